Background: an optimization exercise with open tools, aiming at small area and a short achievable clock period. Do not read the settings as production practice. Function was checked by simulation only, so behaviour that the tests miss may differ from the original. The runs stand in the order in which they began. Some may have run side by side, so a run need not build on the results above it, and the first need not be the original design. The series may have gaps, and a smaller design here may also do less where the tests do not look. The flow treats the clock pin as an ideal source, which a real chip does not have. Power figures rest on the tool's default switching activity, not on a simulated workload.

`flow/config.mk`:
```
export PLATFORM = sky130hd
export DESIGN_NAME = scratch_stack_ram
export DESIGN_NICKNAME = scratch_stack_ram
export VERILOG_FILES = /design/flow/design.v
export SDC_FILE = /design/flow/constraint.sdc
export NUM_CORES = 4
export LEC_CHECK = 0
export CAP_MARGIN = 20
export CORE_MARGIN = 2
export CORE_UTILIZATION = 40
export SLEW_MARGIN = 20
```
`flow/constraint.sdc`:
```
create_clock -name core_clock -period 8.0 [get_ports {CLK}]
set_input_delay 1.6000 -clock core_clock [delete_from_list [all_inputs] [get_ports {CLK}]]
set_output_delay 1.6000 -clock core_clock [all_outputs]
set_load 0.01 [all_outputs]
```
`flow/design.v`:
```
module scratch_stack_ram #(
    parameter int DATA_WIDTH     = 10,
    parameter int ADDR_WIDTH     = 8,
    parameter int CLEAR_ON_RESET = 1
) (
    input  logic                  CLK,
    input  logic                  RST,
    input  logic [DATA_WIDTH-1:0] DATA_IN,
    input  logic                  SCR_WE,
    input  logic [ADDR_WIDTH-1:0] SCR_ADDR,
    input  logic                  PUSH,
    input  logic                  POP,
    input  logic                  SP_LD,
    input  logic [ADDR_WIDTH-1:0] SP_DATA,
    input  logic                  ERR_CLR,
    output logic [DATA_WIDTH-1:0] DATA_OUT,
    output logic [ADDR_WIDTH-1:0] SP_OUT,
    output logic                  BUSY,
    output logic                  STK_EMPTY,
    output logic                  STK_FULL,
    output logic                  OVF,
    output logic                  UNF,
    output logic                  ILL
);
    localparam int DEPTH = 2 ** ADDR_WIDTH;
    localparam logic [ADDR_WIDTH:0]   FULL = (ADDR_WIDTH + 1)'(DEPTH);
    localparam logic [ADDR_WIDTH-1:0] LAST = ADDR_WIDTH'(DEPTH - 1);
    typedef enum logic {INIT, READY} state_t;
    state_t                state_q, state_d;
    logic [ADDR_WIDTH-1:0] sp_q, sp_d, clr_q, clr_d, wa;
    logic [ADDR_WIDTH:0]   cnt_q, cnt_d;
    logic                  ovf_q, ovf_d, unf_q, unf_d, ill_q, ill_d, we;
    logic [DATA_WIDTH-1:0] wd;
    logic [DATA_WIDTH-1:0] mem [DEPTH];
    always_ff @(posedge CLK or posedge RST) begin
        if (RST) begin
            state_q <= CLEAR_ON_RESET != 0 ? INIT : READY;
            sp_q    <= '0;
            cnt_q   <= '0;
            clr_q   <= '0;
            ovf_q   <= 1'b0;
            unf_q   <= 1'b0;
            ill_q   <= 1'b0;
        end else begin
            state_q <= state_d;
            sp_q    <= sp_d;
            cnt_q   <= cnt_d;
            clr_q   <= clr_d;
            ovf_q   <= ovf_d;
            unf_q   <= unf_d;
            ill_q   <= ill_d;
        end
    end
    always_ff @(posedge CLK) begin
        if (we && !RST) mem[wa] <= wd;
    end
    always_comb begin
        state_d = state_q;
        sp_d    = sp_q;
        cnt_d   = cnt_q;
        clr_d   = clr_q;
        ovf_d   = ovf_q;
        unf_d   = unf_q;
        ill_d   = ill_q;
        we      = 1'b0;
        wa      = SCR_ADDR;
        wd      = DATA_IN;
        if (state_q == INIT) begin
            we    = 1'b1;
            wa    = clr_q;
            wd    = '0;
            clr_d = clr_q + 1'b1;
            if (clr_q == LAST) state_d = READY;
        end else begin
            if (ERR_CLR) begin
                ovf_d = 1'b0;
                unf_d = 1'b0;
                ill_d = 1'b0;
            end
            if (SP_LD) begin
                sp_d  = SP_DATA;
                cnt_d = '0;
            end else if (PUSH && POP) begin
                ill_d = 1'b1;
            end else if (PUSH) begin
                we    = 1'b1;
                wa    = sp_q - 1'b1;
                sp_d  = sp_q - 1'b1;
                ovf_d = (cnt_q == FULL) ? 1'b1 : ovf_d;
                cnt_d = (cnt_q == FULL) ? cnt_q : cnt_q + 1'b1;
            end else if (POP) begin
                sp_d  = sp_q + 1'b1;
                unf_d = (cnt_q == '0) ? 1'b1 : unf_d;
                cnt_d = (cnt_q == '0) ? cnt_q : cnt_q - 1'b1;
            end else if (SCR_WE) begin
                we = 1'b1;
            end
        end
    end
    assign DATA_OUT  = (state_q == INIT) ? '0 : mem[POP ? sp_q : SCR_ADDR];
    assign SP_OUT    = sp_q;
    assign BUSY      = state_q == INIT;
    assign STK_EMPTY = cnt_q == '0;
    assign STK_FULL  = cnt_q == FULL;
    assign OVF       = ovf_q;
    assign UNF       = unf_q;
    assign ILL       = ill_q;
endmodule
```
`flow/run.sh`:
```
#!/bin/bash
# synth_recipe.tcl (not shown) runs the flow's synth.tcl, then flattens the netlist and writes it again
# the make line also repeats each setting of config.mk as NAME=value (left out here)
make -C /OpenROAD-flow-scripts/flow DESIGN_CONFIG=/design/flow/config.mk WORK_HOME=/design/flow/orfs CLKGATE_MAP_FILE= SYNTH_SCRIPT=/design/flow/synth_recipe.tcl finish
```
==> summary.md, run 1 <==
| Metric | Value |
|---|---|
| FF+latch count, synth | `2,589` |
| TritonCTS buffer count | `286` |
| CP Launch Type | `input port` |
| Clock transition at path regs | `about 60 ps` |
| Initial Utilization | `between 40% and 50%` |
| Final hold vios | `0` |
| Max IR drop VDD | `between 0.2 and 0.25 mV` |
| Share of flip-flops with an asynchronous set or reset | `between 1 and 1.5%` |
| Largest net degree at the start of global routing | `between 200 and 250` |
| Routability congestion estimate | `roughly 0.9` |
| CTS Hold Bufs | `0` |
| Antenna Nets Post-Route | `0` |
| Total gr overflow | `0` |
| Syn_nets | `about 8,100` |
| Clock tree buffer depth | `4` |
| Via count | `70,330` |
| Die Y | `between 500 and 600 um` |
| Num rows | `approximately 190` |
| GR Util All Layers | `24.7%` |
| Initial antenna violation count | `11` |
| Synthesis warning total | `1` |
| Critical path arrival | `6310 ps` |
| Required @ worst endpoint | `about 6400 ps` |
| Post-synth EDFFs | `2,560` |
| CP Max Fanout | `27` |
| Crit Path Class | `input port to primary output` |
| Fraction of layout cells with a size suffix above 1 | `a little under an eighth` |
| Root buf cell | `clkbuf_16` |
| Period Utilization, post-route | `between 90% and 100%` |
| Sequential element share of the synthesized area | `between 70% and 80%` |
| Tmin final | `7910 ps` |
| Die X | `between 500 and 600 um` |
| Relative slew slack | `between 20% and 30%` |
| Distinct cells, synth | `75` |
| Power Dens Cells | `237 mW/mm2` |
| Status | `no timing/DRC/antenna violations` |
| Most used flip-flop cell after synthesis | `edfxtp_1` |
| CTS tree | `built` |
| DIE AREA | `roughly 0.27 mm2` |
| Area growth from synthesis to layout | `15.7%` |
| Post-Syn Area | `around 0.10 mm2` |
| Crit end category | `primary output` |
| Max-slew violation count | `0` |
| Core area | `roughly 0.26 mm2` |
| Max Clk Rate | `roughly 0.13 GHz` |
| Vias in the first global route | `approximately 67,000` |
| Post-Route WL | `about 330 mm` |
| Hold Path Class | `flip-flop to flip-flop` |
| Dpl hpwl | `202 mm` |
| Final setup fails | `0` |
| Maxcap violations | `0` |
| Skew final | `~54 ps` |
| # DRC | `0` |
| I/O pin cnt | `57` |
| 1st-pass router iterations | `6` |
| RSZ-0062 raised after global routing | `false` |
| Setup ws final | `approximately 88 ps` |
| Port Buffer Count | `56` |
| Sink Count | `2,589` |
| Post-place setup slack | `-330 ps` |
| Global-route wire length before repair | `roughly 480 mm` |
| 1st-iter DRT viols | `around 9,400` |
| Pleak | `between 30 and 40 nW` |
| Least-Margin Pin Slew | `1180 ps` |
| Total power | `about 29 mW` |
| Final #Nets | `~8,400` |
| Avg Inst Size Synth | `around 13 um2` |
| Routed len/inst | `roughly 28 um` |
| Vias per cell | `5.83` |
| Post-synthesis cell count | `about 8,000` |
| Clk latency of the worst-skew pair | `between 900 and 1000 ps` |
| H-tree depth | `5` |
==> per-layer routing <==
metal / up-vias / part of all wire [%] / wire length (um) / track usage (%)
met5: - / 0.013 / 42 / 0
met3: 734 / 9.3 / 31000 / 4.38
met1: 35427 / 40 / 132000 / 33.7
met4: 6 / 4.7 / 15700 / 11.1
met2: 3893 / 46 / 155000 / 38.7
li1: 30270 / - / - / -
==> registers in the layout, indices dropped and copies added (netlist names) <==
name,count
mem,2560
cnt_q,9
clr_q,8
sp_q,8
ill_q,1
ovf_q,1
state_q,1
unf_q,1
==> cell families after synthesis <==
logic type                 Yosys count  synth area share [%]
and+or+nand+nor                   3740                  15.0
DFF                               2589                  74.1
AOI/OAI and AO/OA                  889                  5.76
buffers and inverters              545                  2.48
muxes                              227                  2.35
xor gates and xnor gates            19                 0.159
adders and majority gates           11                 0.139
==> critical path, stage by stage <==
cell	delay [ps]
clkdlybuf4s50_1	710
nor2_1	160
a32o_4	390
buf_12	170
buf_12	160
a221oi_1	520
o21ai_0	170
a31oi_1	460
o22ai_1	280
o22ai_1	640
a21o_1	360
clkdlybuf4s50_1	600
==> report_power, final <==
part	leakage, nW	internal, mW	total (mW)	switching [mW]
clock network	4.22	7.26	12.5	5.22
logic	16.9	0.509	1.58	1.07
registers	18.2	14.7	14.7	0.00402
==> Yosys cell counts, drive strengths merged (34+ instances only) <==
library cell | instances | area share (%)
nor2 | 311 | 1.1
a21oi | 256 | 1.2
clkbuf | 115 | 0.41
o22ai | 65 | 0.39
a221oi | 63 | 0.55
nand3 | 965 | 4.6
nand2 | 2256 | 8.1
and3 | 103 | 0.62
edfxtp | 2560 | 73
o21ai | 86 | 0.41
a32o | 62 | 0.59
a31oi | 134 | 0.80
buf | 414 | 2.0
nand4 | 34 | 0.20
mux2i | 204 | 2.0
==> what timing repair did <==
item,in CTS,in global routing
endpoints found under the setup margin,1,2
setup buffers,3,0
resized for setup,3,2
==> layout make-up <==
class | count | area, um2
Fill cell | 22739 | 139000
Sequential cell | 2589 | 77600
Multi-Input combinational cell | 4886 | 24900
Clock buffer | 352 | 7570
Timing Repair Buffer | 579 | 5640
Tap cell | 3496 | 4370
Clock inverter | 130 | 1070
Inverter | 16 | 60.1
Antenna cell | 7 | 17.5
==> cell usage in the layout, fill, tap and decap left out, drive strengths merged, types with 10 or more instances in the layout <==
master / instances
inv: 19
a221oi: 63
dfrtp: 29
nor2: 311
o21ai: 86
a31o: 14
nand3: 965
buf: 527
mux2: 10
a22oi: 16
a211oi: 28
o2111ai: 22
a32o: 62
a21oi: 256
clkbuf: 352
o211ai: 19
nor2b: 11
mux2i: 204
clkinv: 101
xnor2: 13
mux4: 13
a311o: 12
nor3: 19
nand4: 34
bufinv: 18
clkdlybuf4s50: 52
and3: 103
nand2: 2256
and2: 13
o22ai: 65
nor4: 13
ha: 10
a311oi: 31
edfxtp: 2560
a31oi: 134
a21o: 11
a32oi: 13
==> final timing paths <==
check                      slack, ps  cells past startpoint         from          end
min in group asynchronous       1050                      3          RST        ill_q
hold / removal                   500                      1     clr_q[6]     clr_q[6]
max in group asynchronous       6640                      3          RST      state_q
hold reg to reg                  500                      1     clr_q[6]     clr_q[6]
setup reg to reg                3010                      9      sp_q[1]  mem[158][4]
setup / recovery                  90                     12  SCR_ADDR[1]  DATA_OUT[0]
==> per-stage QoR <==
stage          hold slack [ps]  TNS, ps  utilization, %  area (um2)  instances
3_5_place_dp               489     -330            43.2      112000      11560
2_1_floorplan              459        0               -      105000       8020
5_1_grt                    532        0            46.6      121000      12051
3_3_place_gp               484    -1210            43.2      112000      11557
6_report                   501        0            46.6      121000      12055
4_1_cts                    500        0            46.6      121000      12045
==> run 2: changes to the inputs <==
==> flow/design.v (replaced) <==
module scratch_stack_ram #(
    parameter int DATA_WIDTH     = 10,
    parameter int ADDR_WIDTH     = 8,
    parameter int CLEAR_ON_RESET = 1
) (
    input  logic                  CLK,
    input  logic                  RST,
    input  logic [DATA_WIDTH-1:0] DATA_IN,
    input  logic                  SCR_WE,
    input  logic [ADDR_WIDTH-1:0] SCR_ADDR,
    input  logic                  PUSH,
    input  logic                  POP,
    input  logic                  SP_LD,
    input  logic [ADDR_WIDTH-1:0] SP_DATA,
    input  logic                  ERR_CLR,
    output logic [DATA_WIDTH-1:0] DATA_OUT,
    output logic [ADDR_WIDTH-1:0] SP_OUT,
    output logic                  BUSY,
    output logic                  STK_EMPTY,
    output logic                  STK_FULL,
    output logic                  OVF,
    output logic                  UNF,
    output logic                  ILL
);
    localparam int DW = DATA_WIDTH;
    logic       busy_q;
    logic [7:0] sp_q;
    logic [8:0] cnt_q;
    logic       ovf_q, unf_q, ill_q;
    logic       cnt_zero, cnt_full;
    assign cnt_zero = cnt_q == 9'd0;
    assign cnt_full = cnt_q[8];    
    logic op_push, op_pop, op_ill, op_scr;
    assign op_ill  = !SP_LD && PUSH && POP;
    assign op_push = !SP_LD && PUSH && !POP;
    assign op_pop  = !SP_LD && POP && !PUSH;
    assign op_scr  = !SP_LD && !PUSH && !POP && SCR_WE;
    always_ff @(posedge CLK or posedge RST) begin
        if (RST) begin
            busy_q <= CLEAR_ON_RESET != 0;
            sp_q   <= '0;
            cnt_q  <= '0;
            ovf_q  <= 1'b0;
            unf_q  <= 1'b0;
            ill_q  <= 1'b0;
        end else if (busy_q) begin
            cnt_q  <= {1'b0, cnt_q[7:0] + 8'd1};
            if (cnt_q[7:0] == 8'hFF) busy_q <= 1'b0;
        end else begin
            if (SP_LD) begin
                sp_q  <= SP_DATA;
                cnt_q <= '0;
            end else if (op_push) begin
                sp_q <= sp_q - 8'd1;
                if (!cnt_full) cnt_q <= cnt_q + 9'd1;
            end else if (op_pop) begin
                sp_q <= sp_q + 8'd1;
                if (!cnt_zero) cnt_q <= cnt_q - 9'd1;
            end
            ovf_q <= (ovf_q && !ERR_CLR) || (op_push && cnt_full);
            unf_q <= (unf_q && !ERR_CLR) || (op_pop && cnt_zero);
            ill_q <= (ill_q && !ERR_CLR) || op_ill;
        end
    end
    logic [7:0]    wa;
    logic          we;
    logic [DW-1:0] wd;
    always_comb begin
        if (busy_q) begin
            wa = cnt_q[7:0];
            we = !RST;
        end else if (op_push) begin
            wa = sp_q - 8'd1;
            we = 1'b1;
        end else begin
            wa = SCR_ADDR;
            we = op_scr;
        end
    end
    assign wd = busy_q ? '0 : DATA_IN;
    logic [15:0] wlo, whi;
    always_comb begin
        for (int k = 0; k < 16; k++) begin
            wlo[k] = wa[3:0] == 4'(k);
            whi[k] = we && wa[7:4] == 4'(k);
        end
    end
    logic [7:0]  ra;
    logic [15:0] rlo, rhi;
    assign ra = POP ? sp_q : SCR_ADDR;
    always_comb begin
        for (int k = 0; k < 16; k++) begin
            rlo[k] = ra[3:0] == 4'(k);
            rhi[k] = !busy_q && ra[7:4] == 4'(k);
        end
    end
    logic [DW-1:0] grp [16];
    for (genvar h = 0; h < 16; h++) begin : g_hi
        logic [DW-1:0] word [16];
        for (genvar l = 0; l < 16; l++) begin : g_lo
            logic          wl;
            logic [DW-1:0] q;
            assign wl = whi[h] && wlo[l];
            always_ff @(posedge CLK) q <= (q & {DW{!wl}}) | (wd & {DW{wl}});
            assign word[l] = q & {DW{rlo[l]}};
        end
        always_comb begin
            grp[h] = '0;
            for (int l = 0; l < 16; l++) grp[h] = grp[h] | word[l];
        end
    end
    always_comb begin
        DATA_OUT = '0;
        for (int h = 0; h < 16; h++) DATA_OUT = DATA_OUT | (grp[h] & {DW{rhi[h]}});
    end
    assign SP_OUT    = sp_q;
    assign BUSY      = busy_q;
    assign STK_EMPTY = busy_q || cnt_zero;
    assign STK_FULL  = cnt_full;
    assign OVF       = ovf_q;
    assign UNF       = unf_q;
    assign ILL       = ill_q;
endmodule
--- a/flow/config.mk
+++ b/flow/config.mk
@@ -8,4 +8,5 @@
 export CAP_MARGIN = 20
 export CORE_MARGIN = 2
-export CORE_UTILIZATION = 40
+export CORE_UTILIZATION = 60
+export SETUP_SLACK_MARGIN = 2.5
 export SLEW_MARGIN = 20
==> summary.md, run 2 <==
| Metric | Value |
|---|---|
| 1st-pass router iterations | `9` |
| CTS tree | `built` |
| Crit Path Class | `input port to primary output` |
| Root buf cell | `clkbuf_16` |
| Sequential share of power | `50.1%` |
| Final std cells w/o fill | `8,362` |
| TritonCTS buffer count | `approximately 280` |
| Clk latency of the worst-skew pair | `a little over 900 ps` |
| FF+latch count, synth | `approximately 2,600` |
| Power Dens Cells | `between 200 and 300 mW/mm2` |
| Post-Route WL | `310 mm` |
| CP Launch Type | `input port` |
| Hold Path Class | `flip-flop to flip-flop` |
| Area post-placement | `about 0.1 mm2` |
| Combinational share of power | `between 10% and 20%` |
| Initial antenna violation count | `16` |
| Core area | `between 0.15 and 0.2 mm2` |
| Final #Nets | `~6,000` |
| CP Max Fanout | `8` |
| Skew final | `roughly 37 ps` |
| Avg Inst Size Synth | `~18 um2` |
| Share of flip-flops with an asynchronous set or reset | `less than 1%` |
| Post-synth top area share | `roughly four fifths` |
| Final hold vios | `0` |
| Post-synthesis cell count | `about 5,500` |
| Final setup fails | `0` |
| 1st-iter DRT viols | `11,891` |
| Most used flip-flop cell after synthesis | `edfxtp_1` |
| Critical path arrival | `between 5000 and 6000 ps` |
| Initial Utilization | `60.2%` |
| Required @ worst endpoint | `roughly 6400 ps` |
| P_sw | `7.13 mW` |
| Largest net degree at the start of global routing | `a little under 200` |
| Least-Margin Pin Slew | `approximately 1200 ps` |
| Relative slew slack | `roughly 17%` |
| Routed len/inst | `roughly 37 um` |
| Maxcap violations | `0` |
| Clk pwr share | `between 30 and 40%` |
| Global-route wire length before repair | `approximately 430 mm` |
| Post-Syn Area | `slightly below 0.1 mm2` |
| Syn_nets | `roughly 5,500` |
| Clock tree buffer depth | `4` |
| Die X | `between 400 and 500 um` |
| DIE AREA | `between 0.15 and 0.2 mm2` |
| Die Y | `405 um` |
| GR Util All Layers | `between 30% and 40%` |
| Num rows | `roughly 150` |
| Total gr overflow | `0` |
| Design Area, Final | `between 0.1 and 0.15 mm2` |
| Cell with the most instances after synthesis | `edfxtp_1` |
| Yosys top cell by area | `edfxtp_1` |
| Core Util, Final | `a little under three quarters` |
| Post-synth EDFFs | `2,560` |
| Top cells by area, synth | `edfxtp_1 80%, a22oi_1 4.7%, a222oi_1 2.4%` |
| H-tree depth | `5` |
| Max Clk Rate | `about 0.15 GHz` |
| Crit end category | `primary output` |
| Sw Share | `roughly a quarter` |
| Sink Count | `2,581` |
| Dpl hpwl | `183 mm` |
| Fraction of layout cells with a size suffix above 1 | `around a fifth` |
| Max IR drop VDD | `roughly 0.25 mV` |
| Status | `no timing/DRC/antenna violations` |
| Port Buffer Count | `56` |
| Total power | `about 30 mW` |
| Internal Power | `about 23 mW` |
| Synthesis warning total | `18` |
| Placed cells | `7,745` |
| Fin Setup TNS | `0 ps` |
| Max-slew violation count | `0` |
| Vias in the first global route | `about 56,000` |
| Via count | `59,787` |
| RSZ-0062 raised after global routing | `true` |
| Distinct cells, synth | `between 70 and 80` |
| Routability congestion estimate | `0.945` |
| Antenna Nets Post-Route | `0` |
| Area growth from synthesis to layout | `17.7%` |
| Sequential element share of the synthesized area | `80.3%` |
| Pleak | `around 36 nW` |
| Most frequent cells after synthesis | `2,560 x edfxtp_1, 598 x a22oi_1, 353 x nor2_1` |
| I/O pin cnt | `between 50 and 60` |
| Clock transition at path regs | `roughly 60 ps` |
| Period Utilization, post-route | `between 80% and 90%` |
| Most common cell after layout, fill and taps aside | `edfxtp_1` |
| # DRC | `0` |
| Vias per cell | `between 7 and 8` |
| Tmin final | `6760 ps` |
| Most frequent cells in the layout | `2,560 x edfxtp_1, 586 x a22oi_1, 488 x buf_4` |
run 2: changes by cell type after synthesis, sizes merged, moves of 55 or more:
cell	before	now
nand2	2256	232
nand3	965	89
a22oi	16	598
a222oi	0	234
buf	414	238
a21oi	256	83
mux2i	204	52
a22o	7	130
a31oi	134	50
a32o	62	0
and3	103	48
run 2: final cells by class:
class                           count  area (um2)
Antenna cell                        9        22.5
Tap cell                         2086        2610
Multi-Input combinational cell   2535       18500
Clock buffer                      355        7460
Sequential cell                  2581       77400
Fill cell                       10180       46600
Clock inverter                    116         801
Timing Repair Buffer              662        6520
Inverter                           18        67.6
run 2: cell families (layout without fill, tap and decap cells):
group	Yosys count	after routing	share of synthesized area (%)
flip-flops	2581	2581	80.3
AO/OA/AOI/OAI	1518	1519	12.4
AND/OR/NAND/NOR	936	936	4.57
multiplexers	65	66	0.692
XOR/XNOR	9	9	0.0818
other	0	9	0
buffers and inverters	384	1151	1.84
adder cells (fa/ha/maj)	5	5	0.0649
run 2: worst max-delay path: stages:
cell and delay (ps):
buf_16 120, buf_8 140, or3b_4 150, buf_4 110
buf_4 110, o22ai_4 110, buf_12 190, buf_16 170
buf_4 160, a222oi_1 570, and3_1 310, a31oi_1 100
nor4_1 650, nand4_1 390, buf_2 250
run 2: metrics by stage:
step           hold slack [ps]  setup slack (ps)
2_1_floorplan              498              2850
3_3_place_gp               468              -958
3_5_place_dp               478              -352
4_1_cts                    489              1470
5_1_grt                    508              1400
6_report                   487              1240
run 2: worst paths after layout:
kind / depth (start not counted) / endpoint / slack (ps) / start
setup / recovery: 15 / DATA_OUT[0] / 1240 / POP
hold / removal: 1 / ovf_q / 490 / ovf_q
setup reg to reg: 11 / flip-flop / 2950 / sp_q[1]
hold reg to reg: 1 / ovf_q / 490 / ovf_q
max in group asynchronous: 2 / sp_q[2] / 6110 / RST
min in group asynchronous: 2 / cnt_q[8] / 1370 / RST
run 2: power groups by stage:
stage          clock network (mW)  logic (mW)  registers (mW)
2_1_floorplan                   0        1.31            15.2
3_3_place_gp                    0        2.53            15.3
3_5_place_dp                    0        2.55            15.3
4_1_cts                      11.9        2.84            15.0
5_1_grt                      12.5        3.04            15.0
6_report                     11.9        2.98            15.0
run 2: what timing repair did:
item,4_1_cts,5_1_grt
endpoints found under the hold margin,0,0
setup buffers,95,18
hold buffers,0,0
gates cloned,22,1
resized for setup,274,36
pin swaps,100,51
endpoints found under the setup margin,10,10
run 2: metal layers:
metal / share of wire [%] / track usage, %
met1: 38 / 55.3
met2: 44 / 54.2
met3: 14 / 10.4
met4: 4.4 / 14.7
met5: 0.022 / 0
==> run 3: changes to the inputs <==
--- a/flow/config.mk
+++ b/flow/config.mk
@@ -9,4 +9,4 @@
 export CORE_MARGIN = 2
 export CORE_UTILIZATION = 60
-export SETUP_SLACK_MARGIN = 2.5
+export SETUP_SLACK_MARGIN = 3.5
 export SLEW_MARGIN = 20
==> summary.md, run 3 <==
| Metric | Value |
|---|---|
| Placed cells | `approximately 7,700` |
| Distinct cells, synth | `a little under 80` |
| Area growth from synthesis to layout | `18.5%` |
| Critical path's slowest cell | `nor4_1` |
| Power Dens Cells | `~260 mW/mm2` |
| Final #Nets | `between 6,000 and 7,000` |
| TritonCTS buffer count | `279` |
| Crit Path Class | `input port to primary output` |
| Fraction of layout cells with a size suffix above 1 | `just over 20%` |
| Pleak | `36.4 nW` |
| Via count | `about 60,000` |
| Post-Route WL | `311 mm` |
| Period Utilization, post-route | `approximately 83%` |
| Initial antenna violation count | `14` |
| Antenna Nets Post-Route | `0` |
| Routed len/inst | `approximately 37 um` |
| Fin Setup TNS | `0 ps` |
| DIE AREA | `roughly 0.16 mm2` |
| Vias in the first global route | `approximately 56,000` |
| Vias per cell | `between 7 and 8` |
| Final hold vios | `0` |
| Combinational share of power | `roughly a tenth` |
| Relative slew slack | `between 15 and 20%` |
| Post-Syn Area | `0.0963 mm2` |
| Post-synth EDFFs | `between 2,000 and 3,000` |
| I/O pin cnt | `57` |
| Most common cell after layout, fill and taps aside | `edfxtp_1` |
| Critical path arrival | `~5000 ps` |
| H-tree depth | `5` |
| Required @ worst endpoint | `between 6000 and 7000 ps` |
| Avg Inst Size Synth | `17.5 um2` |
| GR Util All Layers | `37.7%` |
| CP Launch Type | `input port` |
| Initial Utilization | `60.2%` |
| Total gr overflow | `0` |
| Routability congestion estimate | `~0.95` |
| Clk latency of the worst-skew pair | `slightly above 900 ps` |
| Sequential element share of the synthesized area | `80.3%` |
| Max Clk Rate | `0.151 GHz` |
| Cell seen most often among critical-path stages | `buf_4` |
| Max-slew violation count | `0` |
| Clock transition at path regs | `roughly 60 ps` |
| FILL cells | `between 10,000 and 15,000` |
| Share of flip-flops with an asynchronous set or reset | `less than 1%` |
| Worst path max stage delay | `600 ps` |
| Hold Path Class | `flip-flop to flip-flop` |
| Post-synth top area share | `between 70% and 80%` |
| Footprint of the multi-input gates | `around 0.019 mm2` |
| 1st-pass router iterations | `10` |
| Yosys top cell by area | `edfxtp_1` |
| Least-Margin Pin Slew | `1270 ps` |
| Sink Count | `2,581` |
| CP Max Fanout | `8` |
| Dpl hpwl | `between 150 and 200 mm` |
| Status | `no timing/DRC/antenna violations` |
| Port Buffer Count | `56` |
| 1st-iter DRT viols | `around 11,000` |
| CTS tree | `built` |
| Num rows | `147` |
| Die Y | `~400 um` |
| Total power | `around 30 mW` |
| Reg area | `between 0.07 and 0.08 mm2` |
| Tmin final | `approximately 6600 ps` |
| Skew final | `~40 ps` |
| Root buf cell | `clkbuf_16` |
| Most frequent cells in the layout | `2,560 x edfxtp_1, 584 x a22oi_1, 496 x buf_4` |
| RSZ-0062 raised after global routing | `true` |
| Crit end category | `primary output` |
| Die X | `between 400 and 500 um` |
| # DRC | `0` |
| Sequential share of power | `between 50% and 60%` |
| Most frequent cells after synthesis | `2,560 x edfxtp_1, 598 x a22oi_1, 353 x nor2_1` |
| Synthesis warning total | `18` |
| Post-synthesis cell count | `5,498` |
| Clk pwr share | `around two fifths` |
| Syn_nets | `between 5,000 and 6,000` |
| Cell with the most instances after synthesis | `edfxtp_1` |
| Worst hold margin | `~490 ps` |
| CTS Hold Bufs | `0` |
| FF+latch count, synth | `2,581` |
| Maxcap violations | `0` |
| Most used flip-flop cell after synthesis | `edfxtp_1` |
| Top cells by area, synth | `edfxtp_1 80%, a22oi_1 4.7%, a222oi_1 2.4%` |
| Global-route wire length before repair | `between 400 and 500 mm` |
| Clock tree buffer depth | `4` |
| Max IR drop VDD | `about 0.25 mV` |
| Final setup fails | `0` |
| CP cell instances | `buf_12 > or3b_4 > buf_4 > buf_4 > o22ai_4 > buf_12 > buf_16 > buf_4 > a222oi_1 > and3_1 > a31oi_1 > nor4_1 > nand4_1 > buf_2` |
| Final std cells w/o fill | `approximately 8,400` |
| Core area | `about 0.16 mm2` |
| Largest net degree at the start of global routing | `approximately 200` |
| P_sw | `slightly above 7 mW` |
| Sw Share | `between 20% and 30%` |
| Internal Power | `around 23 mW` |
-- run 3: layer usage --
layer	vias to the layer above	share of wire [%]	wire, um	global-route usage, %
li1	24286	-	-	-
met1	30250	37	117000	55.2
met2	4467	44	136000	54.2
met3	710	14	44400	10.6
met4	12	4.4	13800	14.8
met5	-	0.027	84	0
-- run 3: cells by family (layout without fill, tap and decap cells) --
| group | count (synthesis) | in the layout | share of synthesized area (%) |
|---|---|---|---|
| DFF | 2581 | 2581 | 80.3 |
| AOI/OAI and AO/OA | 1518 | 1519 | 12.4 |
| and+or+nand+nor | 936 | 936 | 4.57 |
| buffers and inverters | 384 | 1165 | 1.84 |
| muxes | 65 | 66 | 0.692 |
| xor gates and xnor gates | 9 | 9 | 0.0818 |
| adders and majority gates | 5 | 5 | 0.0649 |
| other | 0 | 7 | 0 |
-- run 3: path summary, 6_finish.rpt --
check / from / to / slack, ps / cells past startpoint
max in group asynchronous: RST / sp_q[1] / 6070 / 2
max: SCR_ADDR[0] / DATA_OUT[0] / 1400 / 14
min: ill_q / ill_q / 490 / 2
min in group asynchronous: RST / cnt_q[8] / 1380 / 2
max reg2reg: sp_q[1] / flip-flop / 3690 / 10
min reg2reg: ill_q / ill_q / 490 / 2
-- run 3: power groups by stage --
stage	clock network, mW	logic (mW)	registers (mW)
6_report	11.9	3.03	15.0
5_1_grt	12.5	3.10	15.0
4_1_cts	11.9	2.85	15.0
3_5_place_dp	0	2.55	15.3
3_3_place_gp	0	2.53	15.3
2_1_floorplan	0	1.31	15.2
-- run 3: cell type report --
| type | instances | share of cell area, % |
|---|---|---|
| sequential | 2581 | 67.8 |
| multi-input combinational | 2535 | 16.7 |
| clock buffer | 355 | 6.53 |
| timing repair buffer | 676 | 5.90 |
| tap | 2086 | 2.29 |
| clock inverter | 116 | 0.701 |
| inverter | 18 | 0.0592 |
| antenna | 7 | 0.0153 |
-- run 3: repair_timing --
action	in CTS	in global routing
pin swaps	100	64
endpoints found under the setup margin	1780	1616
resized for setup	365	102
hold endpoints to repair	0	0
setup buffers	95	29
gates cloned	22	4
-- run 3: worst max-delay path, delay by kind of cell --
kind,cells,cell delay (ps)
and+or+nand+nor,4,1550
buffers and inverters,7,1110
AOI/OAI and AO/OA,3,720
-- run 3: metrics by stage --
step                util [%]  instance area (um2)  worst slack, ps
floorplan                  -                96400             2850
detailed placement      63.9               102000             -352
finish                  71.4               114000             1400
CTS                     70.8               113000             1470
global placement        63.9               102000             -958
global route            71.3               114000             1490
==> run 4: changes to the inputs <==
--- a/flow/design.v
+++ b/flow/design.v
@@ -1,2 +1,14 @@
+module ssr_o22ai (input logic a1, a2, b1, b2, output logic y);
+    assign y = ~((a1 | a2) & (b1 | b2));
+endmodule
+module ssr_nor2 (input logic a, b, output logic y);
+    assign y = ~(a | b);
+endmodule
+module ssr_nand4 (input logic a, b, c, d, output logic y);
+    assign y = ~(a & b & c & d);
+endmodule
+module ssr_inv (input logic a, output logic y);
+    assign y = ~a;
+endmodule
 module scratch_stack_ram #(
     parameter int DATA_WIDTH     = 10,
@@ -65,5 +77,5 @@
     logic [7:0]    wa;
     logic          we;
-    logic [DW-1:0] wd;
+    logic [DW-1:0] wd_n;
     always_comb begin
         if (busy_q) begin
@@ -78,5 +90,5 @@
         end
     end
-    assign wd = busy_q ? '0 : DATA_IN;
+    assign wd_n = busy_q ? '1 : ~DATA_IN;
     logic [15:0] wlo, whi;
     always_comb begin
@@ -95,22 +107,41 @@
         end
     end
-    logic [DW-1:0] grp [16];
+    logic [255:0]  rl_n;
+    logic [DW-1:0] q_n [256];
     for (genvar h = 0; h < 16; h++) begin : g_hi
-        logic [DW-1:0] word [16];
         for (genvar l = 0; l < 16; l++) begin : g_lo
             logic          wl;
             logic [DW-1:0] q;
             assign wl = whi[h] && wlo[l];
-            always_ff @(posedge CLK) q <= (q & {DW{!wl}}) | (wd & {DW{wl}});
-            assign word[l] = q & {DW{rlo[l]}};
-        end
-        always_comb begin
-            grp[h] = '0;
-            for (int l = 0; l < 16; l++) grp[h] = grp[h] | word[l];
+            always_ff @(posedge CLK) if (wl) q <= wd_n;
+            assign rl_n[h*16+l] = ~(rhi[h] && rlo[l]);
+            assign q_n[h*16+l]  = q;
         end
     end
-    always_comb begin
-        DATA_OUT = '0;
-        for (int h = 0; h < 16; h++) DATA_OUT = DATA_OUT | (grp[h] & {DW{rhi[h]}});
+    for (genvar b = 0; b < DW; b++) begin : g_bit
+        logic [127:0] t1;
+        logic [63:0]  t2;
+        logic [15:0]  t3;
+        logic [7:0]   t4;
+        logic [1:0]   t5;
+        logic         t6;
+        for (genvar j = 0; j < 128; j++) begin : g_l1
+            ssr_o22ai u (.a1(q_n[2*j][b]), .a2(rl_n[2*j]), .b1(q_n[2*j+1][b]), .b2(rl_n[2*j+1]),
+                         .y(t1[j]));
+        end
+        for (genvar j = 0; j < 64; j++) begin : g_l2
+            ssr_nor2 u (.a(t1[2*j]), .b(t1[2*j+1]), .y(t2[j]));
+        end
+        for (genvar j = 0; j < 16; j++) begin : g_l3
+            ssr_nand4 u (.a(t2[4*j]), .b(t2[4*j+1]), .c(t2[4*j+2]), .d(t2[4*j+3]), .y(t3[j]));
+        end
+        for (genvar j = 0; j < 8; j++) begin : g_l4
+            ssr_nor2 u (.a(t3[2*j]), .b(t3[2*j+1]), .y(t4[j]));
+        end
+        for (genvar j = 0; j < 2; j++) begin : g_l5
+            ssr_nand4 u (.a(t4[4*j]), .b(t4[4*j+1]), .c(t4[4*j+2]), .d(t4[4*j+3]), .y(t5[j]));
+        end
+        ssr_nor2 u_l6 (.a(t5[0]), .b(t5[1]), .y(t6));
+        ssr_inv  u_l7 (.a(t6), .y(DATA_OUT[b]));
     end
     assign SP_OUT    = sp_q;
--- a/flow/config.mk
+++ b/flow/config.mk
@@ -8,5 +8,7 @@
 export CAP_MARGIN = 20
 export CORE_MARGIN = 2
-export CORE_UTILIZATION = 60
-export SETUP_SLACK_MARGIN = 3.5
+export CORE_UTILIZATION = 75
+export SETUP_SLACK_MARGIN = 3.0
 export SLEW_MARGIN = 20
+export SYNTH_HIERARCHICAL = 1
+export SYNTH_MINIMUM_KEEP_SIZE = 0
==> summary.md, run 4 <==
| Metric | Value |
|---|---|
| RSZ-0062 raised after global routing | `true` |
| Required @ worst endpoint | `6400 ps` |
| Xor and xnor area share after synthesis | `less than 1%` |
| Hold Path Class | `flip-flop to flip-flop` |
| Core Util, Final | `approximately 90%` |
| Relative slew slack | `between 10% and 20%` |
| Vias in the first global route | `between 60,000 and 70,000` |
| Antenna Nets Post-Route | `0` |
| 1st-pass router iterations | `19` |
| Clock tree buffer depth | `3` |
| CP Max Fanout | `10` |
| Maxcap violations | `0` |
| Clk latency of the worst-skew pair | `a little under 900 ps` |
| Routed len/inst | `between 30 and 40 um` |
| I/O pin cnt | `between 50 and 60` |
| CTS tree | `built` |
| Total gr overflow | `0` |
| Status | `no timing/DRC/antenna violations` |
| Setup ws final | `1650 ps` |
| Post-place setup slack | `around 76 ps` |
| Period Utilization, post-route | `about 80%` |
| GR peak layer | `met2` |
| Crit end category | `primary output` |
| CP Launch Type | `input port` |
| Area growth from synthesis to layout | `18.9%` |
| Final #Nets | `6,493` |
| Synthesis warning total | `9` |
| H-tree depth | `4` |
| Post-Route WL | `about 300 mm` |
| Largest regs | `g_hi.g_lo.q x2560, cnt_q x9, sp_q x8` |
| Vias per cell | `about 7.8` |
| Cell with the most instances after synthesis | `edfxtp_1` |
| Final std cells w/o fill | `between 8,000 and 9,000` |
| Tmin final | `6350 ps` |
| GR Util All Layers | `a little under half` |
| Sink Count | `roughly 2,600` |
| Initial Utilization | `between 70% and 80%` |
| Max-slew violation count | `0` |
| Largest net degree at the start of global routing | `roughly 190` |
| Largest register FFs | `between 2,000 and 3,000` |
| Compound-Gate Fraction of Synth Area | `approximately a tenth` |
| Placed cells | `roughly 7,700` |
| Die Y | `359 um` |
| Most frequent cells in the layout | `2,560 x edfxtp_1, 1,251 x o22ai_1, 598 x nor2_1` |
| Global-route wire length before repair | `between 400 and 500 mm` |
| 1st-iter DRT viols | `13,246` |
| Port Buffer Count | `56` |
| Post-synthesis cell count | `between 5,000 and 6,000` |
| Max Clk Rate | `between 0.15 and 0.2 GHz` |
| Post-synth EDFFs | `2,560` |
| Most common cell after layout, fill and taps aside | `edfxtp_1` |
| Clock transition at path regs | `60 ps` |
| Met3 Track Usage GR | `~14%` |
| Pleak | `37.1 nW` |
| GR Util met1 | `60.8%` |
| Main combinational cell family by area after synthesis | `compound AO/OA/AOI/OAI gates` |
| Most used flip-flop cell after synthesis | `edfxtp_1` |
| Most frequent cells after synthesis | `2,560 x edfxtp_1, 1,286 x o22ai_1, 792 x nor2_1` |
| Via count | `between 60,000 and 70,000` |
| Initial antenna violation count | `23` |
| # DRC | `0` |
| Num rows | `130` |
| Skew final | `~38 ps` |
| Core area | `about 0.13 mm2` |
| Share of flip-flops with an asynchronous set or reset | `less than 1%` |
| Post-Syn Area | `between 0.09 and 0.1 mm2` |
| Final setup fails | `0` |
| Avg Inst Size Synth | `16.5 um2` |
| Fraction of layout cells with a size suffix above 1 | `22.4%` |
| Max IR drop VDD | `between 0.3 and 0.4 mV` |
| Largest Register | `g_hi.g_lo.q` |
| Fraction of synthesized area in multiplexers | `less than 1%` |
| Critical path arrival | `between 4000 and 5000 ps` |
| Yosys top cell by area | `edfxtp_1` |
| Routability congestion estimate | `between 0.9 and 1` |
| Distinct cells, synth | `70` |
| Power Dens Cells | `245 mW/mm2` |
| FILL cells | `4,402` |
| Final hold vios | `0` |
| FF+latch count, synth | `approximately 2,600` |
| Least-Margin Pin Slew | `1330 ps` |
| Dpl hpwl | `between 150 and 200 mm` |
| Sequential element share of the synthesized area | `approximately four fifths` |
| Top cells by area, synth | `edfxtp_1 81%, o22ai_1 8.5%, nor2_1 3.1%` |
| Fin Setup TNS | `0 ps` |
| DIE AREA | `0.129 mm2` |
| Syn_nets | `around 5,800` |
| Die X | `between 300 and 400 um` |
| Root buf cell | `clkbuf_16` |
| Post-synth top area share | `roughly 81%` |
| Fraction of the mapped netlist area in adder cells | `less than 1%` |
| Crit Path Class | `input port to primary output` |
| TritonCTS buffer count | `228` |
| Simple-gate area share of the yosys netlist | `under 10%` |
| Met2 usage | `between 60 and 70%` |
-- run 4: cell families after synthesis --
| logic type | after synthesis |
|---|---|
| AOI/OAI and AO/OA | 1396 |
| xor gates and xnor gates | 3 |
| adders and majority gates | 5 |
| buffers and inverters | 154 |
| DFF | 2581 |
| muxes | 7 |
| and+or+nand+nor | 1611 |
-- run 4: area by class of cell --
class / count / area [um2] / area share [%]
antenna: 13 / 32.5 / 0.0289
clock buffer: 280 / 6010 / 5.33
clock inverter: 139 / 1260 / 1.12
inverter: 25 / 97.6 / 0.0866
multi-input combinational: 3032 / 20000 / 17.8
sequential: 2581 / 77400 / 68.7
tap: 1650 / 2060 / 1.83
timing repair buffer: 587 / 5770 / 5.12
-- run 4: where the power goes --
group / internal (mW) / switching (mW)
registers: 14.9 / 0.0879
logic: 0.438 / 1.25
clock network: 6.02 / 4.88
-- run 4: Yosys stat by module (local to each module, per instance) --
module / flops+latches / cell area, um2
scratch_stack_ram: 2581 / 82800
ssr_nand4: 0 / 6.26
ssr_o22ai: 0 / 6.26
ssr_inv: 0 / 3.75
ssr_nor2: 0 / 3.75
-- run 4: timing repair --
| item | CTS | global route |
|---|---|---|
| hold buffers | 0 | 0 |
| setup endpoints to repair | 407 | 1126 |
| setup buffers | 111 | 44 |
| pin swaps | 223 | 93 |
| cloned | 29 | 4 |
| hold endpoints to repair | 0 | 0 |
| gates resized for setup | 736 | 162 |
-- run 4: critical path, stage by stage --
cell     delay [ps]
buf_16          110
buf_12          150
nor2_4           50
a32oi_4         310
buf_6           160
nor2_4           60
buf_12          170
buf_4           180
nand2_2         220
o22ai_1         140
nor2_1          210
nand4_1         300
nor2_1          250
nand4_1         320
nor2_4          300
inv_2            60
buf_6           130
-- run 4: final timing paths --
path | cells past startpoint | slack [ps] | end | start
max | 17 | 1650 | DATA_OUT[0] | POP
min | 1 | 500 | ovf_q | ovf_q
max reg2reg | 9 | 3120 | g_hi[7].g_lo[7].q[3] | sp_q[1]
min reg2reg | 1 | 500 | ovf_q | ovf_q
max in group asynchronous | 2 | 6120 | sp_q[7] | RST
min in group asynchronous | 2 | 1250 | ill_q | RST
-- run 4: routing by layer --
metal | share of wire [%] | vias up | wire length, um
met5 | 0.071 | - | 218
met1 | 30 | 30794 | 91500
met2 | 44 | 7002 | 135000
met3 | 18 | 1545 | 54000
li1 | - | 25072 | -
met4 | 8.6 | 30 | 26400
-- run 4: through the flow --
stage                     cell area [um2]  hold WS, ps  power, mW
after CTS                          111000          498       27.2
after global routing               113000          511       27.9
after detailed placement           100000          484       16.5
after floorplan                     94900          485       15.8
final                              113000          500       27.6
after global placement             100000          482       16.5
==> run 5: changes to the inputs <==
==> flow/flow/run.sh (new file) <==
#!/bin/bash
# The standard layout, with one extra step sourced before CTS (flow/boost.tcl) that gives
# the upper levels of the read tree more drive. Each make run's output goes to its own log.
set -euo pipefail
HERE=$(pwd)
bash standard.sh PRE_CTS_TCL="$HERE/flow/boost.tcl" finish > "$HERE/standard_finish.log" 2>&1
==> flow/flow/boost.tcl (new file) <==
# Sourced by ORFS's cts.tcl before clock tree synthesis (PRE_CTS_TCL). The read tree's
# upper levels (from the 16-word nodes to the output) drive long wires across the array,
# so give those few cells drive strength 2 before CTS and its timing repair.
proc upsize_read_tree {levels target} {
  set n 0
  set re "\\.(g_([join $levels |])\\\[\\d+\\\]\\.u|u_([join $levels |]))\\.y\$"
  foreach net [get_nets -hierarchical g_bit*] {
    if {![regexp $re [get_full_name $net]]} continue
    foreach pin [get_pins -of_objects $net -filter "direction==output"] {
      set inst [get_cells -of_objects $pin]
      set master [get_property $inst ref_name]
      if {[regexp {^(sky130_fd_sc_hd__[a-z0-9]+)_(\d+)$} $master -> base sz] && $sz < $target} {
        replace_cell $inst ${base}_$target
        incr n
      }
    }
  }
  puts "upsize_read_tree: resized $n cells to drive $target"
}
upsize_read_tree {l3 l4 l5 l6 l7} 2
==> flow/standard.sh (new file) <==
#!/bin/bash
# synth_recipe.tcl (not shown) runs the flow's synth.tcl, then flattens the netlist and writes it again
# the make line also repeats each setting of config.mk as NAME=value (left out here)
make -C /OpenROAD-flow-scripts/flow DESIGN_CONFIG=/design/flow/config.mk WORK_HOME=/design/flow/orfs CLKGATE_MAP_FILE= SYNTH_SCRIPT=/design/flow/synth_recipe.tcl "${@:-finish}"
--- a/flow/config.mk
+++ b/flow/config.mk
@@ -9,4 +9,6 @@
 export CORE_MARGIN = 2
 export CORE_UTILIZATION = 75
+export CTS_CLUSTER_DIAMETER = 100
+export CTS_CLUSTER_SIZE = 25
 export SETUP_SLACK_MARGIN = 3.0
 export SLEW_MARGIN = 20
removed: flow/run.sh
==> summary.md, run 5 <==
| Metric | Value |
|---|---|
| Status | `no timing/DRC/antenna violations` |
| Vias per cell | `7.76` |
| Post-synth EDFFs | `approximately 2,600` |
| Worst path max stage delay | `between 300 and 400 ps` |
| Final #Nets | `between 6,000 and 7,000` |
| Via count | `61,881` |
| Num rows | `between 100 and 150` |
| Post-synthesis cell count | `~5,800` |
| Core Util, Final | `88.5%` |
| Worst R2R End | `g_hi[6].g_lo[7].q[5]` |
| Tmin final | `between 5000 and 6000 ps` |
| Post-Route WL | `287 mm` |
| Initial Utilization | `approximately 76%` |
| Port Buffer Count | `56` |
| Required @ worst endpoint | `6400 ps` |
| Most used flip-flop cell after synthesis | `edfxtp_1` |
| Initial antenna violation count | `11` |
| Sink Count | `around 2,600` |
| CP Max Fanout | `16` |
| Worst r2r src | `sp_q[1]` |
| Core area | `0.125 mm2` |
| CP cell instances | `buf_2 > nor3b_1 > a31oi_2 > buf_6 > buf_4 > nor2_2 > buf_16 > nand2_2 > buf_4 > o22ai_1 > nor2_1 > nand4_2 > nor2_4 > nand4_4 > nor2_4 > inv_2 > buf_6` |
| Final hold vios | `0` |
| Internal Power | `between 15 and 20 mW` |
| Crit Path Class | `input port to primary output` |
| Share of flip-flops with an asynchronous set or reset | `less than 1%` |
| Clk latency of the worst-skew pair | `a little under 800 ps` |
| Period Utilization, post-route | `about 75%` |
| Max Clk Rate | `approximately 0.17 GHz` |
| CP Launch Type | `input port` |
| Largest register FFs | `2,560` |
| Die Y | `359 um` |
| Synthesis warning total | `9` |
| Critical path launch point | `SCR_ADDR[7]` |
| Routability congestion estimate | `around 0.98` |
| 1st-iter DRT viols | `roughly 12,000` |
| Worst hold margin | `506 ps` |
| Final setup fails | `0` |
| Depth of the most critical reg-to-reg path | `8` |
| Pleak | `around 36 nW` |
| RSZ-0062 raised after global routing | `true` |
| Top cells by area, synth | `edfxtp_1 81%, o22ai_1 8.5%, nor2_1 3.1%` |
| Post-place setup slack | `roughly 76 ps` |
| Critical path's top delay family | `simple AND/OR/NAND/NOR gates` |
| P_sw | `between 5 and 6 mW` |
| Post-Syn Area | `between 0.09 and 0.1 mm2` |
| Routed len/inst | `36.0 um` |
| Most frequent cells in the layout | `2,560 x edfxtp_1, 1,226 x o22ai_1, 456 x nor2_1` |
| TritonCTS buffer count | `between 100 and 150` |
| Relative slew slack | `between 10% and 20%` |
| Post-synth top area share | `between 80% and 90%` |
| 1st-pass router iterations | `8` |
| Critical path's slowest cell | `nor3b_1` |
| Max-slew violation count | `0` |
| Sequential share of power | `64.6%` |
| DIE AREA | `between 0.1 and 0.15 mm2` |
| Combinational share of power | `7.6%` |
| GR Util All Layers | `43.4%` |
| Total power | `between 20 and 25 mW` |
| Setup ws final | `around 2000 ps` |
| Area growth from synthesis to layout | `17.1%` |
| I/O pin cnt | `between 50 and 60` |
| Total gr overflow | `0` |
| FF+latch count, synth | `approximately 2,600` |
| CTS Hold Bufs | `0` |
| Clock transition at path regs | `100 ps` |
| Distinct cells, synth | `70` |
| Largest net degree at the start of global routing | `~190` |
| Reg2Reg Setup Slack | `between 3000 and 4000 ps` |
| Power Dens Cells | `209 mW/mm2` |
| CP Buf/Inv Count | `7` |
| Yosys top cell by area | `edfxtp_1` |
| CTS tree | `built` |
| Cell with the most instances after synthesis | `edfxtp_1` |
| Largest Register | `g_hi.g_lo.q` |
| Skew final | `slightly above 30 ps` |
| Maxcap violations | `0` |
| Worst path depth | `17` |
| Die X | `between 300 and 400 um` |
| Sw Share | `between 20 and 25%` |
| Most common cell after layout, fill and taps aside | `edfxtp_1` |
| Least-Margin Pin Slew | `~1300 ps` |
| Vias in the first global route | `a little under 60,000` |
| Avg Inst Size Synth | `about 16 um2` |
| Critical path arrival | `between 4000 and 5000 ps` |
| Dpl hpwl | `between 150 and 200 mm` |
| Clk pwr share | `between 20% and 30%` |
| Fin Setup TNS | `0 ps` |
| CP Capture Point | `DATA_OUT[2]` |
| # DRC | `0` |
| Syn_nets | `approximately 5,800` |
| Sequential element share of the synthesized area | `81.7%` |
| FILL cells | `4,757` |
| Most frequent cells after synthesis | `2,560 x edfxtp_1, 1,286 x o22ai_1, 792 x nor2_1` |
| Global-route wire length before repair | `400 mm` |
| Antenna Nets Post-Route | `0` |
| Largest regs | `g_hi.g_lo.q x2560, cnt_q x9, sp_q x8` |
| Crit end category | `primary output` |
| Hold Path Class | `flip-flop to flip-flop` |
| Max IR drop VDD | `between 0.2 and 0.25 mV` |
| Fraction of layout cells with a size suffix above 1 | `about 26%` |
## run 5: kinds of logic (layout without fill, tap and decap cells)
logic type | after synthesis | after routing | share of synthesized area (%)
flip-flops | 2581 | 2581 | 81.7
other | 0 | 11 | 0
AND/OR/NAND/NOR | 1611 | 1619 | 7.95
AO/OA/AOI/OAI | 1396 | 1397 | 9.37
buffers and inverters | 154 | 701 | 0.787
XOR/XNOR | 3 | 3 | 0.0277
adder cells (fa/ha/maj) | 5 | 5 | 0.0661
multiplexers | 7 | 7 | 0.0766
## run 5: routing by layer
metal	track usage, %	part of all wire (%)	vias to the layer above	routed length, um
met3	11.3	16	1154	47200
li1	-	-	24589	-
met1	59.9	31	30123	89700
met2	65.1	45	6009	130000
met5	0	0.013	-	38
met4	23.4	7.3	6	20900
## run 5: worst min-delay path by stage
stage / start / endpoint / cells past startpoint
6_report: ovf_q / ovf_q / 1
5_1_grt: ovf_q / ovf_q / 1
4_1_cts: ovf_q / ovf_q / 1
3_5_place_dp: ovf_q / ovf_q / 1
3_3_place_gp: ill_q / ill_q / 1
2_1_floorplan: cnt_q[7] / busy_q / 1
## run 5: worst reg2reg max path, stage by stage, from the launching register on
cell and delay [ps]:
dfrtp_1 560, inv_1 310, ha_1 300, nor3b_1 460
a211oi_2 160, nor2_1 500, nand3_4 790, buf_4 620
nor3_2 680
## run 5: final cells by class
class                           instances  area (um2)  share of cell area (%)
Clock buffer                          123        2910                    2.62
Multi-Input combinational cell       3031       22900                    20.6
Timing Repair Buffer                  549        5510                    4.97
Tap cell                             1650        2060                    1.86
Clock inverter                          4        53.8                  0.0485
Sequential cell                      2581       77400                    69.8
Antenna cell                           11        27.5                  0.0248
Inverter                               25        97.6                  0.0880
## run 5: power by group through the flow
stage | registers (mW) | logic, mW | clock network, mW
floorplan | 15.3 | 0.565 | 0
global placement | 15.3 | 1.22 | 0
detailed placement | 15.3 | 1.24 | 0
CTS | 15.0 | 1.59 | 6.34
global route | 15.0 | 1.77 | 6.77
finish | 15.0 | 1.77 | 6.43
## run 5: per-stage QoR
step	cell area, um2	std cells
after CTS	109000	7927
after detailed placement	100000	7687
after global routing	111000	7965
after floorplan	94900	5757
final	111000	7974
after global placement	100000	7685
## run 5: what timing repair did
item | 4_1_cts | 5_1_grt
setup buffers | 95 | 24
cloned | 18 | 10
pin swaps | 248 | 220
setup endpoints to repair | 501 | 1021
resized for setup | 852 | 348
endpoints found under the hold margin | 0 | 0
## run 5: Yosys stat by module, one instance, submodules excluded
module             flops+latches  copies in the design  cell area, um2  cells
ssr_nor2                       0                   730            3.75      1
ssr_nand4                      0                   180            6.26      1
ssr_o22ai                      0                  1280            6.26      1
scratch_stack_ram           2581                     1           82800   3557
ssr_inv                        0                    10            3.75      1
==> run 6: changes to the inputs <==
==> flow/flow/run.sh (replaced) <==
#!/bin/bash
# The standard layout with three changes: port buffers are buf_4 cells; before repair_design
# the fanout is capped at 40 (flow/fanout.tcl); before CTS the upper levels of the read tree
# get drive strength 2 (flow/boost.tcl). The make run's output goes to its own log.
set -euo pipefail
HERE=$(pwd)
bash standard.sh "BUFFER_PORTS_ARGS=-buffer_cell sky130_fd_sc_hd__buf_4" \
  PRE_RESIZE_TCL="$HERE/flow/fanout.tcl" PRE_CTS_TCL="$HERE/flow/boost.tcl" finish \
  > "$HERE/standard_finish.log" 2>&1
==> flow/flow/fanout.tcl (new file) <==
# Sourced by ORFS's resize.tcl before repair_design (PRE_RESIZE_TCL): cap the fanout so that
# the write-data and other wide nets get split into smaller buffered nets.
set_max_fanout 40 [current_design]
==> summary.md, run 6 <==
| Metric | Value |
|---|---|
| Status | `no timing/DRC/antenna violations` |
| Post-synth EDFFs | `2,560` |
| Min-Delay Endpoint | `ovf_q` |
| Clk latency of the worst-skew pair | `790 ps` |
| Initial antenna violation count | `13` |
| Port Buffer Count | `between 50 and 60` |
| Die X | `~360 um` |
| Power Dens Cells | `around 210 mW/mm2` |
| Vias in the first global route | `about 58,000` |
| Routability congestion estimate | `between 0.9 and 1` |
| Hold Path Class | `flip-flop to flip-flop` |
| Initial Utilization | `approximately three quarters` |
| Reg2Reg Setup Slack | `around 2800 ps` |
| Critical path arrival | `between 4000 and 5000 ps` |
| Post-Route WL | `about 300 mm` |
| Total gr overflow | `0` |
| Sink Count | `around 2,600` |
| Crit end category | `primary output` |
| Largest Register | `g_hi.g_lo.q` |
| I/O pin cnt | `57` |
| Largest register FFs | `2,560` |
| Sequential element share of the synthesized area | `81.7%` |
| Dpl hpwl | `between 150 and 200 mm` |
| Period Utilization, post-route | `around 77%` |
| DIE AREA | `about 0.13 mm2` |
| Routed len/inst | `about 38 um` |
| Setup ws final | `1810 ps` |
| Depth of the most critical reg-to-reg path | `7` |
| Avg Inst Size Synth | `between 15 and 20 um2` |
| Most frequent cells in the layout | `2,560 x edfxtp_1, 1,239 x o22ai_1, 496 x nor2_1` |
| Most frequent cells after synthesis | `2,560 x edfxtp_1, 1,286 x o22ai_1, 792 x nor2_1` |
| Area growth from synthesis to layout | `16.4%` |
| Most common cell after layout, fill and taps aside | `edfxtp_1` |
| Max IR drop VDD | `approximately 0.28 mV` |
| Skew final | `about 36 ps` |
| GR Util All Layers | `44.5%` |
| Crit Path Class | `input port to primary output` |
| Top cells by area, synth | `edfxtp_1 81%, o22ai_1 8.5%, nor2_1 3.1%` |
| Share of flip-flops with an asynchronous set or reset | `less than 1%` |
| CP Max Fanout | `10` |
| RSZ-0062 raised after global routing | `true` |
| Pleak | `35.4 nW` |
| Largest regs | `g_hi.g_lo.q x2560, cnt_q x9, sp_q x8` |
| CTS tree | `built` |
| Largest net degree at the start of global routing | `between 40 and 50` |
| Worst R2R End | `g_hi[9].g_lo[10].q[8]` |
| Fin Setup TNS | `0 ps` |
| Worst hold stages | `1` |
| FF+latch count, synth | `between 2,000 and 3,000` |
| Clock transition at path regs | `~100 ps` |
| Max-slew violation count | `0` |
| Via count | `~63,000` |
| Required @ worst endpoint | `6400 ps` |
| Post-Syn Area | `around 0.095 mm2` |
| Final setup fails | `0` |
| Syn_nets | `5,795` |
| Distinct cells, synth | `70` |
| Synthesis warning total | `9` |
| Final hold vios | `0` |
| # DRC | `0` |
| Die Y | `about 360 um` |
| Hold path startpoint | `ovf_q` |
| Post-synth top area share | `81.2%` |
| Least-Margin Pin Slew | `between 1000 and 1500 ps` |
| Post-synthesis cell count | `5,757` |
| Most used flip-flop cell after synthesis | `edfxtp_1` |
| Maxcap violations | `0` |
| 1st-iter DRT viols | `around 13,000` |
| Vias per cell | `a little under 8` |
| Antenna Nets Post-Route | `0` |
| 1st-pass router iterations | `7` |
| Total power | `23.3 mW` |
| Tmin final | `~6200 ps` |
| Global-route wire length before repair | `~400 mm` |
| Num rows | `between 100 and 150` |
| Fraction of layout cells with a size suffix above 1 | `26.3%` |
| Cell with the most instances after synthesis | `edfxtp_1` |
| Max Clk Rate | `roughly 0.16 GHz` |
| CP Launch Type | `input port` |
| Post-place setup slack | `just over 700 ps` |
| Yosys top cell by area | `edfxtp_1` |
| Worst r2r src | `busy_q` |
| TritonCTS buffer count | `113` |
| Core area | `0.125 mm2` |
| Relative slew slack | `between 10% and 20%` |
| Final #Nets | `approximately 6,400` |
## run 6: cell counts after synthesis
No cell type changed its count.
## run 6: layout make-up
| cell class | instances | area (um2) |
|---|---|---|
| inverters | 25 | 93.8 |
| fillers | 4743 | 15200 |
| flip-flops and latches | 2581 | 77400 |
| multi-input cells | 3051 | 22600 |
| repair buffers | 550 | 5080 |
| clock buffers | 124 | 2910 |
| clock inverters | 3 | 48.8 |
| well taps | 1650 | 2060 |
| diodes | 16 | 40.0 |
## run 6: through the flow
stage / instance area [um2] / hold slack [ps] / utilization, % / cells
CTS: 108000 / 510 / 86.2 / 7912
global route: 110000 / 528 / 87.9 / 7985
floorplan: 94900 / 485 / - / 5757
detailed placement: 99500 / 487 / 79.4 / 7650
finish: 110000 / 510 / 87.9 / 8000
global placement: 99000 / 478 / 78.9 / 7575
## run 6: kinds of logic (layout without fill, tap and decap cells)
kind of cell	after synthesis	in the layout	share of synthesized area, %
muxes	7	7	0.0766
buffers and inverters	154	702	0.787
other	0	16	0
AOI/OAI and AO/OA	1396	1396	9.37
and+or+nand+nor	1611	1640	7.95
adders and majority gates	5	5	0.0661
DFF	2581	2581	81.7
xor gates and xnor gates	3	3	0.0277
## run 6: worst max-delay path: stages
cell	delay (ps)
buf_16	110
buf_4	120
nor2_1	80
a32oi_4	280
buf_4	190
nor2_4	50
buf_12	210
nand2_2	210
o22ai_1	200
nor2_1	280
nand4_2	240
nor2_4	290
nand4_4	230
nor2_4	290
inv_2	50
buf_4	150
## run 6: worst max-delay path by stage
stage                    start              endpoint  slack, ps  depth (start not counted)
finish                     POP           DATA_OUT[2]       1810                         16
global route               POP           DATA_OUT[2]       1820                         16
CTS                        POP           DATA_OUT[0]       2130                         15
detailed placement         POP           DATA_OUT[0]        710                         15
global placement           POP           DATA_OUT[0]        720                         15
floorplan           DATA_IN[0]  g_hi[0].g_lo[0].q[0]       2600                          1
## run 6: per-layer routing
layer  wire length [um]  vias up  global-route usage [%]
met3              53100     1532                    13.1
met1              90200    30278                    60.2
met5                286        -                   0.666
met2             132000     6746                    66.4
li1                   -    24620                       -
met4              25100       14                    24.2
## run 6: modules after synthesis (local to each module, per instance)
module,copies in the design,flip-flops and latches
ssr_nor2,730,0
ssr_nand4,180,0
scratch_stack_ram,1,2581
ssr_inv,10,0
ssr_o22ai,1280,0
## run 6: report_power, final
group / internal, mW / leakage, nW / switching (mW) / total (mW)
combinational: 0.512 / 10.7 / 1.34 / 1.86
sequential: 14.9 / 23.3 / 0.0945 / 15.0
clock: 2.59 / 1.45 / 3.89 / 6.48
total: 18.0 / 35.4 / 5.33 / 23.3
## run 6: timing repair
item                                    4_1_cts  5_1_grt
resized for setup                           682      303
endpoints found under the setup margin      314      331
hold buffers                                  0        0
cloned                                       21       18
pin swaps                                   125      131
setup buffers                               114       54
==> run 7: changes to the inputs <==
--- a/flow/config.mk
+++ b/flow/config.mk
@@ -11,5 +11,5 @@
 export CTS_CLUSTER_DIAMETER = 100
 export CTS_CLUSTER_SIZE = 25
-export SETUP_SLACK_MARGIN = 3.0
+export SETUP_SLACK_MARGIN = 2.6
 export SLEW_MARGIN = 20
 export SYNTH_HIERARCHICAL = 1
==> summary.md, run 7 <==
| Metric | Value |
|---|---|
| Sink Count | `approximately 2,600` |
| Power Dens Cells | `about 210 mW/mm2` |
| Vias per cell | `7.78` |
| Critical path's top delay family | `simple AND/OR/NAND/NOR gates` |
| Fin Setup TNS | `0 ps` |
| Crit end category | `primary output` |
| Most frequent cells after synthesis | `2,560 x edfxtp_1, 1,286 x o22ai_1, 792 x nor2_1` |
| Max IR drop VDD | `0.283 mV` |
| Top cells by area, synth | `edfxtp_1 81%, o22ai_1 8.5%, nor2_1 3.1%` |
| Period Utilization, post-route | `between 70% and 80%` |
| Routed len/inst | `around 36 um` |
| Largest Register | `g_hi.g_lo.q` |
| Post-Syn Area | `about 0.095 mm2` |
| 1st-iter DRT viols | `12,913` |
| Post-synth EDFFs | `2,560` |
| FILL cells | `4,989` |
| Xor and xnor area share after synthesis | `less than 1%` |
| Area growth from synthesis to layout | `15.7%` |
| Num rows | `130` |
| Fraction of synthesized area in multiplexers | `less than 1%` |
| Crit Path Class | `input port to primary output` |
| I/O pin cnt | `57` |
| Largest regs | `g_hi.g_lo.q x2560, cnt_q x9, sp_q x8` |
| Initial Utilization | `between 70% and 80%` |
| Post-Route WL | `between 200 and 300 mm` |
| Cell seen most often among critical-path stages | `buf_12` |
| Largest net degree at the start of global routing | `~40` |
| Main combinational cell family by area after synthesis | `compound AO/OA/AOI/OAI gates` |
| Largest register FFs | `about 2,600` |
| Max-slew violation count | `0` |
| RSZ-0062 raised after global routing | `true` |
| Most common cell after layout, fill and taps aside | `edfxtp_1` |
| Sequential element share of the synthesized area | `between 80% and 90%` |
| Simple-gate area share of the yosys netlist | `under 10%` |
| Port Buffer Count | `56` |
| Hold Path Class | `flip-flop to flip-flop` |
| Critical path arrival | `approximately 4500 ps` |
| Fraction of layout cells with a size suffix above 1 | `approximately a quarter` |
| DIE AREA | `about 0.13 mm2` |
| Clock transition at path regs | `about 90 ps` |
| Skew final | `roughly 36 ps` |
| Total gr overflow | `0` |
| Synthesis warning total | `9` |
| CTS tree | `built` |
| FF+latch count, synth | `about 2,600` |
| Final setup fails | `0` |
| Die X | `359 um` |
| Share of flip-flops with an asynchronous set or reset | `less than 1%` |
| Antenna Nets Post-Route | `0` |
| TritonCTS buffer count | `roughly 110` |
| Least-Margin Pin Slew | `approximately 1200 ps` |
| Critical path's slowest cell | `nor2_4` |
| Initial antenna violation count | `5` |
| CP Buf/Inv Count | `7` |
| CP Max Fanout | `10` |
| Post-synthesis cell count | `between 5,000 and 6,000` |
| Final #Nets | `between 6,000 and 7,000` |
| Die Y | `between 300 and 400 um` |
| Required @ worst endpoint | `6400 ps` |
| Tmin final | `6090 ps` |
| # DRC | `0` |
| Most used flip-flop cell after synthesis | `edfxtp_1` |
| Distinct cells, synth | `70` |
| Via count | `slightly above 60,000` |
| Maxcap violations | `0` |
| GR Util All Layers | `42.6%` |
| Final hold vios | `0` |
| CTS Hold Bufs | `0` |
| Cell with the most instances after synthesis | `edfxtp_1` |
| Syn_nets | `between 5,000 and 6,000` |
| Max Clk Rate | `~0.16 GHz` |
| 1st-pass router iterations | `9` |
| Routability congestion estimate | `between 0.9 and 1` |
| Relative slew slack | `17.7%` |
| Avg Inst Size Synth | `around 16 um2` |
| Clk latency of the worst-skew pair | `between 700 and 800 ps` |
| CP cell instances | `buf_12 > buf_12 > and3b_1 > a31oi_2 > or2_4 > buf_4 > nor2_1 > clkbuf_16 > buf_12 > nand2_8 > o22ai_1 > nor2_1 > nand4_2 > nor2_4 > nand4_4 > nor2_4 > inv_2 > buf_4` |
| Most frequent cells in the layout | `2,560 x edfxtp_1, 1,244 x o22ai_1, 536 x nor2_1` |
| CP Launch Type | `input port` |
| Vias in the first global route | `55,936` |
| Total power | `23.2 mW` |
| Pleak | `~35 nW` |
| Post-synth top area share | `between 80% and 90%` |
| Yosys top cell by area | `edfxtp_1` |
| Global-route wire length before repair | `between 300 and 400 mm` |
| Core area | `roughly 0.13 mm2` |
| Worst path max stage delay | `around 260 ps` |
| Fraction of the mapped netlist area in adder cells | `less than 1%` |
| Compound-Gate Fraction of Synth Area | `9.37%` |
| Dpl hpwl | `175 mm` |
| Status | `no timing/DRC/antenna violations` |
run 7: layout make-up:
type / instances / area [um2] / share of cell area (%)
clock inverter: 2 / 32.5 / 0.0297
timing repair buffer: 491 / 4420 / 4.03
tap: 1650 / 2060 / 1.88
clock buffer: 141 / 3060 / 2.79
antenna: 6 / 15.0 / 0.0137
sequential: 2581 / 77400 / 70.6
inverter: 25 / 93.8 / 0.0856
multi-input combinational: 3040 / 22500 / 20.6
run 7: cell families after synthesis:
logic type,Yosys count
compound gates,1396
flops,2581
simple gates,1611
xor+xnor,3
fa+ha+maj,5
buf+inv,154
mux,7
run 7: path summary, 6_finish.rpt:
kind | from | to | slack, ps | cells after the start
setup / recovery | POP | DATA_OUT[0] | 1910 | 18
hold / removal | ovf_q | ovf_q | 500 | 1
setup reg to reg | busy_q | g_hi[6].g_lo[12].q[3] | 2670 | 8
hold reg to reg | ovf_q | ovf_q | 500 | 1
max in group asynchronous | RST | sp_q[6] | 6380 | 2
min in group asynchronous | RST | cnt_q[6] | 1010 | 2
run 7: what timing repair did:
action	CTS	global route
setup buffers	38	58
gates resized for setup	359	664
gates cloned	1	25
endpoints found under the setup margin	251	80
pin swaps	34	123
run 7: metal layers:
layer / track usage [%] / wire length [um] / share of wire, %
met5: 0 / 8 / 0.0028
met2: 62.4 / 129000 / 45
met1: 60.2 / 90900 / 31
met3: 11.2 / 49000 / 17
met4: 22.9 / 20500 / 7.1
run 7: Yosys stat by module, one instance, submodules excluded:
| module | cells inside | flops+latches |
|---|---|---|
| ssr_nand4 | 1 | 0 |
| ssr_o22ai | 1 | 0 |
| ssr_inv | 1 | 0 |
| ssr_nor2 | 1 | 0 |
| scratch_stack_ram | 3557 | 2581 |
run 7: per-stage QoR:
step / cell area (um2) / cells / hold slack (ps) / utilization [%] / setup slack, ps
finish: 110000 / 7936 / 500 / 87.4 / 1910
global route: 110000 / 7930 / 526 / 87.4 / 1960
CTS: 105000 / 7846 / 504 / 84.1 / 1800
detailed placement: 99400 / 7664 / 482 / 79.3 / 93.4
global placement: 98900 / 7587 / 477 / 78.9 / 496
floorplan: 94800 / 5757 / 485 / - / 2600
run 7: power breakdown:
part | internal (mW) | total (mW) | switching, mW
registers | 14.9 | 15.0 | 0.0770
logic | 0.459 | 1.76 | 1.30
clock network | 2.69 | 6.53 | 3.85
run 7: worst reg2reg max path: stages (launching register included):
cell and delay (ps):
dfstp_4 780, inv_1 120, buf_4 320, nand2_4 240, buf_2 800, buf_4 300
buf_2 910, buf_4 320, clkdlybuf4s50_1 1160
==> run 8: changes to the inputs <==
--- a/flow/config.mk
+++ b/flow/config.mk
@@ -8,8 +8,8 @@
 export CAP_MARGIN = 20
 export CORE_MARGIN = 2
-export CORE_UTILIZATION = 75
+export CORE_UTILIZATION = 80
 export CTS_CLUSTER_DIAMETER = 100
 export CTS_CLUSTER_SIZE = 25
-export SETUP_SLACK_MARGIN = 2.6
+export SETUP_SLACK_MARGIN = 3.0
 export SLEW_MARGIN = 20
 export SYNTH_HIERARCHICAL = 1
==> summary.md, run 8 <==
| Metric | Value |
|---|---|
| Synthesis warning total | `9` |
| Most frequent cells after synthesis | `2,560 x edfxtp_1, 1,286 x o22ai_1, 792 x nor2_1` |
| Avg Inst Size Synth | `roughly 16 um2` |
| Num rows | `approximately 130` |
| Share of flip-flops with an asynchronous set or reset | `0.814%` |
| Last step reached | `clock tree synthesis` |
| Post-synth EDFFs | `~2,600` |
| Error msg | `[ERROR DPL-0033] detailed placement checks failed during check placement.` |
| Initial Utilization | `between 80% and 90%` |
| Post-Syn Area | `around 0.095 mm2` |
| Die Y | `between 300 and 400 um` |
| Distinct cells, synth | `70` |
| Sink Count | `2,581` |
| FF+latch count, synth | `approximately 2,600` |
| Most used flip-flop cell after synthesis | `edfxtp_1` |
| Syn_nets | `just under 6,000` |
| Post-place setup slack | `approximately 300 ps` |
| Yosys top cell by area | `edfxtp_1` |
| Post-CTS Setup Inserts | `112` |
| Dpl hpwl | `176 mm` |
| Top cells by area, synth | `edfxtp_1 81%, o22ai_1 8.5%, nor2_1 3.1%` |
| Port Buffer Count | `between 50 and 60` |
| Status | `aborted with a tool error` |
| Die X | `between 300 and 400 um` |
| Cell with the most instances after synthesis | `edfxtp_1` |
| Sequential element share of the synthesized area | `a little over 80%` |
| Post-synthesis cell count | `around 5,800` |
| I/O pin cnt | `57` |
| Routability congestion estimate | `between 1 and 1.5` |
| Post-cts resize count | `about 660` |
| TritonCTS buffer count | `113` |
| Post-synth top area share | `slightly above 80%` |
| CTS Hold Bufs | `0` |
[run 8: cell counts after synthesis]
No cell type changed its count.
[run 8: how the worst max path moves through the flow]
stage,startpoint,to,slack (ps),cells past startpoint
after floorplan,DATA_IN[0],g_hi[0].g_lo[0].q[0],2600,1
after detailed placement,POP,DATA_OUT[9],300,16
after global placement,POP,DATA_OUT[9],690,15
[run 8: power groups by stage]
stage	sequential (mW)	clock [mW]	combinational (mW)
after global placement	15.3	0	1.13
after floorplan	15.3	0	0.565
after detailed placement	15.3	0	1.23
[run 8: per-module statistics from Yosys (local to each module, per instance)]
module | cell area, um2 | flip-flops and latches
ssr_o22ai | 6.26 | 0
ssr_inv | 3.75 | 0
ssr_nor2 | 3.75 | 0
scratch_stack_ram | 82800 | 2581
ssr_nand4 | 6.26 | 0
[run 8: metrics by stage]
stage	std cells	instance area [um2]
after detailed placement	7552	99600
after global placement	7470	98900
after floorplan	5757	94900
[run 8: cells by family after synthesis]
logic type / share of synthesized area, %
AOI/OAI and AO/OA: 9.37
xor gates and xnor gates: 0.0277
adders and majority gates: 0.0661
buffers and inverters: 0.787
DFF: 81.7
muxes: 0.0766
and+or+nand+nor: 7.95
==> run 9: changes to the inputs <==
--- a/flow/config.mk
+++ b/flow/config.mk
@@ -11,5 +11,5 @@
 export CTS_CLUSTER_DIAMETER = 100
 export CTS_CLUSTER_SIZE = 25
-export SETUP_SLACK_MARGIN = 3.0
+export SETUP_SLACK_MARGIN = 2.6
 export SLEW_MARGIN = 20
 export SYNTH_HIERARCHICAL = 1
==> summary.md, run 9 <==
| Metric | Value |
|---|---|
| Status | `no timing/DRC/antenna violations` |
| Power Dens Cells | `214 mW/mm2` |
| Reg2Reg Setup Slack | `between 2000 and 2500 ps` |
| Antenna Nets Post-Route | `0` |
| Critical path arrival | `~4800 ps` |
| Vias per cell | `8.49` |
| Initial Utilization | `between 80% and 90%` |
| WL met1 | `around 90 mm` |
| Min-Delay Endpoint | `ill_q` |
| Final setup fails | `0` |
| Largest regs | `g_hi.g_lo.q x2560, cnt_q x9, sp_q x8` |
| Hold Path Class | `flip-flop to flip-flop` |
| Post-Route WL | `roughly 320 mm` |
| CP Launch Type | `input port` |
| Avg Inst Size Synth | `roughly 16 um2` |
| Worst r2r src | `busy_q` |
| Post-synth top area share | `81.2%` |
| Most used flip-flop cell after synthesis | `edfxtp_1` |
| Design Area, Final | `between 0.1 and 0.15 mm2` |
| Die Y | `~350 um` |
| Vias in the first global route | `~60,000` |
| Top cells by area, synth | `edfxtp_1 81%, o22ai_1 8.5%, nor2_1 3.1%` |
| Via count | `between 60,000 and 70,000` |
| Clock transition at path regs | `approximately 100 ps` |
| Main combinational cell family by area after synthesis | `compound AO/OA/AOI/OAI gates` |
| Crit Path Class | `input port to primary output` |
| # DRC | `0` |
| Yosys top cell by area | `edfxtp_1` |
| Largest register FFs | `between 2,000 and 3,000` |
| Fraction of synthesized area in multiplexers | `less than 1%` |
| TritonCTS buffer count | `113` |
| Final #Nets | `about 6,300` |
| Sequential element share of the synthesized area | `81.7%` |
| Clk latency of the worst-skew pair | `roughly 780 ps` |
| Relative slew slack | `a little over a tenth` |
| Total gr overflow | `0` |
| Most frequent cells after synthesis | `2,560 x edfxtp_1, 1,286 x o22ai_1, 792 x nor2_1` |
| Critical path's slowest cell | `nor2_2` |
| Detail Route met2 WL | `approximately 140 mm` |
| Skew final | `roughly 40 ps` |
| Max Used Layer | `met5` |
| CTS tree | `built` |
| Port Buffer Count | `56` |
| Synthesis warning total | `9` |
| GR Util All Layers | `between 40 and 50%` |
| CP cell instances | `buf_12 > clkbuf_16 > and3_1 > o21ai_4 > nor2_1 > buf_6 > nand2_4 > o22ai_1 > nor2_2 > nand4_2 > nor2_2 > nand4_4 > nor2_4 > inv_2 > buf_6` |
| Routability congestion estimate | `0.972` |
| Depth of the most critical reg-to-reg path | `8` |
| Maxcap violations | `0` |
| Dpl hpwl | `between 150 and 200 mm` |
| Largest Register | `g_hi.g_lo.q` |
| Max Clk Rate | `between 0.15 and 0.2 GHz` |
| Fraction of the mapped netlist area in adder cells | `less than 1%` |
| Fraction of layout cells with a size suffix above 1 | `24.5%` |
| Critical path's top delay family | `simple AND/OR/NAND/NOR gates` |
| Area post-placement | `~0.1 mm2` |
| Sink Count | `between 2,000 and 3,000` |
| Post-synthesis cell count | `between 5,000 and 6,000` |
| Least-Margin Pin Slew | `about 1300 ps` |
| Tmin final | `roughly 6400 ps` |
| Share of flip-flops with an asynchronous set or reset | `0.814%` |
| FF+latch count, synth | `2,581` |
| Die X | `between 300 and 400 um` |
| Num rows | `about 130` |
| Worst path max stage delay | `about 480 ps` |
| Total power | `23.4 mW` |
| Cell with the most instances after synthesis | `edfxtp_1` |
| Met3 Wirelength | `around 66 mm` |
| 1st-iter DRT viols | `15,414` |
| DIE AREA | `roughly 0.12 mm2` |
| RSZ-0062 raised after global routing | `true` |
| Largest net degree at the start of global routing | `41` |
| Post-synth EDFFs | `2,560` |
| Most frequent cells in the layout | `2,560 x edfxtp_1, 1,267 x o22ai_1, 544 x nor2_1` |
| Syn_nets | `~5,800` |
| Worst hold stages | `1` |
| Worst R2R End | `g_hi[6].g_lo[15].q[4]` |
| Core area | `between 0.1 and 0.15 mm2` |
| Hold path startpoint | `ill_q` |
| Initial antenna violation count | `11` |
| Setup ws final | `between 1500 and 2000 ps` |
| I/O pin cnt | `57` |
| Compound-Gate Fraction of Synth Area | `around a tenth` |
| Post-Syn Area | `0.0947 mm2` |
| CP Buf/Inv Count | `5` |
| Global-route wire length before repair | `roughly 410 mm` |
| Simple-gate area share of the yosys netlist | `between 7 and 8%` |
| Pleak | `around 35 nW` |
| Required @ worst endpoint | `roughly 6400 ps` |
| Distinct cells, synth | `70` |
| CP Max Fanout | `16` |
| Most common cell after layout, fill and taps aside | `edfxtp_1` |
| Xor and xnor area share after synthesis | `0.0277%` |
| FILL cells | `3,273` |
| Period Utilization, post-route | `about four fifths` |
| Final hold vios | `0` |
| Worst hold margin | `between 500 and 600 ps` |
| Max-slew violation count | `0` |
| Core Util, Final | `92.9%` |
| 1st-pass router iterations | `19` |
| Crit end category | `primary output` |
| Post-place setup slack | `-496 ps` |
| Max IR drop VDD | `between 0.2 and 0.25 mV` |
| Routed len/inst | `41.3 um` |
| Area growth from synthesis to layout | `15.6%` |
## run 9: kinds of logic (layout without fill, tap and decap cells)
family,Yosys count,after routing
flops,2581,2581
mux,7,7
xor+xnor,3,3
buf+inv,154,685
fa+ha+maj,5,5
other cells,0,12
compound gates,1396,1396
simple gates,1611,1618
## run 9: stage by stage
| stage | setup TNS [ps] | instances |
|---|---|---|
| final | 0 | 7843 |
| after global routing | 0 | 7831 |
| after CTS | 0 | 7721 |
| after detailed placement | -2480 | 7551 |
| after global placement | 0 | 7479 |
| after floorplan | 0 | 5757 |
## run 9: final cells by class
cell class / count / area (um2) / area share, %
antenna: 12 / 30.0 / 0.0274
timing repair buffer: 531 / 4860 / 4.44
clock buffer: 122 / 2880 / 2.63
inverter: 25 / 93.8 / 0.0857
multi-input combinational: 3029 / 22100 / 20.2
tap: 1536 / 1920 / 1.76
sequential: 2581 / 77400 / 70.7
clock inverter: 7 / 101 / 0.0926
## run 9: what timing repair did
action / in CTS / in global routing
resized for setup: 574 / 385
pin swaps: 58 / 148
setup buffers: 39 / 93
hold buffers: 0 / 0
gates cloned: 2 / 17
endpoints found under the setup margin: 1731 / 36
## run 9: per-module statistics from Yosys (local to each module, per instance)
| module | cells inside | times used |
|---|---|---|
| ssr_inv | 1 | 10 |
| ssr_nand4 | 1 | 180 |
| ssr_o22ai | 1 | 1280 |
| ssr_nor2 | 1 | 730 |
| scratch_stack_ram | 3557 | 1 |
## run 9: layer usage
metal | vias up | track usage (%)
met2 | 8684 | 70.0
li1 | 24524 | -
met4 | 18 | 28.5
met3 | 2189 | 15.5
met5 | - | 0
met1 | 31156 | 64.3
## run 9: how the worst max path moves through the flow
stage / endpoint / startpoint / slack, ps / depth (start not counted)
final: DATA_OUT[5] / POP / 1630 / 15
after CTS: DATA_OUT[6] / POP / 2010 / 18
after global placement: DATA_OUT[9] / POP / 750 / 14
after detailed placement: DATA_OUT[9] / POP / -500 / 15
after global routing: DATA_OUT[5] / POP / 1750 / 15
after floorplan: g_hi[0].g_lo[0].q[0] / DATA_IN[0] / 2600 / 1
## run 9: worst reg2reg max path: stages, from the launching register on
cell and delay, ps:
dfstp_4 800, inv_1 190, buf_4 330, nand2_4 230, buf_2 880, buf_12 180, buf_2 710, buf_2 980
buf_2 950
## run 9: report_power, final
part | internal (mW) | switching, mW | total [mW]
clock network | 2.58 | 4.01 | 6.59
registers | 14.9 | 0.0848 | 15.0
logic | 0.469 | 1.38 | 1.85
total | 17.9 | 5.47 | 23.4
==> run 10: changes to the inputs <==
--- a/flow/design.v
+++ b/flow/design.v
@@ -10,4 +10,21 @@
 module ssr_inv (input logic a, output logic y);
     assign y = ~a;
+endmodule
+module ssr_rdec #(
+    parameter int HI_BASE = 0
+) (
+    input  logic        pop,
+    input  logic        busy,
+    input  logic [7:0]  scr_addr,
+    input  logic [7:0]  sp,
+    output logic [15:0] lo,
+    output logic [7:0]  hi
+);
+    logic [7:0] ra;
+    assign ra = pop ? sp : scr_addr;
+    always_comb begin
+        for (int k = 0; k < 16; k++) lo[k] = ra[3:0] == 4'(k);
+        for (int k = 0; k < 8; k++) hi[k] = !busy && ra[7:4] == 4'(HI_BASE + k);
+    end
 endmodule
 module scratch_stack_ram #(
@@ -98,12 +115,11 @@
         end
     end
-    logic [7:0]  ra;
-    logic [15:0] rlo, rhi;
-    assign ra = POP ? sp_q : SCR_ADDR;
-    always_comb begin
-        for (int k = 0; k < 16; k++) begin
-            rlo[k] = ra[3:0] == 4'(k);
-            rhi[k] = !busy_q && ra[7:4] == 4'(k);
-        end
+    logic [15:0] rlo [2];
+    logic [7:0]  rhi [2];
+    for (genvar c = 0; c < 2; c++) begin : g_rdec
+        ssr_rdec #(.HI_BASE(8 * c)) u (
+            .pop(POP), .busy(busy_q), .scr_addr(SCR_ADDR), .sp(sp_q),
+            .lo(rlo[c]), .hi(rhi[c])
+        );
     end
     logic [255:0]  rl_n;
@@ -115,5 +131,5 @@
             assign wl = whi[h] && wlo[l];
             always_ff @(posedge CLK) if (wl) q <= wd_n;
-            assign rl_n[h*16+l] = ~(rhi[h] && rlo[l]);
+            assign rl_n[h*16+l] = ~(rhi[h/8][h%8] && rlo[h/8][l]);
             assign q_n[h*16+l]  = q;
         end
--- a/flow/config.mk
+++ b/flow/config.mk
@@ -8,8 +8,8 @@
 export CAP_MARGIN = 20
 export CORE_MARGIN = 2
-export CORE_UTILIZATION = 80
+export CORE_UTILIZATION = 75
 export CTS_CLUSTER_DIAMETER = 100
 export CTS_CLUSTER_SIZE = 25
-export SETUP_SLACK_MARGIN = 2.6
+export SETUP_SLACK_MARGIN = 3.0
 export SLEW_MARGIN = 20
 export SYNTH_HIERARCHICAL = 1
==> summary.md, run 10 <==
| Metric | Value |
|---|---|
| GR Util All Layers | `between 40% and 50%` |
| Routed len/inst | `38.2 um` |
| CTS Hold Bufs | `0` |
| Placed cells | `between 7,000 and 8,000` |
| Power Dens Cells | `209 mW/mm2` |
| Crit Path Class | `input port to primary output` |
| Port Buffer Count | `56` |
| 1st-pass router iterations | `8` |
| TritonCTS buffer count | `113` |
| Initial antenna violation count | `15` |
| Critical path arrival | `between 4000 and 5000 ps` |
| Initial Utilization | `75.7%` |
| Reg area | `about 0.077 mm2` |
| CTS tree | `built` |
| Antenna Nets Post-Route | `0` |
| Max IR drop VDD | `around 0.25 mV` |
| Reg2Reg Setup Slack | `approximately 2900 ps` |
| Top cells by area, synth | `edfxtp_1 81%, o22ai_1 8.4%, nor2_1 2.9%` |
| Core area | `between 0.1 and 0.15 mm2` |
| FF+latch count, synth | `about 2,600` |
| Share of flip-flops with an asynchronous set or reset | `0.814%` |
| Die X | `360 um` |
| 1st-iter DRT viols | `between 10,000 and 15,000` |
| Total power | `23.4 mW` |
| Sink Count | `2,581` |
| Fin Setup TNS | `0 ps` |
| Maxcap violations | `0` |
| Final setup fails | `0` |
| Clk latency of the worst-skew pair | `~800 ps` |
| Largest net degree at the start of global routing | `a little over 40` |
| Final std cells w/o fill | `roughly 8,000` |
| Min-Delay Endpoint | `ovf_q` |
| Synthesis warning total | `13` |
| Final #Nets | `6,316` |
| Num rows | `130` |
| Vias per cell | `between 7 and 8` |
| Fraction of layout cells with a size suffix above 1 | `a little over a quarter` |
| Most frequent cells in the layout | `2,560 x edfxtp_1, 1,071 x o22ai_1, 514 x nor2_1` |
| Area post-placement | `0.101 mm2` |
| Post-synth EDFFs | `between 2,000 and 3,000` |
| Worst r2r src | `busy_q` |
| Required @ worst endpoint | `about 6400 ps` |
| Largest Register | `g_hi.g_lo.q` |
| Most used flip-flop cell after synthesis | `edfxtp_1` |
| Max-slew violation count | `0` |
| Status | `no timing/DRC/antenna violations` |
| Crit end category | `primary output` |
| Worst hold stages | `1` |
| FILL cells | `~4,600` |
| Relative slew slack | `16.6%` |
| I/O pin cnt | `between 50 and 60` |
| Yosys top cell by area | `edfxtp_1` |
| Post-Syn Area | `between 0.09 and 0.1 mm2` |
| Post-synthesis cell count | `about 5,800` |
| Post-Route WL | `between 300 and 400 mm` |
| Most frequent cells after synthesis | `2,560 x edfxtp_1, 1,283 x o22ai_1, 747 x nor2_1` |
| Die Y | `360 um` |
| CP Launch Type | `input port` |
| CP Max Fanout | `10` |
| Footprint of the multi-input gates | `~0.024 mm2` |
| Total gr overflow | `0` |
| RSZ-0062 raised after global routing | `true` |
| Sequential element share of the synthesized area | `between 80% and 90%` |
| DIE AREA | `about 0.13 mm2` |
| Largest register FFs | `around 2,600` |
| Max Clk Rate | `between 0.15 and 0.2 GHz` |
| Design Area, Final | `~0.11 mm2` |
| Depth of the most critical reg-to-reg path | `8` |
| # DRC | `0` |
| Distinct cells, synth | `86` |
| Post-synth top area share | `80.8%` |
| Hold path startpoint | `ovf_q` |
| Period Utilization, post-route | `roughly four fifths` |
| Skew final | `25.6 ps` |
| Tmin final | `6270 ps` |
| Syn_nets | `5,846` |
| Routability congestion estimate | `0.974` |
| Largest regs | `g_hi.g_lo.q x2560, cnt_q x9, sp_q x8` |
| Pleak | `~35 nW` |
| Dpl hpwl | `175 mm` |
| Hold Path Class | `flip-flop to flip-flop` |
| Most common cell after layout, fill and taps aside | `edfxtp_1` |
| Worst R2R End | `g_hi[1].g_lo[9].q[0]` |
| Least-Margin Pin Slew | `approximately 1200 ps` |
| Area growth from synthesis to layout | `17.4%` |
| Via count | `63,650` |
| Cell with the most instances after synthesis | `edfxtp_1` |
| Final hold vios | `0` |
| Avg Inst Size Synth | `approximately 16 um2` |
| Clock transition at path regs | `about 100 ps` |
| Global-route wire length before repair | `slightly below 400 mm` |
| Vias in the first global route | `57,294` |
==> run 10: worst max-delay path by stage <==
stage                     from  slack [ps]                   end  cells after the start
finish                     POP        1730           DATA_OUT[4]                     15
global route               POP        1840           DATA_OUT[1]                     15
CTS                        POP        1910           DATA_OUT[1]                     16
detailed placement         POP       -1190           DATA_OUT[4]                     15
global placement           POP         980           DATA_OUT[6]                     13
floorplan           DATA_IN[0]        2600  g_hi[0].g_lo[0].q[0]                      1
==> run 10: final cells by class <==
class,instances,area share (%)
clock buffers,135,2.64
multi-input cells,3044,21.7
well taps,1650,1.85
diodes,7,0.0157
repair buffers,516,4.39
inverters,22,0.0739
clock inverters,6,0.0773
flip-flops and latches,2581,69.3
==> run 10: kinds of logic (layout without fill, tap and decap cells) <==
family	count (synthesis)	count (layout)	synth area share, %
buffers and inverters	190	679	0.883
adders and majority gates	5	5	0.0657
AOI/OAI and AO/OA	1423	1423	9.63
and+or+nand+nor	1594	1601	7.96
muxes	9	9	0.0986
other	0	7	0
DFF	2581	2581	81.3
xor gates and xnor gates	6	6	0.0552
==> run 10: metrics by stage <==
| step | setup slack [ps] | utilization (%) | hold WS (ps) |
|---|---|---|---|
| after floorplan | 2600 | - | 486 |
| after CTS | 1910 | 84.8 | 515 |
| after global placement | 983 | 79.6 | 492 |
| after detailed placement | -1190 | 80.0 | 482 |
| final | 1730 | 88.9 | 512 |
| after global routing | 1840 | 88.8 | 546 |
==> run 10: Yosys stat by module (local to each module, per instance), a selection <==
| module | times used | flops+latches | cells |
|---|---|---|---|
| ssr_o22ai | 1280 | 0 | 1 |
| ssr_inv | 10 | 0 | 1 |
| ssr_nand4 | 180 | 0 | 1 |
| ssr_nor2 | 730 | 0 | 1 |
| scratch_stack_ram | 1 | 2581 | 3497 |
==> run 10: timing repair <==
action                                  in CTS  in global routing
cloned                                       3                 25
pin swaps                                   36                142
gates resized for setup                    274                796
endpoints found under the setup margin    2926                411
setup buffers                               45                 31
==> run 10: routing by layer <==
metal / GRT usage, % / part of all wire [%] / routed length (um) / vias to the layer above
li1: - / - / - / 24701
met2: 61.8 / 43 / 131000 / 6779
met3: 14.5 / 19 / 58700 / 1352
met4: 18.5 / 6.7 / 20300 / 20
met5: 0 / 0.11 / 335 / -
met1: 61.7 / 31 / 93400 / 30798
==> run 10: report_power, final <==
part	switching [mW]	internal (mW)	leakage, nW
clock	3.94	2.62	1.48
combinational	1.37	0.484	10.6
sequential	0.0968	14.9	23.3
total	5.40	18.0	35.4
==> run 10: worst max-delay path: stages <==
cell       delay [ps]
buf_12            110
buf_12            160
clkbuf_16         170
nand3b_1          240
a22oi_1           210
bufbuf_16         400
nand2_8           150
o22ai_1           120
nor2_1            220
nand4_2           250
nor2_2            300
nand4_4           240
nor2_4            260
inv_2              50
buf_4             140
==> run 11: changes to the inputs <==
--- a/flow/config.mk
+++ b/flow/config.mk
@@ -11,5 +11,5 @@
 export CTS_CLUSTER_DIAMETER = 100
 export CTS_CLUSTER_SIZE = 25
-export SETUP_SLACK_MARGIN = 3.0
+export SETUP_SLACK_MARGIN = 2.6
 export SLEW_MARGIN = 20
 export SYNTH_HIERARCHICAL = 1
==> summary.md, run 11 <==
| Metric | Value |
|---|---|
| Post-place setup slack | `-1260 ps` |
| Final setup fails | `0` |
| Initial antenna violation count | `11` |
| CP Max Fanout | `20` |
| Post-synth top area share | `80.8%` |
| Main combinational cell family by area after synthesis | `compound AO/OA/AOI/OAI gates` |
| I/O pin cnt | `between 50 and 60` |
| Clock transition at path regs | `~100 ps` |
| Dpl hpwl | `between 150 and 200 mm` |
| Simple-gate area share of the yosys netlist | `approximately 8.0%` |
| Global-route wire length before repair | `389 mm` |
| Fraction of the mapped netlist area in adder cells | `0.0657%` |
| Least-Margin Pin Slew | `between 1000 and 1500 ps` |
| FF+latch count, synth | `about 2,600` |
| Via count | `62,528` |
| Vias in the first global route | `between 50,000 and 60,000` |
| Footprint of the multi-input gates | `roughly 0.024 mm2` |
| Sink Count | `roughly 2,600` |
| Synthesis warning total | `13` |
| # DRC | `0` |
| Pleak | `34.9 nW` |
| Max IR drop VDD | `roughly 0.27 mV` |
| Post-Route WL | `about 300 mm` |
| Status | `no timing/DRC/antenna violations` |
| DIE AREA | `0.130 mm2` |
| Routed len/inst | `between 30 and 40 um` |
| TritonCTS buffer count | `roughly 110` |
| Cell with the most instances after synthesis | `edfxtp_1` |
| Num rows | `130` |
| Crit end category | `primary output` |
| Fraction of synthesized area in multiplexers | `less than 1%` |
| Distinct cells, synth | `86` |
| Relative slew slack | `13.8%` |
| Worst hold margin | `just over 500 ps` |
| Die Y | `about 360 um` |
| Vias per cell | `between 7 and 8` |
| Final #Nets | `about 6,300` |
| Port Buffer Count | `between 50 and 60` |
| Post-Syn Area | `0.0952 mm2` |
| Xor and xnor area share after synthesis | `less than 1%` |
| Power Dens Cells | `approximately 210 mW/mm2` |
| Largest register FFs | `~2,600` |
| Clk latency of the worst-skew pair | `roughly 800 ps` |
| 1st-iter DRT viols | `about 13,000` |
| Fraction of layout cells with a size suffix above 1 | `25.3%` |
| CP Launch Type | `input port` |
| Die X | `360 um` |
| Core Util, Final | `between 80 and 90%` |
| Initial Utilization | `75.7%` |
| Reg2Reg Setup Slack | `approximately 2600 ps` |
| Required @ worst endpoint | `around 6400 ps` |
| Final std cells w/o fill | `slightly below 8,000` |
| 1st-pass router iterations | `7` |
| Period Utilization, post-route | `between 70% and 80%` |
| Avg Inst Size Synth | `around 16 um2` |
| Tmin final | `between 6000 and 7000 ps` |
| Most used flip-flop cell after synthesis | `edfxtp_1` |
| Largest regs | `g_hi.g_lo.q x2560, cnt_q x9, sp_q x8` |
| Share of flip-flops with an asynchronous set or reset | `less than 1%` |
| Area growth from synthesis to layout | `16.0%` |
| Placed cells | `between 7,000 and 8,000` |
| Syn_nets | `5,846` |
| Critical path arrival | `around 4600 ps` |
| Total gr overflow | `0` |
| Antenna Nets Post-Route | `0` |
| Compound-Gate Fraction of Synth Area | `slightly below 10%` |
| RSZ-0062 raised after global routing | `true` |
| Post-synthesis cell count | `~5,800` |
| Max-slew violation count | `0` |
| Routability congestion estimate | `about 0.97` |
| Crit Path Class | `input port to primary output` |
| GR Util All Layers | `between 40% and 50%` |
| Top cells by area, synth | `edfxtp_1 81%, o22ai_1 8.4%, nor2_1 2.9%` |
| Largest net degree at the start of global routing | `between 40 and 50` |
| Post-synth EDFFs | `between 2,000 and 3,000` |
| Final hold vios | `0` |
| Most frequent cells in the layout | `2,560 x edfxtp_1, 1,118 x o22ai_1, 548 x nor2_1` |
| Max Clk Rate | `0.162 GHz` |
| FILL cells | `4,870` |
| CTS tree | `built` |
| Core area | `around 0.13 mm2` |
| Hold Path Class | `flip-flop to flip-flop` |
| Skew final | `between 30 and 40 ps` |
| Reg area | `approximately 0.077 mm2` |
| Yosys top cell by area | `edfxtp_1` |
| Setup ws final | `1840 ps` |
| Most frequent cells after synthesis | `2,560 x edfxtp_1, 1,283 x o22ai_1, 747 x nor2_1` |
| Most common cell after layout, fill and taps aside | `edfxtp_1` |
| Largest Register | `g_hi.g_lo.q` |
| Sequential element share of the synthesized area | `~81%` |
| Maxcap violations | `0` |
[run 11: cells by family after synthesis]
group | after synthesis
DFF | 2581
buffers and inverters | 190
and+or+nand+nor | 1594
AOI/OAI and AO/OA | 1423
xor gates and xnor gates | 6
adders and majority gates | 5
muxes | 9
[run 11: per-module statistics from Yosys (local to each module, per instance), excerpt]
module,cells,flip-flops and latches
ssr_nor2,1,0
ssr_inv,1,0
ssr_nand4,1,0
scratch_stack_ram,3497,2581
ssr_o22ai,1,0
[run 11: timing repair]
action | in CTS | in global routing
setup endpoints to repair | 2717 | 349
pin swaps | 22 | 100
gates cloned | 3 | 29
setup buffers | 6 | 31
gates resized for setup | 374 | 701
hold buffers | 0 | 0
[run 11: final timing paths]
check                        from                   end  cells past startpoint
max                           POP           DATA_OUT[3]                     16
min                         ill_q                 ill_q                      1
max reg2reg                busy_q  g_hi[3].g_lo[9].q[4]                      9
min reg2reg                 ill_q                 ill_q                      1
max in group asynchronous     RST              cnt_q[5]                      2
min in group asynchronous     RST              cnt_q[3]                      2
[run 11: power breakdown]
group / leakage (nW) / switching [mW] / internal, mW
registers: 23.3 / 0.0881 / 14.9
logic: 10.2 / 1.34 / 0.442
clock network: 1.46 / 3.88 / 2.61
total: 34.9 / 5.31 / 17.9
[run 11: critical path, cell delays in order]
cell and delay, ps:
buf_6 120, buf_12 150, clkbuf_16 190, or4b_4 230, a22oi_2 110, buf_4 160, buf_12 160, nand2_2 220
o22ai_1 170, nor2_1 310, nand4_2 180, nor2_4 240, nand4_2 180, nor2_4 280, inv_2 80, buf_4 150
[run 11: area by class of cell]
cell class                 instances  area share, %
clock inverter                     3         0.0442
clock buffer                     135           2.67
tap                             1650           1.87
multi-input combinational       3049           21.5
antenna                           11         0.0249
timing repair buffer             456           3.74
inverter                          22         0.0748
sequential                      2581           70.1
[run 11: per-layer routing]
layer / vias to the layer above / global-route usage (%) / part of all wire (%)
li1: 24627 / - / -
met1: 30277 / 61.6 / 31
met2: 6386 / 60.4 / 43
met3: 1219 / 13.4 / 19
met4: 19 / 18.3 / 6.4
met5: - / 0 / 0.086
[run 11: per-stage QoR]
step	total power, mW	TNS, ps	instance area [um2]
2_1_floorplan	15.9	0	95200
3_3_place_gp	16.5	0	99600
3_5_place_dp	16.5	-82450	100000
4_1_cts	22.8	0	106000
5_1_grt	23.6	0	110000
6_report	23.2	0	110000

==> re-timing with driven ports <==
In the flow no input, the clock included, has a driving cell. The finished layouts below were timed again as built, in two steps. Step 1 sets driving cells, clkbuf_16 on the clock port and buf_2 on the other inputs (assumed; they add their load-dependent delay and slew). Step 2 moves the port delays by t, midway between the first and last clock arrival at a register: inputs arrive t later, outputs are due t later. That takes back most of the time a late clock gives input paths. Slacks: no drivers / after step 1 / after step 2; pairs: no drivers / after step 1.
run | t (ns) | slack for setup (ns) | hold WS [ns] | worst register clock-pin slew, ns | worst slew at a driven data input, ns
run 1 | 1.036 | 0.088 / 0.051 / 0.051 | 0.501 / 0.501 / 0.501 | 0.07 / 0.07 | 0.09
run 2 | 0.990 | 1.236 / 0.985 / 0.985 | 0.487 / 0.487 / 0.487 | 0.07 / 0.07 | 0.27
run 3 | 0.999 | 1.398 / 1.198 / 1.198 | 0.486 / 0.486 / 0.486 | 0.07 / 0.07 | 0.29
run 4 | 0.940 | 1.653 / 1.466 / 1.466 | 0.500 / 0.500 / 0.500 | 0.09 / 0.09 | 0.19
run 5 | 0.858 | 2.026 / 1.854 / 1.791 | 0.506 / 0.506 / 0.506 | 0.11 / 0.11 | 0.22
run 6 | 0.853 | 1.808 / 1.565 / 1.565 | 0.510 / 0.510 / 0.510 | 0.12 / 0.12 | 0.26
run 7 | 0.850 | 1.912 / 1.852 / 1.852 | 0.500 / 0.500 / 0.500 | 0.11 / 0.11 | 0.19
run 9 | 0.845 | 1.626 / 1.578 / 1.324 | 0.527 / 0.527 / 0.527 | 0.11 / 0.11 | 0.08
run 10 | 0.873 | 1.735 / 1.675 / 1.675 | 0.512 / 0.512 / 0.512 | 0.12 / 0.12 | 0.09
run 11 | 0.867 | 1.844 / 1.813 / 1.813 | 0.513 / 0.513 / 0.513 | 0.11 / 0.11 | 0.06
After both steps setup and hold are still met in every run listed. The setup slack of run 9, which loses most, moves by -0.048 ns with the drivers and by -0.302 ns with both steps.
